What follows belongs to an exercise in optimizing a design on an open flow for small area; a production flow would make more cautious choices. In this exercise RTL edits were held to simulation tests only and were not proved equivalent to the original. The runs stand in the order in which they began. Some may have run side by side, so a run need not build on the results above it, and the first need not be the original design. Not every run is shown, and edits may drop behaviour that the tests do not exercise. Power is estimated from default activity; no workload was simulated.

### flow/design.v
`default_nettype none
package qsfp_cfg_pkg;
   typedef logic [11:0] csr_addr_t;
   typedef logic [63:0] csr_data_t;
   typedef logic [7:0]  mod_byte_t;
   typedef logic [5:0]  byte_addr_t;
   typedef logic [2:0]  word_addr_t;
   typedef logic [15:0] i2c_cmd_t;
   localparam int SHADOW_BYTES = 64;
   localparam int SHADOW_WORDS = 8;
   localparam mod_byte_t QSFP_DEV_ADDR = 8'hA1;
endpackage
`default_nettype wire
`default_nettype none
package qsfp_csr_pkg;
   localparam logic [11:0] REG_ID      = 12'h000;
   localparam logic [11:0] REG_STATUS  = 12'h008;
   localparam logic [11:0] REG_CONFIG  = 12'h010;
   localparam logic [11:0] SHADOW_BASE = 12'h100;
   localparam logic [63:0] QSFP_FEATURE_ID = 64'h5153_4650_4354_0001;
   localparam int CFG_SOFTRST_MOD  = 0;
   localparam int CFG_SOFTRST_CTRL = 1;
   localparam int CFG_MODESEL      = 2;
   localparam int CFG_LPMODE       = 3;
   localparam int CFG_POLL_EN      = 4;
   localparam logic [63:0] CFG_RESET_VALUE = 64'h0;
   localparam int STS_MODPRSL   = 0;
   localparam int STS_INT_QSFP  = 1;
   localparam int STS_PAUSED    = 2;
   localparam int STS_CURR_ADDR = 8;
endpackage
`default_nettype wire
`timescale 1ns/1ps
`default_nettype none
module qsfp_poller (
   input  logic       clk,
   input  logic       rst_i,
   input  logic       poll_en_i,
   output logic       cmd_valid_o,
   output logic [15:0]   cmd_data_o,
   input  logic       cmd_ready_i,
   input  logic       rx_valid_i,
   input  logic [7:0]  rx_data_i,
   output logic       rx_ready_o,
   output logic       wr_en_o,
   output logic [5:0] wr_addr_o,
   output logic [7:0]  wr_data_o,
   output logic       paused_o,
   output logic [5:0] curr_addr_o
);
   typedef enum logic [1:0] {
      IDLE,
      SEND_CMD,
      WAIT_BYTE,
      STORE
   } poll_state_t;
   poll_state_t state;
   poll_state_t next_state;
   logic [5:0]  curr_addr;
   logic [7:0]   rx_byte;
   always_comb begin
      next_state = state;
      case (state)
         IDLE:      if (poll_en_i) next_state = SEND_CMD;
         SEND_CMD:  if (cmd_ready_i) next_state = WAIT_BYTE;
         WAIT_BYTE: if (rx_valid_i) next_state = STORE;
         STORE:     next_state = poll_en_i ? SEND_CMD : IDLE;
         default:   next_state = IDLE;
      endcase
   end
   always_ff @(posedge clk) begin
      if (rst_i) begin
         state     <= IDLE;
         curr_addr <= '0;
      end else begin
         state <= next_state;
         if (state == STORE) begin
            if (curr_addr == 6'(qsfp_cfg_pkg::SHADOW_BYTES - 1))
               curr_addr <= '0;
            else
               curr_addr <= curr_addr + 1'b1;
         end
      end
   end
   always_ff @(posedge clk) begin
      if (state == WAIT_BYTE && rx_valid_i)
         rx_byte <= rx_data_i;
   end
   assign cmd_valid_o = (state == SEND_CMD);
   assign cmd_data_o  = {qsfp_cfg_pkg::QSFP_DEV_ADDR, 2'b00, curr_addr};
   assign rx_ready_o  = (state == WAIT_BYTE);
   assign wr_en_o     = (state == STORE);
   assign wr_addr_o   = curr_addr;
   assign wr_data_o   = rx_byte;
   assign paused_o    = (state == IDLE);
   assign curr_addr_o = curr_addr;
endmodule
`default_nettype wire
`timescale 1ns/1ps
`default_nettype none
module qsfp_shadow_ram (
   input  logic       clk,
   input  logic       wr_en_i,
   input  logic [5:0] wr_addr_i,
   input  logic [7:0]  wr_data_i,
   input  logic       rd_en_i,
   input  logic [2:0] rd_word_i,
   output logic [63:0]  rd_data_o
);
   logic [63:0]  mem [qsfp_cfg_pkg::SHADOW_WORDS];
   logic [2:0] wr_word;
   logic [2:0] wr_lane;
   assign wr_word = wr_addr_i[5:3];
   assign wr_lane = wr_addr_i[2:0];
   always_ff @(posedge clk) begin
      if (wr_en_i)
         mem[wr_word][wr_lane*8 +: 8] <= wr_data_i;
   end
   always_ff @(posedge clk) begin
      if (rd_en_i)
         rd_data_o <= mem[rd_word_i];
   end
endmodule
`default_nettype wire
`timescale 1ns/1ps
`default_nettype none
module qsfp_csr_regs (
   input  logic       clk,
   input  logic       rst_i,
   input  logic       wr_en_i,
   input  logic [1:0] rd_sel_i,
   input  logic [63:0]  wr_data_i,
   output logic [63:0]  rd_data_o,
   input  logic       modprsl_i,
   input  logic       int_qsfp_i,
   input  logic       paused_i,
   input  logic [5:0] curr_addr_i,
   output logic       modesel_o,
   output logic       lpmode_o,
   output logic       softreset_qsfpm_o,
   output logic       softreset_ctrl_o,
   output logic       poll_en_o
);
   logic [63:0] cfg_q;
   logic [63:0] status;
   always_ff @(posedge clk) begin
      if (rst_i)
         cfg_q <= qsfp_csr_pkg::CFG_RESET_VALUE;
      else if (wr_en_i)
         cfg_q <= wr_data_i;
   end
   assign softreset_qsfpm_o = cfg_q[qsfp_csr_pkg::CFG_SOFTRST_MOD];
   assign softreset_ctrl_o  = cfg_q[qsfp_csr_pkg::CFG_SOFTRST_CTRL];
   assign modesel_o         = cfg_q[qsfp_csr_pkg::CFG_MODESEL];
   assign lpmode_o          = cfg_q[qsfp_csr_pkg::CFG_LPMODE];
   assign poll_en_o         = cfg_q[qsfp_csr_pkg::CFG_POLL_EN];
   always_comb begin
      status = '0;
      status[qsfp_csr_pkg::STS_MODPRSL]  = modprsl_i;
      status[qsfp_csr_pkg::STS_INT_QSFP] = int_qsfp_i;
      status[qsfp_csr_pkg::STS_PAUSED]   = paused_i;
      status[qsfp_csr_pkg::STS_CURR_ADDR +: 6] = curr_addr_i;
   end
   always_comb begin
      case (rd_sel_i)
         qsfp_csr_pkg::REG_ID[4:3]:     rd_data_o = qsfp_csr_pkg::QSFP_FEATURE_ID;
         qsfp_csr_pkg::REG_STATUS[4:3]: rd_data_o = status;
         qsfp_csr_pkg::REG_CONFIG[4:3]: rd_data_o = cfg_q;
         default:         rd_data_o = '0;
      endcase
   end
endmodule
`default_nettype wire
`timescale 1ns/1ps
`default_nettype none
module qsfp_csr_decoder (
   input  logic       clk,
   input  logic       rst_i,
   input  logic       csr_req_valid_i,
   output logic       csr_req_ready_o,
   input  logic       csr_write_i,
   input  logic [11:0]  csr_addr_i,
   input  logic [63:0]  csr_wdata_i,
   output logic       csr_rsp_valid_o,
   input  logic       csr_rsp_ready_i,
   output logic [63:0]  csr_rdata_o,
   output logic       reg_wr_en_o,
   output logic [1:0] reg_sel_o,
   output logic [63:0]  reg_wr_data_o,
   input  logic [63:0]  reg_rd_data_i,
   output logic       shadow_rd_en_o,
   output logic [2:0] shadow_word_o,
   input  logic [63:0]  shadow_rd_data_i
);
   logic      is_reg;
   logic      is_cfg;
   logic      is_shadow;
   logic      req_take;
   logic      rsp_valid_q;
   logic      shadow_wait_q;
   logic [63:0] rdata_q;
   assign is_cfg    = (csr_addr_i[11:3] == qsfp_csr_pkg::REG_CONFIG[11:3]);
   assign is_reg    = (csr_addr_i[11:3] == qsfp_csr_pkg::REG_ID[11:3]) ||
                      (csr_addr_i[11:3] == qsfp_csr_pkg::REG_STATUS[11:3]) || is_cfg;
   assign is_shadow = (csr_addr_i[11:6] == qsfp_csr_pkg::SHADOW_BASE[11:6]);
   assign csr_req_ready_o = !(rsp_valid_q || shadow_wait_q);
   assign req_take        = csr_req_valid_i && csr_req_ready_o;
   assign reg_sel_o      = csr_addr_i[4:3];
   assign reg_wr_data_o  = csr_wdata_i;
   assign reg_wr_en_o    = req_take && csr_write_i && is_cfg;
   assign shadow_rd_en_o = req_take && !csr_write_i && is_shadow;
   assign shadow_word_o  = csr_addr_i[5:3];
   always_ff @(posedge clk) begin
      if (rst_i) begin
         rsp_valid_q   <= 1'b0;
         shadow_wait_q <= 1'b0;
      end else if (shadow_rd_en_o) begin
         shadow_wait_q <= 1'b1;
      end else if (req_take) begin
         rsp_valid_q <= 1'b1;
      end else if (shadow_wait_q) begin
         shadow_wait_q <= 1'b0;
         rsp_valid_q   <= 1'b1;
      end else if (rsp_valid_q && csr_rsp_ready_i) begin
         rsp_valid_q <= 1'b0;
      end
   end
   always_ff @(posedge clk) begin
      if (req_take)
         rdata_q <= (!csr_write_i && is_reg) ? reg_rd_data_i : '0;
      else if (shadow_wait_q)
         rdata_q <= shadow_rd_data_i;
   end
   assign csr_rsp_valid_o = rsp_valid_q;
   assign csr_rdata_o     = rdata_q;
endmodule
`default_nettype wire
`timescale 1ns/1ps
`default_nettype none
module qsfp_ctrl_top (
   input  logic      clk,
   input  logic      rst_i,
   input  logic      csr_req_valid_i,
   output logic      csr_req_ready_o,
   input  logic      csr_write_i,
   input  logic [11:0] csr_addr_i,
   input  logic [63:0] csr_wdata_i,
   output logic      csr_rsp_valid_o,
   input  logic      csr_rsp_ready_i,
   output logic [63:0] csr_rdata_o,
   output logic      cmd_valid_o,
   output logic [15:0]  cmd_data_o,
   input  logic      cmd_ready_i,
   input  logic      rx_valid_i,
   input  logic [7:0] rx_data_i,
   output logic      rx_ready_o,
   input  logic      modprsl_i,
   input  logic      int_qsfp_i,
   output logic      modesel_o,
   output logic      lpmode_o,
   output logic      softreset_qsfpm_o
);
   logic       ctrl_rst;
   logic       softreset_ctrl;
   logic       poll_en;
   logic       paused;
   logic [5:0] curr_addr;
   logic       sh_wr_en;
   logic [5:0] sh_wr_addr;
   logic [7:0]  sh_wr_data;
   logic       sh_rd_en;
   logic [2:0] sh_rd_word;
   logic [63:0]  sh_rd_data;
   logic       reg_wr_en;
   logic [1:0] reg_sel;
   logic [63:0]  reg_wr_data;
   logic [63:0]  reg_rd_data;
   assign ctrl_rst = rst_i || softreset_ctrl;
   qsfp_poller u_poller (
      .clk         (clk),
      .rst_i       (ctrl_rst),
      .poll_en_i   (poll_en),
      .cmd_valid_o (cmd_valid_o),
      .cmd_data_o  (cmd_data_o),
      .cmd_ready_i (cmd_ready_i),
      .rx_valid_i  (rx_valid_i),
      .rx_data_i   (rx_data_i),
      .rx_ready_o  (rx_ready_o),
      .wr_en_o     (sh_wr_en),
      .wr_addr_o   (sh_wr_addr),
      .wr_data_o   (sh_wr_data),
      .paused_o    (paused),
      .curr_addr_o (curr_addr)
   );
   qsfp_shadow_ram u_shadow_ram (
      .clk       (clk),
      .wr_en_i   (sh_wr_en),
      .wr_addr_i (sh_wr_addr),
      .wr_data_i (sh_wr_data),
      .rd_en_i   (sh_rd_en),
      .rd_word_i (sh_rd_word),
      .rd_data_o (sh_rd_data)
   );
   qsfp_csr_decoder u_decoder (
      .clk              (clk),
      .rst_i            (rst_i),
      .csr_req_valid_i  (csr_req_valid_i),
      .csr_req_ready_o  (csr_req_ready_o),
      .csr_write_i      (csr_write_i),
      .csr_addr_i       (csr_addr_i),
      .csr_wdata_i      (csr_wdata_i),
      .csr_rsp_valid_o  (csr_rsp_valid_o),
      .csr_rsp_ready_i  (csr_rsp_ready_i),
      .csr_rdata_o      (csr_rdata_o),
      .reg_wr_en_o      (reg_wr_en),
      .reg_sel_o        (reg_sel),
      .reg_wr_data_o    (reg_wr_data),
      .reg_rd_data_i    (reg_rd_data),
      .shadow_rd_en_o   (sh_rd_en),
      .shadow_word_o    (sh_rd_word),
      .shadow_rd_data_i (sh_rd_data)
   );
   qsfp_csr_regs u_regs (
      .clk               (clk),
      .rst_i             (rst_i),
      .wr_en_i           (reg_wr_en),
      .rd_sel_i          (reg_sel),
      .wr_data_i         (reg_wr_data),
      .rd_data_o         (reg_rd_data),
      .modprsl_i         (modprsl_i),
      .int_qsfp_i        (int_qsfp_i),
      .paused_i          (paused),
      .curr_addr_i       (curr_addr),
      .modesel_o         (modesel_o),
      .lpmode_o          (lpmode_o),
      .softreset_qsfpm_o (softreset_qsfpm_o),
      .softreset_ctrl_o  (softreset_ctrl),
      .poll_en_o         (poll_en)
   );
endmodule
`default_nettype wire
### flow/run.sh
#!/bin/bash
# synth_recipe.tcl (not shown) runs the flow's synth.tcl, then flattens the netlist and writes it again
# the make line also repeats each setting of config.mk as NAME=value (left out here)
make -C /OpenROAD-flow-scripts/flow DESIGN_CONFIG=/design/flow/config.mk WORK_HOME=/design/flow/orfs CLKGATE_MAP_FILE= SYNTH_SCRIPT=/design/flow/synth_recipe.tcl finish
### flow/config.mk
export PLATFORM = sky130hd
export DESIGN_NAME = qsfp_ctrl_top
export DESIGN_NICKNAME = qsfp_ctrl_top
export VERILOG_FILES = /design/flow/design.v
export SDC_FILE = /design/flow/constraint.sdc
export NUM_CORES = 4
export LEC_CHECK = 0
export CAP_MARGIN = 20
export CORE_MARGIN = 2
export CORE_UTILIZATION = 40
export SLEW_MARGIN = 20
### flow/constraint.sdc
create_clock -name core_clock -period 10.0 [get_ports {clk}]
set_input_delay 2.0000 -clock core_clock [delete_from_list [all_inputs] [get_ports {clk}]]
set_output_delay 2.0000 -clock core_clock [all_outputs]
set_load 0.01 [all_outputs]
==> flow_summary.json, run 1 <==
{
  "async_flop_share": 0,
  "vdd_drop_max_v": 0.000113,
  "fin_cells": 2705,
  "postCtsHoldBufs": 0,
  "synth.top_cell.area_share": 0.698,
  "globalplace.congestion": 0.711,
  "clock_sinks": 722,
  "antenna_found_initial": 3,
  "hold_violations": 0,
  "synth_area_um2": 27900,
  "synth_warnings": 4,
  "ant_nets": 0,
  "yosysTopAreaCell": "edfxtp_1",
  "worstMarginPinSlew_ns": 1.08,
  "grt-ovfl-total": 0,
  "dp_cells": 2569,
  "grt_pass1_wl_um": 93600,
  "synth.ff_latch_count": 722,
  "synth_area_leaders": "edfxtp_1 70%, mux4_2 10%, dfxtp_1 5.3%",
  "hpwl_um": 38100,
  "cts_setup_buffers": 0,
  "cap_violations": 0,
  "drt_iter0_markers": 1097,
  "die_height_um": 268,
  "rows": 96,
  "wl_um": 63600,
  "netlist_instances": 1539,
  "seq_area_um2": 20900,
  "tritoncts": "done",
  "wl_per_cell_um": 23.5,
  "grt_pass1_vias": 14500,
  "timing.setup.tns_ns": 0,
  "slew_violations": 0,
  "final_nets": 1820,
  "start_kind": "primary input",
  "timing.slew.headroom": 0.280,
  "crit_arrival_ns": 5.06,
  "min_period_over_period": 0.472,
  "die_x_um": 268,
  "clk_latency_ns": 0.61,
  "hp-class": "flip-flop to flip-flop",
  "cts_buffer_depth": 3,
  "drtPass1Iterations": 5,
  "io_pins": 180,
  "fin_util": 0.478,
  "initial_utilization": 0.405,
  "p_leak_uw": 0.0107,
  "max_freq_ghz": 0.212,
  "setup.worst_path.class": "primary input to flip-flop",
  "yosysUniqueCellTypes": 45,
  "finalSetupViolations": 0,
  "avgSynthCellArea_um2": 18.1,
  "p_total_uw": 6350,
  "ctsResizeCount": 0,
  "cts.reportedPaths.clkPinSlew_ns": 0.06,
  "cts_buffers": 76,
  "drc": 0,
  "area_delta_synth_final_pct": 18.1,
  "fin_crit_ns": 4.72,
  "port_buffers": 166,
  "cts_max_level": 3,
  "drive_gt1_frac": 0.186,
  "p_per_area_nw_per_um2": 193,
  "core_um2": 68800,
  "cts_root_buffer": "clkbuf_16",
  "vias": 14200,
  "cp.required_ns": 10.35,
  "end_kind": "flip-flop",
  "grt_setup_unrepaired": "no",
  "setup_slack_ns": 5.28,
  "cp_max_fo": 54,
  "dieArea_um2": 71800,
  "nFillCells": 5782,
  "place_ws_ns": 4.50,
  "status": "no timing/DRC/antenna violations",
  "multi_input_area_um2": 6490,
  "track_usage": 0.179,
  "grt_start_max_net_pins": 68,
  "ys_seq_area_frac": 0.751,
  "skew_ns": 0.0126,
  "synth_ff_type": "edfxtp_1",
  "synth-edff-count": 648,
  "viasPerCell": 5.26
}
-- critical path, cell delays in order --
cell and delay, ns:
clkbuf_8 0.52, buf_4 0.72, buf_4 0.84, mux4_2 0.61, mux2_2 0.30
-- state kept, by name (all words and copies together) (netlist names) --
register,count
u_regs.cfg_q,64
u_shadow_ram.rd_data_o,64
u_poller.rx_byte,8
u_poller.state,2
u_decoder.shadow_wait_q,1
u_decoder.rsp_valid_q,1
u_poller.curr_addr,6
u_shadow_ram.mem,512
u_decoder.rdata_q,64
-- synthesized netlist by cell type, drive strengths merged, types with 10 or more instances --
library cell,n
dfxtp,74
ha,11
buf,42
and2,73
mux4,128
nor2,75
nor2b,21
a22o,37
nor3,10
clkbuf,50
o21ai,19
nand2,155
mux2,64
a21oi,68
edfxtp,648
-- final cells by class --
| type | count | area share |
|---|---|---|
| diodes | 1 | 0.0000760 |
| clock buffers | 93 | 0.0633 |
| clock inverters | 42 | 0.0126 |
| inverters | 9 | 0.00103 |
| multi-input cells | 724 | 0.197 |
| flip-flops and latches | 722 | 0.636 |
| well taps | 931 | 0.0354 |
| repair buffers | 183 | 0.0542 |
-- worst paths after layout --
| kind | startpoint | to | depth (start not counted) | slack [ns] |
|---|---|---|---|---|
| setup / recovery | csr_addr_i[3] | u_shadow_ram.rd_data_o[14] | 5 | 5.28 |
| setup reg to reg | u_decoder.rsp_valid_q | u_shadow_ram.rd_data_o[61] | 4 | 6.79 |
| hold / removal | u_regs.cfg_q[31] | u_regs.cfg_q[31] | 2 | 0.45 |
| hold reg to reg | u_regs.cfg_q[31] | u_regs.cfg_q[31] | 2 | 0.45 |
-- per-layer routing --
layer	track usage	wire (um)	part of all wire
met1	0.252	28000	0.44
met2	0.291	30600	0.48
met3	0.0312	3740	0.059
met4	0.0500	1310	0.021
met5	0	0	0
-- logic make-up (layout without fill, tap and decap cells) --
| family | after synthesis | count (layout) | share of synthesized area |
|---|---|---|---|
| xor gates and xnor gates | 1 | 1 | 0.000314 |
| buffers and inverters | 101 | 327 | 0.0173 |
| muxes | 194 | 194 | 0.130 |
| other | 2 | 11 | 0.000269 |
| and+or+nand+nor | 369 | 369 | 0.0636 |
| adders and majority gates | 11 | 11 | 0.00494 |
| AOI/OAI and AO/OA | 139 | 139 | 0.0321 |
| DFF | 722 | 722 | 0.751 |
-- report_power, final --
part | internal, uW | leakage, uW | switching, uW | total (uW)
Clock | 1700 | 0.00122 | 1120 | 2820
Sequential | 3270 | 0.00680 | 11.0 | 3280
Combinational | 125 | 0.00268 | 121 | 245
-- through the flow --
stage          hold WS [ns]  cell area (um2)
6_report              0.449            32900
4_1_cts               0.452            32900
3_3_place_gp          0.439            30400
5_1_grt               0.464            32900
2_1_floorplan         0.432            27900
3_5_place_dp          0.444            30400
-- cells in the final DEF, fill, tap and decap left out, types with 11 or more instances in the layout --
| master | instances |
|---|---|
| nor2_1 | 75 |
| clkbuf_1 | 11 |
| a22o_1 | 37 |
| clkinv_2 | 11 |
| o21ai_0 | 19 |
| clkdlybuf4s50_1 | 162 |
| ha_1 | 11 |
| mux2_2 | 64 |
| mux4_2 | 128 |
| and2_1 | 65 |
| dfxtp_1 | 74 |
| nand2_1 | 155 |
| clkinv_1 | 20 |
| nor2b_1 | 21 |
| edfxtp_1 | 648 |
| clkbuf_16 | 81 |
| buf_4 | 17 |
| a21oi_1 | 68 |
==> run 2: changes to the inputs <==
--- a/flow/design.v
+++ b/flow/design.v
@@ -36,62 +36,68 @@
    input  logic       clk,
    input  logic       rst_i,
    input  logic       poll_en_i,
+   input  logic       rx_block_i,
    output logic       cmd_valid_o,
-   output logic [15:0]   cmd_data_o,
+   output logic [15:0] cmd_data_o,
    input  logic       cmd_ready_i,
    input  logic       rx_valid_i,
-   input  logic [7:0]  rx_data_i,
+   input  logic [7:0] rx_data_i,
    output logic       rx_ready_o,
    output logic       wr_en_o,
    output logic [5:0] wr_addr_o,
-   output logic [7:0]  wr_data_o,
+   output logic [7:0] wr_data_o,
+   input  logic       wr_done_i,
    output logic       paused_o,
    output logic [5:0] curr_addr_o
 );
    typedef enum logic [1:0] {
       IDLE,
       SEND_CMD,
-      WAIT_BYTE,
-      STORE
+      WAIT_BYTE
    } poll_state_t;
    poll_state_t state;
-   poll_state_t next_state;
    logic [5:0]  curr_addr;
-   logic [7:0]   rx_byte;
-   always_comb begin
-      next_state = state;
-      case (state)
-         IDLE:      if (poll_en_i) next_state = SEND_CMD;
-         SEND_CMD:  if (cmd_ready_i) next_state = WAIT_BYTE;
-         WAIT_BYTE: if (rx_valid_i) next_state = STORE;
-         STORE:     next_state = poll_en_i ? SEND_CMD : IDLE;
-         default:   next_state = IDLE;
-      endcase
-   end
+   logic        rx_take;
+   logic [7:0]  hold_data;
+   logic [5:0]  hold_addr;
+   logic        hold_pend;
+   logic [2:0]  gap;
+   assign rx_ready_o = (state == WAIT_BYTE) && (gap == 3'd0) && !rx_block_i;
+   assign rx_take    = rx_ready_o && rx_valid_i;
    always_ff @(posedge clk) begin
       if (rst_i) begin
          state     <= IDLE;
          curr_addr <= '0;
       end else begin
-         state <= next_state;
-         if (state == STORE) begin
-            if (curr_addr == 6'(qsfp_cfg_pkg::SHADOW_BYTES - 1))
-               curr_addr <= '0;
-            else
-               curr_addr <= curr_addr + 1'b1;
-         end
+         case (state)
+            IDLE:      if (poll_en_i) state <= SEND_CMD;
+            SEND_CMD:  if (cmd_ready_i) state <= WAIT_BYTE;
+            WAIT_BYTE: if (rx_take) state <= poll_en_i ? SEND_CMD : IDLE;
+            default:   state <= IDLE;
+         endcase
+         if (rx_take)
+            curr_addr <= curr_addr + 6'd1;
       end
    end
    always_ff @(posedge clk) begin
-      if (state == WAIT_BYTE && rx_valid_i)
-         rx_byte <= rx_data_i;
+      if (rx_take) begin
+         hold_data <= rx_data_i;
+         hold_addr <= curr_addr;
+      end
+      if (rx_take)
+         hold_pend <= 1'b1;
+      else if (wr_done_i)
+         hold_pend <= 1'b0;
+      if (rx_take)
+         gap <= 3'd7;
+      else if (gap != 3'd0)
+         gap <= gap - 3'd1;
    end
    assign cmd_valid_o = (state == SEND_CMD);
    assign cmd_data_o  = {qsfp_cfg_pkg::QSFP_DEV_ADDR, 2'b00, curr_addr};
-   assign rx_ready_o  = (state == WAIT_BYTE);
-   assign wr_en_o     = (state == STORE);
-   assign wr_addr_o   = curr_addr;
-   assign wr_data_o   = rx_byte;
+   assign wr_en_o     = hold_pend;
+   assign wr_addr_o   = hold_addr;
+   assign wr_data_o   = hold_data;
    assign paused_o    = (state == IDLE);
    assign curr_addr_o = curr_addr;
 endmodule
@@ -102,24 +108,28 @@
    input  logic       clk,
    input  logic       wr_en_i,
    input  logic [5:0] wr_addr_i,
-   input  logic [7:0]  wr_data_i,
-   input  logic       rd_en_i,
+   input  logic [7:0] wr_data_i,
+   output logic       wr_done_o,
    input  logic [2:0] rd_word_i,
-   output logic [63:0]  rd_data_o
+   output logic       rd_hit_o,
+   output logic [63:0] rd_data_o
 );
-   logic [63:0]  mem [qsfp_cfg_pkg::SHADOW_WORDS];
-   logic [2:0] wr_word;
-   logic [2:0] wr_lane;
-   assign wr_word = wr_addr_i[5:3];
-   assign wr_lane = wr_addr_i[2:0];
-   always_ff @(posedge clk) begin
-      if (wr_en_i)
-         mem[wr_word][wr_lane*8 +: 8] <= wr_data_i;
+   logic [511:0] ring;    
+   logic [2:0]  phase;     
+   logic [63:0] merged;
+   assign wr_done_o = wr_en_i && (phase == wr_addr_i[5:3]);
+   always_comb begin
+      merged = ring[63:0];
+      for (int k = 0; k < 8; k++)
+         if (wr_done_o && wr_addr_i[2:0] == 3'(k))
+            merged[8*k +: 8] = wr_data_i;
    end
    always_ff @(posedge clk) begin
-      if (rd_en_i)
-         rd_data_o <= mem[rd_word_i];
+      phase <= phase + 3'd1;
+      ring  <= {merged, ring[511:64]};
    end
+   assign rd_hit_o  = (phase == rd_word_i);
+   assign rd_data_o = merged;
 endmodule
 `default_nettype wire
 `timescale 1ns/1ps
@@ -179,25 +189,29 @@
    input  logic       csr_req_valid_i,
    output logic       csr_req_ready_o,
    input  logic       csr_write_i,
-   input  logic [11:0]  csr_addr_i,
-   input  logic [63:0]  csr_wdata_i,
+   input  logic [11:0] csr_addr_i,
+   input  logic [63:0] csr_wdata_i,
    output logic       csr_rsp_valid_o,
    input  logic       csr_rsp_ready_i,
-   output logic [63:0]  csr_rdata_o,
+   output logic [63:0] csr_rdata_o,
    output logic       reg_wr_en_o,
    output logic [1:0] reg_sel_o,
-   output logic [63:0]  reg_wr_data_o,
-   input  logic [63:0]  reg_rd_data_i,
-   output logic       shadow_rd_en_o,
+   output logic [63:0] reg_wr_data_o,
+   input  logic [63:0] reg_rd_data_i,
+   output logic       shadow_busy_o,
    output logic [2:0] shadow_word_o,
-   input  logic [63:0]  shadow_rd_data_i
+   input  logic       shadow_hit_i,
+   input  logic [63:0] shadow_rd_data_i
 );
-   logic      is_reg;
-   logic      is_cfg;
-   logic      is_shadow;
-   logic      req_take;
-   logic      rsp_valid_q;
-   logic      shadow_wait_q;
+   logic        is_reg;
+   logic        is_cfg;
+   logic        is_shadow;
+   logic        req_take;
+   logic        shadow_rd;
+   logic        rsp_valid_q;
+   logic        shadow_wait_q;
+   logic [2:0]  wait_cnt_q;
+   logic [2:0]  word_q;
    logic [63:0] rdata_q;
    assign is_cfg    = (csr_addr_i[11:3] == qsfp_csr_pkg::REG_CONFIG[11:3]);
    assign is_reg    = (csr_addr_i[11:3] == qsfp_csr_pkg::REG_ID[11:3]) ||
@@ -205,30 +219,41 @@
    assign is_shadow = (csr_addr_i[11:6] == qsfp_csr_pkg::SHADOW_BASE[11:6]);
    assign csr_req_ready_o = !(rsp_valid_q || shadow_wait_q);
    assign req_take        = csr_req_valid_i && csr_req_ready_o;
+   assign shadow_rd       = req_take && !csr_write_i && is_shadow;
    assign reg_sel_o      = csr_addr_i[4:3];
    assign reg_wr_data_o  = csr_wdata_i;
    assign reg_wr_en_o    = req_take && csr_write_i && is_cfg;
-   assign shadow_rd_en_o = req_take && !csr_write_i && is_shadow;
-   assign shadow_word_o  = csr_addr_i[5:3];
+   assign shadow_busy_o  = shadow_wait_q;
+   assign shadow_word_o  = word_q;
    always_ff @(posedge clk) begin
       if (rst_i) begin
          rsp_valid_q   <= 1'b0;
          shadow_wait_q <= 1'b0;
-      end else if (shadow_rd_en_o) begin
+      end else if (shadow_rd) begin
          shadow_wait_q <= 1'b1;
       end else if (req_take) begin
          rsp_valid_q <= 1'b1;
       end else if (shadow_wait_q) begin
-         shadow_wait_q <= 1'b0;
-         rsp_valid_q   <= 1'b1;
+         if (wait_cnt_q == 3'd7) begin
+            shadow_wait_q <= 1'b0;
+            rsp_valid_q   <= 1'b1;
+         end
       end else if (rsp_valid_q && csr_rsp_ready_i) begin
          rsp_valid_q <= 1'b0;
       end
    end
    always_ff @(posedge clk) begin
+      if (shadow_rd) begin
+         wait_cnt_q <= 3'd0;
+         word_q     <= csr_addr_i[5:3];
+      end else begin
+         wait_cnt_q <= wait_cnt_q + 3'd1;
+      end
+   end
+   always_ff @(posedge clk) begin
       if (req_take)
          rdata_q <= (!csr_write_i && is_reg) ? reg_rd_data_i : '0;
-      else if (shadow_wait_q)
+      else if (shadow_wait_q && shadow_hit_i)
          rdata_q <= shadow_rd_data_i;
    end
    assign csr_rsp_valid_o = rsp_valid_q;
@@ -268,7 +293,9 @@
    logic       sh_wr_en;
    logic [5:0] sh_wr_addr;
    logic [7:0]  sh_wr_data;
-   logic       sh_rd_en;
+   logic       sh_wr_done;
+   logic       sh_busy;
+   logic       sh_rd_hit;
    logic [2:0] sh_rd_word;
    logic [63:0]  sh_rd_data;
    logic       reg_wr_en;
@@ -280,6 +307,7 @@
       .clk         (clk),
       .rst_i       (ctrl_rst),
       .poll_en_i   (poll_en),
+      .rx_block_i  (sh_busy),
       .cmd_valid_o (cmd_valid_o),
       .cmd_data_o  (cmd_data_o),
       .cmd_ready_i (cmd_ready_i),
@@ -289,6 +317,7 @@
       .wr_en_o     (sh_wr_en),
       .wr_addr_o   (sh_wr_addr),
       .wr_data_o   (sh_wr_data),
+      .wr_done_i   (sh_wr_done),
       .paused_o    (paused),
       .curr_addr_o (curr_addr)
    );
@@ -297,8 +326,9 @@
       .wr_en_i   (sh_wr_en),
       .wr_addr_i (sh_wr_addr),
       .wr_data_i (sh_wr_data),
-      .rd_en_i   (sh_rd_en),
+      .wr_done_o (sh_wr_done),
       .rd_word_i (sh_rd_word),
+      .rd_hit_o  (sh_rd_hit),
       .rd_data_o (sh_rd_data)
    );
    qsfp_csr_decoder u_decoder (
@@ -316,8 +346,9 @@
       .reg_sel_o        (reg_sel),
       .reg_wr_data_o    (reg_wr_data),
       .reg_rd_data_i    (reg_rd_data),
-      .shadow_rd_en_o   (sh_rd_en),
+      .shadow_busy_o    (sh_busy),
       .shadow_word_o    (sh_rd_word),
+      .shadow_hit_i     (sh_rd_hit),
       .shadow_rd_data_i (sh_rd_data)
    );
    qsfp_csr_regs u_regs (
==> run 2 against run 1 <==
Still clean on timing, DRC and antenna. Die area is 35% lower. First-iteration DRC count down 51%. Power is 17% lower. Sequential share of layout area up 0.81 points. Via count down 33%. Clock power shrank 17%. Final area fell by 32%. Cell count fell by 25%. Fmax fell by 6.2%. Critical path depth rose by 2. Critical path type unchanged. Critical endpoint is now u_regs.cfg_q[27]. Largest cell class unchanged.
==> flow_summary.json, run 2 <==
{
  "status": "no timing/DRC/antenna violations",
  "mostFrequentLayoutCells": "596 x dfxtp_1, 165 x clkdlybuf4s50_1, 81 x edfxtp_1",
  "max_stage_delay_ns": 0.91,
  "cts_root_buffer": "clkbuf_16",
  "cts_setup_buffers": 0,
  "tritoncts": "done",
  "max_freq_ghz": 0.199,
  "async_flop_share": 0,
  "critPathBufInv": 3,
  "setup_slack_ns": 4.97,
  "dieArea_um2": 46700,
  "sw_frac_of_total": 0.199,
  "path_cells": "clkdlybuf4s50_1 -> buf_4 -> nor2b_1 -> nand3_2 -> buf_4 -> o21ai_0 -> a21oi_1",
  "skew_ns": 0.0201,
  "synth_ff_type": "dfxtp_1",
  "drive_gt1_frac": 0.140,
  "ys_seq_area_frac": 0.799,
  "min_period_over_period": 0.503,
  "timing.setup.tns_ns": 0,
  "antenna_found_initial": 2,
  "grt-ovfl-total": 0,
  "yosysUniqueCellTypes": 47,
  "ys_top_cells_by_count": "596 x dfxtp_1, 81 x edfxtp_1, 72 x a21oi_1",
  "avgSynthCellArea_um2": 15.0,
  "design_area_um2": 22300,
  "yosysTopAreaCell": "dfxtp_1",
  "drc": 0,
  "cts.reportedPaths.clkPinSlew_ns": 0.06,
  "fin_crit_ns": 5.03,
  "end_kind": "flip-flop",
  "grt_pass1_vias": 9765,
  "vias": 9543,
  "clk_latency_ns": 0.60,
  "synth_warnings": 4,
  "io_pins": 180,
  "ctsResizeCount": 0,
  "initial_utilization": 0.406,
  "synth_area_leaders": "dfxtp_1 66%, edfxtp_1 14%, mux2_2 4.1%",
  "top_layer_used": "met4",
  "crit_arrival_ns": 5.46,
  "wl_met1_um": 17800,
  "p_leak_uw": 0.00838,
  "crit_top_cell": "buf_4",
  "cts_buffers": 61,
  "cts_max_level": 2,
  "die_height_um": 216,
  "p_per_area_nw_per_um2": 237,
  "hpwl_um": 22000,
  "hp-class": "flip-flop to flip-flop",
  "dpl-instance-area_um2": 20200,
  "area_delta_synth_final_pct": 24.0,
  "wl_per_cell_um": 18.4,
  "viasPerCell": 4.69,
  "postCtsHoldBufs": 0,
  "worstMarginPinSlew_ns": 1.09,
  "crit_slowest_cell": "nor2b_1",
  "drt_iter0_markers": 542,
  "largest_reg_flops": 512,
  "track_usage": 0.161,
  "ant_nets": 0,
  "grt_start_max_net_pins": 68,
  "netlist_instances": 1201,
  "synth.top_cell.area_share": 0.664,
  "timing.slew.headroom": 0.274,
  "vdd_drop_max_v": 0.000142,
  "start_kind": "primary input",
  "p_seq_frac": 0.527,
  "cp_max_fo": 33,
  "die_x_um": 216,
  "p_sw_uw": 1050,
  "cap_violations": 0,
  "drtPass1Iterations": 5,
  "synth_area_um2": 18000,
  "slew_violations": 0,
  "nFillCells": 3812,
  "path_delay_family": "simple AND/OR/NAND/NOR gates",
  "core_um2": 44300,
  "wl_met3_um": 1750,
  "top_register": "u_shadow_ram.ring",
  "rows": 77,
  "met2WireLength_um": 17100,
  "fin_util": 0.503,
  "globalplace.congestion": 0.730,
  "hold_violations": 0,
  "final_nets": 1487,
  "setup.worst_path.class": "primary input to flip-flop",
  "synth-edff-count": 81,
  "place_ws_ns": 4.28,
  "p_int_uw": 4220,
  "final_common_cell": "dfxtp_1",
  "grt_pass1_wl_um": 56900,
  "clock_sinks": 677,
  "clock_power_share": 0.444,
  "port_buffers": 166,
  "comb_power_share": 0.029,
  "synth.ff_latch_count": 677,
  "finalSetupViolations": 0,
  "grt_setup_unrepaired": "no",
  "wl_um": 37400,
  "top_regs": "u_shadow_ram.ring (512), u_decoder.rdata_q (64), u_regs.cfg_q (64)",
  "synth_most_common_cell": "dfxtp_1",
  "cts_buffer_depth": 3,
  "cp.required_ns": 10.43
}
## run 2: cell count changes after synthesis, moves of 63 or more
cell      delta
mux4_2     -128
dfxtp_1    +522
and2_1      -63
nor2_1      -67
nand2_1    -146
edfxtp_1   -567
## run 2: through the flow
step / power [uW] / hold slack, ns / cells
after detailed placement: 2990 / 0.312 / 1917
final: 5280 / 0.308 / 2035
after global placement: 2990 / 0.310 / 1917
after global routing: 5450 / 0.305 / 2031
after CTS: 5330 / 0.302 / 2031
after floorplan: 2910 / 0.310 / 1209
## run 2: final timing paths
| check | from | to | slack, ns | cells past startpoint |
|---|---|---|---|---|
| setup / recovery | csr_addr_i[4] | u_regs.cfg_q[27] | 4.97 | 7 |
| hold / removal | u_shadow_ram.ring[201] | u_shadow_ram.ring[137] | 0.31 | 0 |
| setup reg to reg | u_decoder.shadow_wait_q | u_decoder.rdata_q[21] | 7.01 | 4 |
| hold reg to reg | u_shadow_ram.ring[201] | u_shadow_ram.ring[137] | 0.31 | 0 |
## run 2: power groups by stage
stage                     clock network [uW]  registers, uW  logic [uW]
after floorplan                            0           2850        62.4
after global placement                     0           2840         149
after detailed placement                   0           2840         151
after CTS                               2400           2780         152
after global routing                    2510           2780         165
final                                   2340           2780         151
## run 2: layout make-up
| cell class | instances | area, um2 | area share |
|---|---|---|---|
| timing repair buffer | 179 | 1750 | 0.0787 |
| clock inverter | 21 | 194 | 0.00870 |
| antenna | 4 | 10.0 | 0.000449 |
| sequential | 677 | 14400 | 0.644 |
| clock buffer | 93 | 1880 | 0.0845 |
| multi-input combinational | 461 | 3320 | 0.149 |
| inverter | 8 | 30.0 | 0.00135 |
| tap | 592 | 741 | 0.0332 |
## run 2: logic make-up (layout without fill, tap and decap cells)
logic type	Yosys count	count (layout)	share of synthesized area
flip-flops	677	677	0.799
adder cells (fa/ha/maj)	6	6	0.00418
other	2	14	0.000418
buffers and inverters	71	301	0.0204
AO/OA/AOI/OAI	217	217	0.0798
multiplexers	66	66	0.0413
XOR/XNOR	13	13	0.00633
AND/OR/NAND/NOR	149	149	0.0486
## run 2: routing by layer
metal	vias to the layer above	track usage
met2	241	0.253
met4	0	0.0598
li1	4572	-
met3	65	0.0314
met5	-	0
met1	4665	0.221
==> run 3: changes to the inputs <==
--- a/flow/config.mk
+++ b/flow/config.mk
@@ -8,4 +8,5 @@
 export CAP_MARGIN = 20
 export CORE_MARGIN = 2
 export CORE_UTILIZATION = 40
+export CTS_BUF_LIST = sky130_fd_sc_hd__clkbuf_2
 export SLEW_MARGIN = 20
==> run 3 against run 2 <==
Still clean on timing, DRC and antenna. Power fell by 11%. Cell count rose by 8.7%. Synthesized cell count did not move. Clock power fell by 24%. Clock skew rose by 0.037 ns. Global-route usage rose by 0.52 points.
==> flow_summary.json, run 3 <==
{
  "crit_arrival_ns": 2.76,
  "ys_top_cells_by_count": "596 x dfxtp_1, 81 x edfxtp_1, 72 x a21oi_1",
  "cts_setup_buffers": 0,
  "viasPerCell": 4.59,
  "synth_area_leaders": "dfxtp_1 66%, edfxtp_1 14%, mux2_2 4.1%",
  "p_per_area_nw_per_um2": 216,
  "grt_start_max_net_pins": 68,
  "async_flop_share": 0,
  "p_leak_uw": 0.00851,
  "synth_area_um2": 18000,
  "cts.reportedPaths.clkPinSlew_ns": 0.11,
  "vdd_drop_max_v": 0.0000791,
  "yosysTopAreaCell": "dfxtp_1",
  "cts_max_level": 4,
  "globalplace.congestion": 0.730,
  "wl_um": 38000,
  "grt_setup_unrepaired": "no",
  "max_freq_ghz": 0.210,
  "cp.required_ns": 8.00,
  "synth_most_common_cell": "dfxtp_1",
  "wl_per_cell_um": 17.2,
  "hpwl_um": 22000,
  "grt_pass1_vias": 10700,
  "cts_buffers": 161,
  "yosysUniqueCellTypes": 47,
  "mostFrequentLayoutCells": "596 x dfxtp_1, 242 x clkbuf_2, 165 x clkdlybuf4s50_1",
  "grt-ovfl-total": 0,
  "avgSynthCellArea_um2": 15.0,
  "core_um2": 44300,
  "start_kind": "flip-flop",
  "grt_pass1_wl_um": 58500,
  "fin_crit_ns": 4.76,
  "synth-edff-count": 81,
  "clk_latency_ns": 1.05,
  "dieArea_um2": 46700,
  "cp_max_fo": 6,
  "top_regs": "u_shadow_ram.ring (512), u_decoder.rdata_q (64), u_regs.cfg_q (64)",
  "area_delta_synth_final_pct": 21.0,
  "end_kind": "output port",
  "hold_violations": 0,
  "final_common_cell": "dfxtp_1",
  "synth_ff_type": "dfxtp_1",
  "max_stage_delay_ns": 0.56,
  "ys_seq_area_frac": 0.799,
  "die_height_um": 216,
  "setup.worst_path.class": "flip-flop to output port",
  "slew_violations": 0,
  "dpl-instance-area_um2": 20200,
  "path_cells": "inv_1 -> ha_1 -> nor2b_1 -> and2_1 -> clkdlybuf4s50_1",
  "grtUsageMet2": 0.257,
  "dp_cells": 1917,
  "initial_utilization": 0.406,
  "synth_warnings": 4,
  "largest_reg_flops": 512,
  "grt_busiest_layer": "met2",
  "timing.setup.tns_ns": 0,
  "drtPass1Iterations": 4,
  "vias": 10100,
  "port_buffers": 166,
  "netlist_instances": 1201,
  "skew_ns": 0.0574,
  "drc": 0,
  "cts_root_buffer": "clkbuf_2",
  "final_nets": 1587,
  "top_register": "u_shadow_ram.ring",
  "fin_cells": 2212,
  "tritoncts": "done",
  "ant_nets": 0,
  "die_x_um": 216,
  "status": "no timing/DRC/antenna violations",
  "min_period_over_period": 0.476,
  "hp-class": "flip-flop to flip-flop",
  "drive_gt1_frac": 0.224,
  "io_pins": 180,
  "synth.top_cell.area_share": 0.664,
  "cts_buffer_depth": 3,
  "worstMarginPinSlew_ns": 1.11,
  "timing.slew.headroom": 0.259,
  "synth.ff_latch_count": 677,
  "cap_violations": 0,
  "antenna_found_initial": 4,
  "crit_slowest_cell": "clkdlybuf4s50_1",
  "design_area_um2": 21800,
  "use_met1": 0.216,
  "rows": 77,
  "ctsResizeCount": 0,
  "postCtsHoldBufs": 0,
  "finalSetupViolations": 0,
  "use_met3": 0.0527,
  "drt_iter0_markers": 521,
  "track_usage": 0.166,
  "clock_sinks": 677
}
-- run 3: cell families (layout without fill, tap and decap cells) --
family	Yosys count	count (layout)	share of synthesized area
other	2	17	0.000418
and+or+nand+nor	149	149	0.0486
muxes	66	66	0.0413
adders and majority gates	6	6	0.00418
buffers and inverters	71	475	0.0204
AOI/OAI and AO/OA	217	217	0.0798
xor gates and xnor gates	13	13	0.00633
DFF	677	677	0.799
-- run 3: final timing paths --
kind | start | to | slack (ns) | depth (start not counted)
min | u_shadow_ram.ring[414] | u_shadow_ram.ring[350] | 0.29 | 0
max | u_poller.gap[0] | rx_ready_o | 5.24 | 5
max reg2reg | u_decoder.shadow_wait_q | u_decoder.rdata_q[21] | 6.99 | 4
min reg2reg | u_shadow_ram.ring[414] | u_shadow_ram.ring[350] | 0.29 | 0
-- run 3: stage by stage --
step	worst slack [ns]	hold WS (ns)	power (uW)	utilization
final	5.24	0.288	4710	0.491
after global routing	4.95	0.286	4940	0.490
after CTS	5.07	0.286	4780	0.490
after detailed placement	4.28	0.312	2990	0.456
after global placement	4.36	0.310	2990	0.456
after floorplan	5.09	0.310	2910	-
-- run 3: critical path: cells and delay by family, from the launching register on --
kind	cells	cell delay (ns)
buffers and inverters	2	0.67
AND/OR/NAND/NOR	2	0.61
flip-flops	1	0.31
adder cells (fa/ha/maj)	1	0.17
-- run 3: per-layer routing --
metal  wire length (um)  up-vias
met1              17600     4941
met4                491        0
met2              17900      294
met5                  0        -
met3               2010       43
li1                   -     4867
-- run 3: where the power goes --
part | internal (uW) | switching, uW
registers | 2770 | 8.93
clock network | 772 | 1010
logic | 75.0 | 75.8
total | 3620 | 1090
-- run 3: cell type report --
type | instances | area, um2
timing repair buffer | 179 | 1750
tap | 592 | 741
clock buffer | 242 | 1210
clock inverter | 46 | 318
antenna | 7 | 17.5
sequential | 677 | 14400
fill | 4015 | 22600
multi-input combinational | 461 | 3320
inverter | 8 | 30.0
==> run 4: changes to the inputs <==
--- a/flow/config.mk
+++ b/flow/config.mk
@@ -8,5 +8,5 @@
 export CAP_MARGIN = 20
 export CORE_MARGIN = 2
 export CORE_UTILIZATION = 40
-export CTS_BUF_LIST = sky130_fd_sc_hd__clkbuf_2
+export CTS_BUF_LIST = sky130_fd_sc_hd__clkbuf_4
 export SLEW_MARGIN = 20
==> run 4 against run 3 <==
Combinational power about the same. Synthesized area unchanged. Via count up 0.39%. Critical endpoint is now u_regs.cfg_q[27]. Non-clock buffer count unchanged. Still clean. Highest routed layer unchanged. Global-route usage up 0.057 points. Sequential power about the same. Sequential cell count unchanged.
==> flow_summary.json, run 4 <==
{
  "status": "no timing/DRC/antenna violations",
  "slew_violations": 0,
  "io_pins": 180,
  "fin_hold_ws_ns": 0.304,
  "viasPerCell": 4.60,
  "p_per_area_nw_per_um2": 235,
  "wl_per_cell_um": 17.2,
  "min_period_over_period": 0.486,
  "cap_violations": 0,
  "synth.area.mux_share": 0.0413,
  "fin_util": 0.507,
  "die_x_um": 216,
  "cp.required_ns": 10.64,
  "synth_area_leaders": "dfxtp_1 66%, edfxtp_1 14%, mux2_2 4.1%",
  "grt_pass1_wl_um": 58800,
  "final_nets": 1588,
  "track_usage": 0.167,
  "yosysTopAreaCell": "dfxtp_1",
  "crit_arrival_ns": 5.50,
  "top_register": "u_shadow_ram.ring",
  "end_kind": "flip-flop",
  "skew_ns": 0.0406,
  "drc": 0,
  "clock_power_share": 0.444,
  "synth_area_um2": 18000,
  "wl_um": 38100,
  "fin_crit_ns": 4.86,
  "timing.setup.tns_ns": 0,
  "drt_iter0_markers": 505,
  "synth-simple-area-share": 0.0486,
  "synth_comb_area_leader": "compound AO/OA/AOI/OAI gates",
  "cts_setup_buffers": 0,
  "cp_max_fo": 33,
  "cts_buffers": 162,
  "ys_top_cells_by_count": "596 x dfxtp_1, 81 x edfxtp_1, 72 x a21oi_1",
  "largest_reg_flops": 512,
  "port_buffers": 166,
  "design_area_um2": 22500,
  "rows": 77,
  "cts_max_level": 4,
  "yosysUniqueCellTypes": 47,
  "cts_buffer_depth": 3,
  "top_regs": "u_shadow_ram.ring (512), u_decoder.rdata_q (64), u_regs.cfg_q (64)",
  "dpl-instance-area_um2": 20200,
  "p_seq_frac": 0.527,
  "synth.ff_latch_count": 677,
  "nFillCells": 3915,
  "hp-class": "flip-flop to flip-flop",
  "cts_root_buffer": "clkbuf_4",
  "drtPass1Iterations": 5,
  "grt_start_max_net_pins": 68,
  "cp-startpoint": "csr_addr_i[4]",
  "hold_violations": 0,
  "synth_ff_type": "dfxtp_1",
  "globalplace.congestion": 0.730,
  "core_um2": 44300,
  "drive_gt1_frac": 0.228,
  "grt_pass1_vias": 10600,
  "synth_warnings": 4,
  "dp_cells": 1917,
  "max_freq_ghz": 0.206,
  "grt-ovfl-total": 0,
  "rr_startpoint": "u_decoder.shadow_wait_q",
  "sw_frac_of_total": 0.207,
  "synth-xor-area-share": 0.00633,
  "clk_latency_ns": 0.81,
  "worstMarginPinSlew_ns": 1.08,
  "ant_nets": 0,
  "synth_compound_area_frac": 0.0798,
  "fin_cells": 2213,
  "die_height_um": 216,
  "start_kind": "primary input",
  "synth-edff-count": 81,
  "vdd_drop_max_v": 0.0000904,
  "ys_seq_area_frac": 0.799,
  "postCtsHoldBufs": 0,
  "mostFrequentLayoutCells": "596 x dfxtp_1, 247 x clkbuf_4, 165 x clkdlybuf4s50_1",
  "timing.slew.headroom": 0.276,
  "min-delay-start": "u_shadow_ram.ring[174]",
  "area_delta_synth_final_pct": 25.0,
  "antenna_found_initial": 4,
  "avgSynthCellArea_um2": 15.0,
  "hpwl_um": 22000,
  "grt_setup_unrepaired": "no",
  "tritoncts": "done",
  "synth.top_cell.area_share": 0.664,
  "p_sw_uw": 1090,
  "dieArea_um2": 46700,
  "ctsResizeCount": 0,
  "async_flop_share": 0,
  "final_common_cell": "dfxtp_1",
  "comb_power_share": 0.029,
  "clock_sinks": 677,
  "p_leak_uw": 0.00867,
  "netlist_instances": 1201,
  "synth_most_common_cell": "dfxtp_1",
  "finalSetupViolations": 0,
  "synthAdderAreaFrac": 0.00418,
  "initial_utilization": 0.406,
  "vias": 10200,
  "p_int_uw": 4180,
  "cts.reportedPaths.clkPinSlew_ns": 0.07,
  "setup.worst_path.class": "primary input to flip-flop"
}
-- run 4: worst max-delay path: stages --
cell             delay (ns)
clkdlybuf4s50_1        0.46
buf_4                  0.36
nor2b_1                0.91
nand3_2                0.80
buf_4                  0.54
o21ai_0                0.24
a21oi_1                0.11
-- run 4: layout make-up --
cell class	instances	area (um2)	share of cell area
Timing Repair Buffer	179	1750	0.0781
Inverter	8	30.0	0.00134
Clock buffer	247	1850	0.0826
Multi-Input combinational cell	461	3320	0.148
Sequential cell	677	14400	0.639
Antenna cell	5	12.5	0.000557
Clock inverter	44	389	0.0173
Tap cell	592	741	0.0330
-- run 4: stage by stage --
stage,power [uW],setup WS [ns]
6_report,5270,5.14
5_1_grt,5520,5.02
4_1_cts,5350,5.20
3_5_place_dp,2990,4.28
3_3_place_gp,2990,4.36
2_1_floorplan,2910,5.09
-- run 4: logic make-up (layout without fill, tap and decap cells) --
family                   Yosys count  in the layout
multiplexers                      66             66
adder cells (fa/ha/maj)            6              6
buffers and inverters             71            478
AND/OR/NAND/NOR                  149            149
XOR/XNOR                          13             13
other                              2             15
AO/OA/AOI/OAI                    217            217
flip-flops                       677            677
-- run 4: per-layer routing --
metal	GRT usage	routed length [um]
met1	0.217	17600
met5	0	0
met3	0.0527	2050
met4	0.0678	527
met2	0.258	17900
-- run 4: final timing paths --
kind	to	slack (ns)	cells past startpoint
setup / recovery	u_regs.cfg_q[27]	5.14	7
hold / removal	u_shadow_ram.ring[110]	0.30	0
hold reg to reg	u_shadow_ram.ring[110]	0.30	0
setup reg to reg	u_decoder.rdata_q[21]	7.04	4
-- run 4: power groups by stage --
stage | logic (uW) | registers, uW | clock network, uW
3_3_place_gp | 149 | 2840 | 0
2_1_floorplan | 62.4 | 2850 | 0
3_5_place_dp | 151 | 2840 | 0
4_1_cts | 152 | 2780 | 2420
6_report | 151 | 2780 | 2340
5_1_grt | 164 | 2780 | 2570
==> run 5: changes to the inputs <==
==> flow/design.v (replaced) <==
`default_nettype none
package qsfp_cfg_pkg;
   typedef logic [11:0] csr_addr_t;
   typedef logic [63:0] csr_data_t;
   typedef logic [7:0]  mod_byte_t;
   typedef logic [5:0]  byte_addr_t;
   typedef logic [2:0]  word_addr_t;
   typedef logic [15:0] i2c_cmd_t;
   localparam int SHADOW_BYTES = 64;
   localparam int SHADOW_WORDS = 8;
   localparam mod_byte_t QSFP_DEV_ADDR = 8'hA1;
endpackage
`default_nettype wire
`default_nettype none
package qsfp_csr_pkg;
   localparam logic [11:0] REG_ID      = 12'h000;
   localparam logic [11:0] REG_STATUS  = 12'h008;
   localparam logic [11:0] REG_CONFIG  = 12'h010;
   localparam logic [11:0] SHADOW_BASE = 12'h100;
   localparam logic [63:0] QSFP_FEATURE_ID = 64'h5153_4650_4354_0001;
   localparam int CFG_SOFTRST_MOD  = 0;
   localparam int CFG_SOFTRST_CTRL = 1;
   localparam int CFG_MODESEL      = 2;
   localparam int CFG_LPMODE       = 3;
   localparam int CFG_POLL_EN      = 4;
   localparam logic [63:0] CFG_RESET_VALUE = 64'h0;
   localparam int STS_MODPRSL   = 0;
   localparam int STS_INT_QSFP  = 1;
   localparam int STS_PAUSED    = 2;
   localparam int STS_CURR_ADDR = 8;
endpackage
`default_nettype wire
`timescale 1ns/1ps
`default_nettype none
module qsfp_poller (
   input  logic       clk,
   input  logic       rst_i,
   input  logic       poll_en_i,
   input  logic       rx_block_i,
   output logic       cmd_valid_o,
   output logic [15:0] cmd_data_o,
   input  logic       cmd_ready_i,
   input  logic       rx_valid_i,
   input  logic [7:0] rx_data_i,
   output logic       rx_ready_o,
   output logic       rx_take_o,
   output logic       wr_en_o,
   output logic [5:0] wr_addr_o,
   output logic [7:0] wr_data_o,
   input  logic       wr_done_i,
   output logic       paused_o,
   output logic [5:0] curr_addr_o
);
   typedef enum logic [1:0] {
      IDLE,
      SEND_CMD,
      WAIT_BYTE
   } poll_state_t;
   poll_state_t state;
   logic        restart;     
   logic [5:0]  curr_addr;
   logic        rx_take;
   logic [7:0]  hold_data;
   logic [5:0]  hold_addr;
   logic        hold_pend;
   assign rx_ready_o = (state == WAIT_BYTE) && !rx_block_i;
   assign rx_take    = rx_ready_o && rx_valid_i;
   assign rx_take_o  = rx_take;
   assign curr_addr = restart ? 6'd0 : hold_addr + 6'd1;
   always_ff @(posedge clk) begin
      if (rst_i) begin
         state   <= IDLE;
         restart <= 1'b1;
      end else begin
         case (state)
            IDLE:      if (poll_en_i) state <= SEND_CMD;
            SEND_CMD:  if (cmd_ready_i) state <= WAIT_BYTE;
            WAIT_BYTE: if (rx_take) state <= poll_en_i ? SEND_CMD : IDLE;
            default:   state <= IDLE;
         endcase
         if (rx_take)
            restart <= 1'b0;
      end
   end
   always_ff @(posedge clk) begin
      if (rx_take) begin
         hold_data <= rx_data_i;
         hold_addr <= curr_addr;
      end
      if (rx_take)
         hold_pend <= 1'b1;
      else if (wr_done_i)
         hold_pend <= 1'b0;
   end
   assign cmd_valid_o = (state == SEND_CMD);
   assign cmd_data_o  = {qsfp_cfg_pkg::QSFP_DEV_ADDR, 2'b00, curr_addr};
   assign wr_en_o     = hold_pend;
   assign wr_addr_o   = hold_addr;
   assign wr_data_o   = hold_data;
   assign paused_o    = (state == IDLE);
   assign curr_addr_o = curr_addr;
endmodule
`default_nettype wire
`timescale 1ns/1ps
`default_nettype none
module qsfp_shadow_ram (
   input  logic       clk,
   input  logic       wr_en_i,
   input  logic [5:0] wr_addr_i,
   input  logic [7:0] wr_data_i,
   output logic       wr_done_o,
   output logic [4:0]  slot_o,
   output logic [15:0] slot_data_o
);
   logic [511:0] ring;    
   logic [4:0]   phase;   
   logic [15:0]  merged;
   assign wr_done_o = wr_en_i && (phase == wr_addr_i[5:1]);
   always_comb begin
      merged = ring[15:0];
      if (wr_done_o) begin
         if (wr_addr_i[0])
            merged[15:8] = wr_data_i;
         else
            merged[7:0] = wr_data_i;
      end
   end
   always_ff @(posedge clk) begin
      phase <= phase + 5'd1;
      ring  <= {merged, ring[511:16]};
   end
   assign slot_o      = phase;
   assign slot_data_o = merged;
endmodule
`default_nettype wire
`timescale 1ns/1ps
`default_nettype none
module qsfp_csr_regs (
   input  logic       clk,
   input  logic       rst_i,
   input  logic       wr_en_i,
   input  logic [63:0] wr_data_i,
   output logic [63:0] cfg_o,
   output logic       modesel_o,
   output logic       lpmode_o,
   output logic       softreset_qsfpm_o,
   output logic       softreset_ctrl_o,
   output logic       poll_en_o
);
   logic [63:0] cfg_q;
   always_ff @(posedge clk) begin
      if (rst_i)
         cfg_q <= qsfp_csr_pkg::CFG_RESET_VALUE;
      else if (wr_en_i)
         cfg_q <= wr_data_i;
   end
   assign cfg_o             = cfg_q;
   assign softreset_qsfpm_o = cfg_q[qsfp_csr_pkg::CFG_SOFTRST_MOD];
   assign softreset_ctrl_o  = cfg_q[qsfp_csr_pkg::CFG_SOFTRST_CTRL];
   assign modesel_o         = cfg_q[qsfp_csr_pkg::CFG_MODESEL];
   assign lpmode_o          = cfg_q[qsfp_csr_pkg::CFG_LPMODE];
   assign poll_en_o         = cfg_q[qsfp_csr_pkg::CFG_POLL_EN];
endmodule
`default_nettype wire
`timescale 1ns/1ps
`default_nettype none
module qsfp_csr_decoder (
   input  logic       clk,
   input  logic       rst_i,
   input  logic       csr_req_valid_i,
   output logic       csr_req_ready_o,
   input  logic       csr_write_i,
   input  logic [11:0] csr_addr_i,
   output logic       csr_rsp_valid_o,
   input  logic       csr_rsp_ready_i,
   output logic [63:0] csr_rdata_o,
   output logic       cfg_wr_en_o,
   input  logic [63:0] cfg_i,
   input  logic       modprsl_i,
   input  logic       int_qsfp_i,
   input  logic       paused_i,
   input  logic [5:0] curr_addr_i,
   input  logic       rx_take_i,
   output logic       rx_block_o,
   input  logic [4:0]  slot_i,
   input  logic [15:0] slot_data_i
);
   logic        is_id;
   logic        is_sts;
   logic        is_cfg;
   logic        is_shadow;
   logic        req_take;
   logic        rd_take;
   logic        shadow_rd;
   logic        rsp_valid_q;
   logic        shadow_wait_q;
   logic [4:0]  timer_q;
   logic [2:0]  word_q;
   logic        sel_id_q;
   logic        sel_cfg_q;
   logic        sel_sts_q;
   logic        sel_sh_q;
   logic [63:0] rdata_q;
   logic [63:0] rd_mask;
   assign is_id     = (csr_addr_i[11:3] == qsfp_csr_pkg::REG_ID[11:3]);
   assign is_sts    = (csr_addr_i[11:3] == qsfp_csr_pkg::REG_STATUS[11:3]);
   assign is_cfg    = (csr_addr_i[11:3] == qsfp_csr_pkg::REG_CONFIG[11:3]);
   assign is_shadow = (csr_addr_i[11:6] == qsfp_csr_pkg::SHADOW_BASE[11:6]);
   assign csr_req_ready_o = !(rsp_valid_q || shadow_wait_q);
   assign req_take        = csr_req_valid_i && csr_req_ready_o;
   assign rd_take         = req_take && !csr_write_i;
   assign shadow_rd       = rd_take && is_shadow;
   assign cfg_wr_en_o     = req_take && csr_write_i && is_cfg;
   always_ff @(posedge clk) begin
      if (shadow_rd || rx_take_i)
         timer_q <= 5'd31;
      else if (timer_q != 5'd0)
         timer_q <= timer_q - 5'd1;
   end
   assign rx_block_o = (timer_q != 5'd0);
   always_ff @(posedge clk) begin
      if (rst_i) begin
         rsp_valid_q   <= 1'b0;
         shadow_wait_q <= 1'b0;
      end else if (shadow_rd) begin
         shadow_wait_q <= 1'b1;
      end else if (req_take) begin
         rsp_valid_q <= 1'b1;
      end else if (shadow_wait_q) begin
         if (timer_q == 5'd0) begin
            shadow_wait_q <= 1'b0;
            rsp_valid_q   <= 1'b1;
         end
      end else if (rsp_valid_q && csr_rsp_ready_i) begin
         rsp_valid_q <= 1'b0;
      end
   end
   always_ff @(posedge clk) begin
      if (req_take) begin
         sel_id_q  <= rd_take && is_id;
         sel_cfg_q <= rd_take && is_cfg;
         sel_sts_q <= rd_take && is_sts;
         sel_sh_q  <= shadow_rd;
         word_q    <= csr_addr_i[5:3];
      end
   end
   always_ff @(posedge clk) begin
      if (rd_take && is_sts) begin
         rdata_q[qsfp_csr_pkg::STS_MODPRSL]     <= modprsl_i;
         rdata_q[qsfp_csr_pkg::STS_INT_QSFP]    <= int_qsfp_i;
         rdata_q[qsfp_csr_pkg::STS_PAUSED]      <= paused_i;
         rdata_q[qsfp_csr_pkg::STS_CURR_ADDR +: 6] <= curr_addr_i;
      end
      for (int k = 0; k < 4; k++)
         if (shadow_wait_q && slot_i == {word_q, 2'(k)})
            rdata_q[16*k +: 16] <= slot_data_i;
   end
   always_comb begin
      rd_mask = {64{sel_sh_q}};
      rd_mask[qsfp_csr_pkg::STS_MODPRSL]     = sel_sh_q || sel_sts_q;
      rd_mask[qsfp_csr_pkg::STS_INT_QSFP]    = sel_sh_q || sel_sts_q;
      rd_mask[qsfp_csr_pkg::STS_PAUSED]      = sel_sh_q || sel_sts_q;
      rd_mask[qsfp_csr_pkg::STS_CURR_ADDR +: 6] = {6{sel_sh_q || sel_sts_q}};
   end
   assign csr_rsp_valid_o = rsp_valid_q;
   assign csr_rdata_o     = (rdata_q & rd_mask) |
                            (cfg_i & {64{sel_cfg_q}}) |
                            (qsfp_csr_pkg::QSFP_FEATURE_ID & {64{sel_id_q}});
endmodule
`default_nettype wire
`timescale 1ns/1ps
`default_nettype none
module qsfp_ctrl_top (
   input  logic      clk,
   input  logic      rst_i,
   input  logic      csr_req_valid_i,
   output logic      csr_req_ready_o,
   input  logic      csr_write_i,
   input  logic [11:0] csr_addr_i,
   input  logic [63:0] csr_wdata_i,
   output logic      csr_rsp_valid_o,
   input  logic      csr_rsp_ready_i,
   output logic [63:0] csr_rdata_o,
   output logic      cmd_valid_o,
   output logic [15:0]  cmd_data_o,
   input  logic      cmd_ready_i,
   input  logic      rx_valid_i,
   input  logic [7:0] rx_data_i,
   output logic      rx_ready_o,
   input  logic      modprsl_i,
   input  logic      int_qsfp_i,
   output logic      modesel_o,
   output logic      lpmode_o,
   output logic      softreset_qsfpm_o
);
   logic        ctrl_rst;
   logic        softreset_ctrl;
   logic        poll_en;
   logic        paused;
   logic [5:0]  curr_addr;
   logic        rx_take;
   logic        rx_block;
   logic        sh_wr_en;
   logic [5:0]  sh_wr_addr;
   logic [7:0]  sh_wr_data;
   logic        sh_wr_done;
   logic [4:0]  sh_slot;
   logic [15:0] sh_slot_data;
   logic        cfg_wr_en;
   logic [63:0] cfg;
   assign ctrl_rst = rst_i || softreset_ctrl;
   qsfp_poller u_poller (
      .clk         (clk),
      .rst_i       (ctrl_rst),
      .poll_en_i   (poll_en),
      .rx_block_i  (rx_block),
      .cmd_valid_o (cmd_valid_o),
      .cmd_data_o  (cmd_data_o),
      .cmd_ready_i (cmd_ready_i),
      .rx_valid_i  (rx_valid_i),
      .rx_data_i   (rx_data_i),
      .rx_ready_o  (rx_ready_o),
      .rx_take_o   (rx_take),
      .wr_en_o     (sh_wr_en),
      .wr_addr_o   (sh_wr_addr),
      .wr_data_o   (sh_wr_data),
      .wr_done_i   (sh_wr_done),
      .paused_o    (paused),
      .curr_addr_o (curr_addr)
   );
   qsfp_shadow_ram u_shadow_ram (
      .clk         (clk),
      .wr_en_i     (sh_wr_en),
      .wr_addr_i   (sh_wr_addr),
      .wr_data_i   (sh_wr_data),
      .wr_done_o   (sh_wr_done),
      .slot_o      (sh_slot),
      .slot_data_o (sh_slot_data)
   );
   qsfp_csr_decoder u_decoder (
      .clk             (clk),
      .rst_i           (rst_i),
      .csr_req_valid_i (csr_req_valid_i),
      .csr_req_ready_o (csr_req_ready_o),
      .csr_write_i     (csr_write_i),
      .csr_addr_i      (csr_addr_i),
      .csr_rsp_valid_o (csr_rsp_valid_o),
      .csr_rsp_ready_i (csr_rsp_ready_i),
      .csr_rdata_o     (csr_rdata_o),
      .cfg_wr_en_o     (cfg_wr_en),
      .cfg_i           (cfg),
      .modprsl_i       (modprsl_i),
      .int_qsfp_i      (int_qsfp_i),
      .paused_i        (paused),
      .curr_addr_i     (curr_addr),
      .rx_take_i       (rx_take),
      .rx_block_o      (rx_block),
      .slot_i          (sh_slot),
      .slot_data_i     (sh_slot_data)
   );
   qsfp_csr_regs u_regs (
      .clk               (clk),
      .rst_i             (rst_i),
      .wr_en_i           (cfg_wr_en),
      .wr_data_i         (csr_wdata_i),
      .cfg_o             (cfg),
      .modesel_o         (modesel_o),
      .lpmode_o          (lpmode_o),
      .softreset_qsfpm_o (softreset_qsfpm_o),
      .softreset_ctrl_o  (softreset_ctrl),
      .poll_en_o         (poll_en)
   );
endmodule
`default_nettype wire
==> flow/flow/run.sh (new file) <==
#!/bin/bash
# The standard layout (standard.sh), with two settings changed:
#  - ports are buffered with sky130_fd_sc_hd__buf_1, the smallest buffer,
#    instead of the cell buffer_ports picks by default;
#  - the clock tree uses clkbuf_4 buffers over clusters of up to 10 sinks,
#    without dummy loads.
# make's whole output goes to standard_make.log here; each ORFS step keeps
# its own log under orfs/logs.
set -euo pipefail
bash standard.sh \
  "BUFFER_PORTS_ARGS=-buffer_cell sky130_fd_sc_hd__buf_1" \
  "CTS_ARGS=-sink_clustering_enable -repair_clock_nets -dont_use_dummy_load -buf_list sky130_fd_sc_hd__clkbuf_4 -sink_clustering_size 10 -sink_clustering_max_diameter 50" \
  finish > standard_make.log 2>&1
==> flow/standard.sh (new file) <==
#!/bin/bash
# synth_recipe.tcl (not shown) runs the flow's synth.tcl, then flattens the netlist and writes it again
# the make line also repeats each setting of config.mk as NAME=value (left out here)
make -C /OpenROAD-flow-scripts/flow DESIGN_CONFIG=/design/flow/config.mk WORK_HOME=/design/flow/orfs CLKGATE_MAP_FILE= SYNTH_SCRIPT=/design/flow/synth_recipe.tcl "${@:-finish}"
--- a/flow/config.mk
+++ b/flow/config.mk
@@ -8,5 +8,4 @@
 export CAP_MARGIN = 20
 export CORE_MARGIN = 2
 export CORE_UTILIZATION = 40
-export CTS_BUF_LIST = sky130_fd_sc_hd__clkbuf_4
 export SLEW_MARGIN = 20
removed: flow/run.sh
==> run 5 against run 4 <==
Global-route usage decreased by 2.1 points. Register-to-register slack better by 0.19 ns. Highest routed layer unchanged. First-iteration DRC count increased by 24%. Still clean.
==> flow_summary.json, run 5 <==
{
  "status": "no timing/DRC/antenna violations",
  "die_x_um": 213,
  "dieArea_um2": 45200,
  "dp_cells": 1864,
  "yosysTopAreaCell": "dfxtp_1",
  "avgSynthCellArea_um2": 15.0,
  "rows": 76,
  "viasPerCell": 4.73,
  "drc": 0,
  "p_total_uw": 4000,
  "grt_pass1_vias": 8781,
  "final_nets": 1459,
  "r2r_end": "u_poller.state[1]",
  "postCtsHoldBufs": 0,
  "skew_ns": 0.0853,
  "port_buffers": 166,
  "synth_most_common_cell": "dfxtp_1",
  "top_regs": "u_shadow_ram.ring (512), u_decoder.rdata_q (64), u_regs.cfg_q (64)",
  "reg2reg_depth": 6,
  "cts_root_buffer": "clkbuf_4",
  "mostFrequentLayoutCells": "592 x dfxtp_1, 165 x buf_1, 85 x edfxtp_1",
  "r2r_setup_slack_ns": 7.23,
  "area_delta_synth_final_pct": 9.91,
  "ys_top_cells_by_count": "592 x dfxtp_1, 85 x edfxtp_1, 75 x o21ai_0",
  "min_period_over_period": 0.447,
  "finalSetupViolations": 0,
  "wl_um": 33000,
  "hold_violations": 0,
  "rr_startpoint": "u_decoder.timer_q[0]",
  "antenna_found_initial": 6,
  "track_usage": 0.145,
  "max_freq_ghz": 0.224,
  "setup.worst_path.class": "flip-flop to output port",
  "nFillCells": 3916,
  "cts_buffer_depth": 3,
  "drtPass1Iterations": 5,
  "crit_arrival_ns": 2.47,
  "slew_violations": 0,
  "p_leak_uw": 0.00696,
  "synth.ff_latch_count": 677,
  "synth-edff-count": 85,
  "ys_seq_area_frac": 0.828,
  "synth_area_um2": 17400,
  "ctsResizeCount": 0,
  "max_stage_delay_ns": 0.76,
  "synth.top_cell.area_share": 0.681,
  "die_height_um": 213,
  "cts_max_level": 3,
  "final_common_cell": "dfxtp_1",
  "path_cells": "inv_1 -> ha_1 -> nor4b_2 -> and3b_1 -> buf_1",
  "end_kind": "output port",
  "yosysUniqueCellTypes": 45,
  "synth_ff_type": "dfxtp_1",
  "initial_utilization": 0.405,
  "cp.required_ns": 8.00,
  "cap_violations": 0,
  "clock_sinks": 677,
  "async_flop_share": 0,
  "cts_setup_buffers": 0,
  "hpwl_um": 20500,
  "timing.setup.tns_ns": 0,
  "grt_setup_unrepaired": "no",
  "synth_warnings": 4,
  "crit_end": "rx_ready_o",
  "grt-ovfl-total": 0,
  "hp-class": "flip-flop to flip-flop",
  "cts_buffers": 79,
  "grt_pass1_wl_um": 49300,
  "fin_crit_ns": 4.47,
  "vdd_drop_max_v": 0.0000835,
  "drive_gt1_frac": 0.0817,
  "top_register": "u_shadow_ram.ring",
  "wl_per_cell_um": 16.9,
  "netlist_instances": 1161,
  "cp-startpoint": "u_decoder.timer_q[0]",
  "tritoncts": "done",
  "cp.depth": 5,
  "largest_reg_flops": 512,
  "critPathBufInv": 2,
  "crit_slowest_cell": "nor4b_2",
  "timing.slew.headroom": 0.314,
  "io_pins": 180,
  "core_um2": 43000,
  "grt_start_max_net_pins": 69,
  "globalplace.congestion": 0.805,
  "vias": 9213,
  "synth_area_leaders": "dfxtp_1 68%, edfxtp_1 15%, a22o_1 2.3%",
  "ant_nets": 0,
  "worstMarginPinSlew_ns": 1.03,
  "start_kind": "flip-flop",
  "fin_cells": 1947,
  "cts.reportedPaths.clkPinSlew_ns": 0.10,
  "cp_max_fo": 8,
  "p_per_area_nw_per_um2": 209,
  "clk_latency_ns": 0.70,
  "drt_iter0_markers": 628,
  "path_delay_family": "simple AND/OR/NAND/NOR gates"
}
[run 5: cell types whose count changed after synthesis, sizes merged, moves of 8 or more]
cell,change
mux2,-52
nor2b,-20
a221o,+19
o2bb2ai,-18
nand2,+13
buf,+9
a22o,-8
[run 5: layout make-up]
type	count	area [um2]	area share
flip-flops and latches	677	14400	0.754
multi-input cells	420	2660	0.139
well taps	585	732	0.0383
repair buffers	175	692	0.0362
clock buffers	79	593	0.0310
inverters	7	26.3	0.00137
diodes	4	10.0	0.000524
[run 5: where the power goes]
group / total, uW / leakage (uW) / internal [uW] / switching, uW
sequential: 2770 / 0.00543 / 2760 / 11.4
combinational: 114 / 0.00117 / 46.6 / 67.6
clock: 1120 / 0.000363 / 366 / 752
total: 4000 / 0.00696 / 3170 / 831
[run 5: worst min path at each step]
stage / startpoint / to / slack (ns) / depth (start not counted)
floorplan: u_shadow_ram.ring[16] / u_shadow_ram.ring[0] / 0.31 / 0
global placement: u_shadow_ram.ring[17] / u_shadow_ram.ring[1] / 0.31 / 0
detailed placement: u_shadow_ram.ring[168] / u_shadow_ram.ring[152] / 0.31 / 0
CTS: u_shadow_ram.ring[449] / u_shadow_ram.ring[433] / 0.27 / 0
global route: u_shadow_ram.ring[510] / u_shadow_ram.ring[494] / 0.27 / 0
finish: u_shadow_ram.ring[510] / u_shadow_ram.ring[494] / 0.27 / 0
[run 5: stage by stage]
| step | worst slack, ns | util | hold slack (ns) | area (um2) |
|---|---|---|---|---|
| 3_5_place_dp | 5.75 | 0.431 | 0.312 | 18500 |
| 6_report | 5.53 | 0.445 | 0.266 | 19100 |
| 2_1_floorplan | 6.34 | - | 0.310 | 17400 |
| 4_1_cts | 5.42 | 0.444 | 0.265 | 19100 |
| 5_1_grt | 5.29 | 0.445 | 0.265 | 19100 |
| 3_3_place_gp | 5.77 | 0.431 | 0.310 | 18500 |
[run 5: cells by family after synthesis]
family | after synthesis | share of synthesized area
simple gates | 154 | 0.0481
buf+inv | 72 | 0.0216
mux | 13 | 0.00842
xor+xnor | 17 | 0.00856
fa+ha+maj | 6 | 0.00432
flops | 677 | 0.828
compound gates | 220 | 0.0804
other cells | 2 | 0.000432
[run 5: metal layers]
| layer | GRT usage | vias up | wire [um] |
|---|---|---|---|
| li1 | - | 4386 | - |
| met4 | 0.0574 | 0 | 790 |
| met2 | 0.226 | 310 | 14700 |
| met1 | 0.196 | 4456 | 15300 |
| met3 | 0.0365 | 61 | 2170 |
| met5 | 0 | - | 0 |
==> run 6: changes to the inputs <==
--- a/flow/design.v
+++ b/flow/design.v
@@ -148,13 +148,24 @@
    output logic       poll_en_o
 );
    logic [63:0] cfg_q;
+   logic        cfg_clr_q;    
    always_ff @(posedge clk) begin
       if (rst_i)
-         cfg_q <= qsfp_csr_pkg::CFG_RESET_VALUE;
+         cfg_q[4:0] <= qsfp_csr_pkg::CFG_RESET_VALUE[4:0];
       else if (wr_en_i)
-         cfg_q <= wr_data_i;
+         cfg_q[4:0] <= wr_data_i[4:0];
    end
-   assign cfg_o             = cfg_q;
+   always_ff @(posedge clk) begin
+      if (wr_en_i)
+         cfg_q[63:5] <= wr_data_i[63:5];
+   end
+   always_ff @(posedge clk) begin
+      if (rst_i)
+         cfg_clr_q <= 1'b1;
+      else if (wr_en_i)
+         cfg_clr_q <= 1'b0;
+   end
+   assign cfg_o             = {cfg_q[63:5] & {59{!cfg_clr_q}}, cfg_q[4:0]};
    assign softreset_qsfpm_o = cfg_q[qsfp_csr_pkg::CFG_SOFTRST_MOD];
    assign softreset_ctrl_o  = cfg_q[qsfp_csr_pkg::CFG_SOFTRST_CTRL];
    assign modesel_o         = cfg_q[qsfp_csr_pkg::CFG_MODESEL];
==> run 6 against run 5 <==
Fmax is 1.6% higher. Still clean on timing, DRC and antenna. Cell count fell by 11%. Worst hold slack gained 0.031 ns. Utilization up 0.43 points. Routed wire length shrank 15%. Synthesized cell count shrank 17%. Worst setup slack gained 0.072 ns. Critical path depth is 1 lower. Global-route usage decreased by 1.7 points. Register-to-register slack better by 0.07 ns. Sequential power increased by 1%. Non-clock buffer count shrank 2.
==> flow_summary.json, run 6 <==
{
  "final_common_cell": "dfxtp_1",
  "viasPerCell": 4.48,
  "synth.top_cell.area_share": 0.628,
  "die_height_um": 210,
  "ant_nets": 0,
  "drc": 0,
  "p_leak_uw": 0.00691,
  "final_nets": 1287,
  "p_int_uw": 3210,
  "timing.setup.tns_ns": 0,
  "comb_power_share": 0.026,
  "drt_iter0_markers": 429,
  "synth_area_leaders": "dfxtp_1 63%, edfxtp_1 25%, a22o_1 2.3%",
  "setup_slack_ns": 5.60,
  "dieArea_um2": 44200,
  "cts_setup_buffers": 0,
  "cp.required_ns": 8.00,
  "cp_max_fo": 59,
  "cts_buffer_depth": 3,
  "synth_area_um2": 17000,
  "cts_root_buffer": "clkbuf_4",
  "p_sw_uw": 819,
  "initial_utilization": 0.406,
  "min_period_over_period": 0.440,
  "cts_buffers": 78,
  "yosysTopAreaCell": "dfxtp_1",
  "globalplace.congestion": 0.796,
  "cts.reportedPaths.clkPinSlew_ns": 0.10,
  "timing.slew.headroom": 0.330,
  "port_buffers": 166,
  "max_freq_ghz": 0.227,
  "setup.worst_path.class": "flip-flop to output port",
  "crit_arrival_ns": 2.40,
  "fin_crit_ns": 4.40,
  "crit_slowest_cell": "edfxtp_1",
  "grt_pass1_vias": 7738,
  "cts_max_level": 3,
  "top_regs": "u_shadow_ram.ring (512), u_decoder.rdata_q (64), u_regs.cfg_q (64)",
  "ys_seq_area_frac": 0.882,
  "wl_um": 27900,
  "clock_power_share": 0.275,
  "grt_pass1_wl_um": 42900,
  "async_flop_share": 0,
  "hp-class": "flip-flop to flip-flop",
  "grt_start_max_net_pins": 60,
  "yosysUniqueCellTypes": 48,
  "wl_per_cell_um": 16.2,
  "worstMarginPinSlew_ns": 1.00,
  "tritoncts": "done",
  "hold_violations": 0,
  "hpwl_um": 17800,
  "io_pins": 180,
  "nFillCells": 3716,
  "rows": 75,
  "skew_ns": 0.0715,
  "drive_gt1_frac": 0.0945,
  "vias": 7733,
  "synth_warnings": 4,
  "clock_sinks": 678,
  "vdd_drop_max_v": 0.000122,
  "synth.ff_latch_count": 678,
  "drtPass1Iterations": 4,
  "core_um2": 41900,
  "ctsResizeCount": 0,
  "mostFrequentLayoutCells": "534 x dfxtp_1, 166 x buf_1, 144 x edfxtp_1",
  "area_delta_synth_final_pct": 10.7,
  "track_usage": 0.128,
  "path_cells": "nor2b_4 -> buf_4 -> a221o_1 -> buf_1",
  "slew_violations": 0,
  "avgSynthCellArea_um2": 17.7,
  "end_kind": "output port",
  "clk_latency_ns": 0.71,
  "max_stage_delay_ns": 0.51,
  "status": "no timing/DRC/antenna violations",
  "synth-edff-count": 144,
  "sw_frac_of_total": 0.204,
  "ys_top_cells_by_count": "534 x dfxtp_1, 144 x edfxtp_1, 45 x a22o_1",
  "grt_setup_unrepaired": "no",
  "antenna_found_initial": 7,
  "synth_ff_type": "dfxtp_1",
  "p_per_area_nw_per_um2": 214,
  "netlist_instances": 960,
  "die_x_um": 210,
  "finalSetupViolations": 0,
  "top_register": "u_shadow_ram.ring",
  "p_seq_frac": 0.698,
  "grt-ovfl-total": 0,
  "postCtsHoldBufs": 0,
  "start_kind": "flip-flop",
  "synth_most_common_cell": "dfxtp_1",
  "cap_violations": 0,
  "largest_reg_flops": 512,
  "place_ws_ns": 5.56
}
-- run 6: cell count changes in the layout (fill, tap and decap cells not counted), moves of 4 or more --
cell | previous run | this run
edfxtp_1 | 85 | 144
mux2i_1 | 0 | 7
a21oi_1 | 67 | 6
inv_1 | 7 | 11
o21ai_0 | 75 | 7
nand3_1 | 72 | 11
dfxtp_1 | 592 | 534
nand2_1 | 22 | 16
-- run 6: layer usage --
layer  global-route usage  vias up  wire length (um)
met1                0.178     3680             13500
li1                     -     3737                 -
met4               0.0467        2               591
met5                    0        -                12
met2                0.192      259             12000
met3               0.0368       55              1850
-- run 6: layout make-up --
type	instances	area (um2)	share of cell area
flip-flops and latches	678	15000	0.797
multi-input cells	244	1830	0.0973
repair buffers	173	676	0.0359
well taps	539	674	0.0358
clock buffers	78	586	0.0311
inverters	12	45.0	0.00239
diodes	3	7.51	0.000399
-- run 6: cell families after synthesis --
| kind of cell | count (synthesis) | synth area share |
|---|---|---|
| compound gates | 95 | 0.0465 |
| xor+xnor | 15 | 0.00772 |
| fa+ha+maj | 7 | 0.00515 |
| buf+inv | 46 | 0.0129 |
| flops | 678 | 0.882 |
| mux | 22 | 0.0140 |
| other cells | 2 | 0.000441 |
| simple gates | 95 | 0.0310 |
-- run 6: path summary, 6_finish.rpt --
| check | from | endpoint | slack [ns] | cells after the start |
|---|---|---|---|---|
| hold reg to reg | u_shadow_ram.ring[343] | u_shadow_ram.ring[327] | 0.30 | 0 |
| setup reg to reg | u_decoder.shadow_wait_q | u_regs.cfg_q[35] | 7.30 | 4 |
| setup / recovery | u_decoder.sel_cfg_q | csr_rdata_o[25] | 5.60 | 4 |
| hold / removal | u_shadow_ram.ring[343] | u_shadow_ram.ring[327] | 0.30 | 0 |
-- run 6: power by group through the flow --
stage / logic (uW) / registers [uW] / clock network [uW]
2_1_floorplan: 70.0 / 2870 / 0
3_3_place_gp: 103 / 2870 / 0
3_5_place_dp: 107 / 2870 / 0
4_1_cts: 108 / 2810 / 1170
5_1_grt: 119 / 2810 / 1290
6_report: 106 / 2810 / 1110
-- run 6: critical path, delay by kind of cell, from the launching register on --
family          cells  cell delay (ns)
buf+inv             2             0.68
flops               1             0.51
compound gates      1             0.35
simple gates        1             0.19
-- run 6: metrics by stage --
step / utilization / cell area, um2 / total power (uW) / hold WS [ns] / std cells
after floorplan: - / 17000 / 2940 / 0.310 / 968
after global placement: 0.435 / 18200 / 2980 / 0.311 / 1646
after detailed placement: 0.435 / 18200 / 2980 / 0.312 / 1646
after CTS: 0.449 / 18800 / 4090 / 0.296 / 1724
after global routing: 0.449 / 18800 / 4220 / 0.309 / 1725
final: 0.449 / 18800 / 4020 / 0.297 / 1727
==> run 7: changes to the inputs <==
--- a/flow/design.v
+++ b/flow/design.v
@@ -109,12 +109,19 @@
    input  logic [5:0] wr_addr_i,
    input  logic [7:0] wr_data_i,
    output logic       wr_done_o,
-   output logic [4:0]  slot_o,
-   output logic [15:0] slot_data_o
+   input  logic       frz_req_i,
+   input  logic [2:0] frz_word_i,
+   input  logic       hold_i,
+   output logic       frz_take_o,
+   output logic [63:0] frz_data_o
 );
-   logic [511:0] ring;    
-   logic [4:0]   phase;   
+   logic [511:0] ring;      
+   logic [4:0]   phase;     
+   logic         frz_q;     
+   logic [2:0]   frz_w_q;
    logic [15:0]  merged;
+   logic         release_now;
+   logic         frz_next;
    assign wr_done_o = wr_en_i && (phase == wr_addr_i[5:1]);
    always_comb begin
       merged = ring[15:0];
@@ -125,12 +132,23 @@
             merged[7:0] = wr_data_i;
       end
    end
+   assign frz_take_o  = !frz_q && frz_req_i && (phase == {frz_word_i + 3'd1, 2'b00});
+   assign release_now = frz_q && !hold_i && (phase == {frz_w_q + 3'd1, 2'b00});
+   assign frz_next    = frz_take_o || (frz_q && !release_now);
    always_ff @(posedge clk) begin
-      phase <= phase + 5'd1;
-      ring  <= {merged, ring[511:16]};
+      frz_q <= frz_next;
+      if (frz_take_o)
+         frz_w_q <= frz_word_i;
+      if (frz_q && !release_now && phase == {frz_w_q, 2'b11} - 5'd4)
+         phase <= {frz_w_q + 3'd1, 2'b00};
+      else
+         phase <= phase + 5'd1;
+      ring[431:0]   <= ring[447:16];
+      ring[447:432] <= frz_next ? merged : ring[463:448];
+      if (!frz_next)
+         ring[511:448] <= {merged, ring[511:464]};
    end
-   assign slot_o      = phase;
-   assign slot_data_o = merged;
+   assign frz_data_o = ring[511:448];
 endmodule
 `default_nettype wire
 `timescale 1ns/1ps
@@ -193,8 +211,11 @@
    input  logic [5:0] curr_addr_i,
    input  logic       rx_take_i,
    output logic       rx_block_o,
-   input  logic [4:0]  slot_i,
-   input  logic [15:0] slot_data_i
+   output logic       frz_req_o,
+   output logic [2:0] frz_word_o,
+   output logic       hold_o,
+   input  logic       frz_take_i,
+   input  logic [63:0] frz_data_i
 );
    logic        is_id;
    logic        is_sts;
@@ -203,16 +224,17 @@
    logic        req_take;
    logic        rd_take;
    logic        shadow_rd;
+   logic        rsp_take;
    logic        rsp_valid_q;
    logic        shadow_wait_q;
-   logic [4:0]  timer_q;
+   logic        frozen_q;      
+   logic [5:0]  timer_q;
    logic [2:0]  word_q;
    logic        sel_id_q;
    logic        sel_cfg_q;
    logic        sel_sts_q;
    logic        sel_sh_q;
-   logic [63:0] rdata_q;
-   logic [63:0] rd_mask;
+   logic [8:0]  sts_q;
    assign is_id     = (csr_addr_i[11:3] == qsfp_csr_pkg::REG_ID[11:3]);
    assign is_sts    = (csr_addr_i[11:3] == qsfp_csr_pkg::REG_STATUS[11:3]);
    assign is_cfg    = (csr_addr_i[11:3] == qsfp_csr_pkg::REG_CONFIG[11:3]);
@@ -221,14 +243,17 @@
    assign req_take        = csr_req_valid_i && csr_req_ready_o;
    assign rd_take         = req_take && !csr_write_i;
    assign shadow_rd       = rd_take && is_shadow;
+   assign rsp_take        = rsp_valid_q && csr_rsp_ready_i;
    assign cfg_wr_en_o     = req_take && csr_write_i && is_cfg;
    always_ff @(posedge clk) begin
-      if (shadow_rd || rx_take_i)
-         timer_q <= 5'd31;
-      else if (timer_q != 5'd0)
-         timer_q <= timer_q - 5'd1;
+      if (rx_take_i)
+         timer_q <= 6'd63;
+      else if (shadow_rd)
+         timer_q <= 6'd61;
+      else if (timer_q != 6'd0)
+         timer_q <= timer_q - 6'd1;
    end
-   assign rx_block_o = (timer_q != 5'd0);
+   assign rx_block_o = (timer_q != 6'd0) || shadow_wait_q || (rsp_valid_q && sel_sh_q);
    always_ff @(posedge clk) begin
       if (rst_i) begin
          rsp_valid_q   <= 1'b0;
@@ -238,14 +263,25 @@
       end else if (req_take) begin
          rsp_valid_q <= 1'b1;
       end else if (shadow_wait_q) begin
-         if (timer_q == 5'd0) begin
+         if (timer_q == 6'd0) begin
             shadow_wait_q <= 1'b0;
             rsp_valid_q   <= 1'b1;
          end
-      end else if (rsp_valid_q && csr_rsp_ready_i) begin
+      end else if (rsp_take) begin
          rsp_valid_q <= 1'b0;
       end
    end
+   assign frz_req_o  = shadow_wait_q && !frozen_q && (timer_q <= 6'd58);
+   assign frz_word_o = word_q;
+   assign hold_o     = frozen_q;
+   always_ff @(posedge clk) begin
+      if (rst_i)
+         frozen_q <= 1'b0;
+      else if (frz_take_i)
+         frozen_q <= 1'b1;
+      else if (rsp_take)
+         frozen_q <= 1'b0;
+   end
    always_ff @(posedge clk) begin
       if (req_take) begin
          sel_id_q  <= rd_take && is_id;
@@ -254,27 +290,20 @@
          sel_sh_q  <= shadow_rd;
          word_q    <= csr_addr_i[5:3];
       end
+      if (rd_take && is_sts)
+         sts_q <= {curr_addr_i, paused_i, int_qsfp_i, modprsl_i};
    end
-   always_ff @(posedge clk) begin
-      if (rd_take && is_sts) begin
-         rdata_q[qsfp_csr_pkg::STS_MODPRSL]     <= modprsl_i;
-         rdata_q[qsfp_csr_pkg::STS_INT_QSFP]    <= int_qsfp_i;
-         rdata_q[qsfp_csr_pkg::STS_PAUSED]      <= paused_i;
-         rdata_q[qsfp_csr_pkg::STS_CURR_ADDR +: 6] <= curr_addr_i;
-      end
-      for (int k = 0; k < 4; k++)
-         if (shadow_wait_q && slot_i == {word_q, 2'(k)})
-            rdata_q[16*k +: 16] <= slot_data_i;
-   end
+   logic [63:0] sts_word;
    always_comb begin
-      rd_mask = {64{sel_sh_q}};
-      rd_mask[qsfp_csr_pkg::STS_MODPRSL]     = sel_sh_q || sel_sts_q;
-      rd_mask[qsfp_csr_pkg::STS_INT_QSFP]    = sel_sh_q || sel_sts_q;
-      rd_mask[qsfp_csr_pkg::STS_PAUSED]      = sel_sh_q || sel_sts_q;
-      rd_mask[qsfp_csr_pkg::STS_CURR_ADDR +: 6] = {6{sel_sh_q || sel_sts_q}};
+      sts_word = '0;
+      sts_word[qsfp_csr_pkg::STS_MODPRSL]       = sts_q[0];
+      sts_word[qsfp_csr_pkg::STS_INT_QSFP]      = sts_q[1];
+      sts_word[qsfp_csr_pkg::STS_PAUSED]        = sts_q[2];
+      sts_word[qsfp_csr_pkg::STS_CURR_ADDR +: 6] = sts_q[8:3];
    end
    assign csr_rsp_valid_o = rsp_valid_q;
-   assign csr_rdata_o     = (rdata_q & rd_mask) |
+   assign csr_rdata_o     = (frz_data_i & {64{sel_sh_q}}) |
+                            (sts_word & {64{sel_sts_q}}) |
                             (cfg_i & {64{sel_cfg_q}}) |
                             (qsfp_csr_pkg::QSFP_FEATURE_ID & {64{sel_id_q}});
 endmodule
@@ -315,8 +344,11 @@
    logic [5:0]  sh_wr_addr;
    logic [7:0]  sh_wr_data;
    logic        sh_wr_done;
-   logic [4:0]  sh_slot;
-   logic [15:0] sh_slot_data;
+   logic        sh_frz_req;
+   logic [2:0]  sh_frz_word;
+   logic        sh_hold;
+   logic        sh_frz_take;
+   logic [63:0] sh_frz_data;
    logic        cfg_wr_en;
    logic [63:0] cfg;
    assign ctrl_rst = rst_i || softreset_ctrl;
@@ -345,8 +377,11 @@
       .wr_addr_i   (sh_wr_addr),
       .wr_data_i   (sh_wr_data),
       .wr_done_o   (sh_wr_done),
-      .slot_o      (sh_slot),
-      .slot_data_o (sh_slot_data)
+      .frz_req_i   (sh_frz_req),
+      .frz_word_i  (sh_frz_word),
+      .hold_i      (sh_hold),
+      .frz_take_o  (sh_frz_take),
+      .frz_data_o  (sh_frz_data)
    );
    qsfp_csr_decoder u_decoder (
       .clk             (clk),
@@ -366,8 +401,11 @@
       .curr_addr_i     (curr_addr),
       .rx_take_i       (rx_take),
       .rx_block_o      (rx_block),
-      .slot_i          (sh_slot),
-      .slot_data_i     (sh_slot_data)
+      .frz_req_o       (sh_frz_req),
+      .frz_word_o      (sh_frz_word),
+      .hold_o          (sh_hold),
+      .frz_take_i      (sh_frz_take),
+      .frz_data_i      (sh_frz_data)
    );
    qsfp_csr_regs u_regs (
       .clk               (clk),
==> run 7 against run 6 <==
Still clean. Clock-buffer cell count fell by 3. Cell count up 0.35%. Combinational power grew 4%. Power is 5.6% lower. Fmax is 0.90% lower. Utilization fell by 0.17 points. Routed wire length grew 2.9%. Global-route usage rose by 0.66 points. Largest power group unchanged.
==> flow_summary.json, run 7 <==
{
  "holdPathEnd": "u_shadow_ram.ring[20]",
  "vias": 8103,
  "largest_reg_flops": 512,
  "synth_ff_type": "dfxtp_1",
  "grt_setup_unrepaired": "no",
  "drc": 0,
  "final_common_cell": "dfxtp_1",
  "worstMarginPinSlew_ns": 0.823,
  "cts.reportedPaths.clkPinSlew_ns": 0.09,
  "cp_max_fo": 59,
  "crit_slowest_cell": "buf_4",
  "vdd_drop_max_v": 0.000109,
  "ys_top_cells_by_count": "473 x dfxtp_1, 156 x edfxtp_1, 37 x a22o_1",
  "finalSetupViolations": 0,
  "postCtsHoldBufs": 0,
  "drive_gt1_frac": 0.0767,
  "yosysTopAreaCell": "dfxtp_1",
  "cts_max_level": 3,
  "reg2reg_depth": 8,
  "die_x_um": 207,
  "cts_buffer_depth": 3,
  "cts_setup_buffers": 0,
  "grt-ovfl-total": 0,
  "start_kind": "flip-flop",
  "ant_nets": 0,
  "crit_arrival_ns": 2.44,
  "hold_violations": 0,
  "drtPass1Iterations": 6,
  "p_per_area_nw_per_um2": 208,
  "die_height_um": 207,
  "setup.worst_path.class": "flip-flop to output port",
  "drt_iter0_markers": 602,
  "grt_start_max_net_pins": 66,
  "viasPerCell": 4.68,
  "tritoncts": "done",
  "slew_violations": 0,
  "path_delay_family": "buffers and inverters",
  "grt_pass1_wl_um": 45000,
  "rows": 74,
  "r2r_end": "u_shadow_ram.ring[489]",
  "avgSynthCellArea_um2": 16.7,
  "r2r_setup_slack_ns": 6.96,
  "synth_warnings": 4,
  "min-delay-start": "u_shadow_ram.ring[36]",
  "dieArea_um2": 43000,
  "synth-edff-count": 156,
  "cap_violations": 0,
  "io_pins": 180,
  "grt_pass1_vias": 8013,
  "min_period_over_period": 0.444,
  "synth_area_leaders": "dfxtp_1 57%, edfxtp_1 28%, a22o_1 2.0%",
  "synth_area_um2": 16500,
  "port_buffers": 166,
  "synth.ff_latch_count": 629,
  "globalplace.congestion": 0.854,
  "status": "no timing/DRC/antenna violations",
  "antenna_found_initial": 1,
  "max_freq_ghz": 0.225,
  "fin_crit_ns": 4.44,
  "core_um2": 40800,
  "track_usage": 0.135,
  "hp-class": "flip-flop to flip-flop",
  "ys_seq_area_frac": 0.855,
  "ctsResizeCount": 0,
  "timing.setup.tns_ns": 0,
  "async_flop_share": 0,
  "clk_latency_ns": 0.72,
  "synth.top_cell.area_share": 0.572,
  "hpwl_um": 19000,
  "wl_um": 28700,
  "end_kind": "output port",
  "critPathBufInv": 3,
  "p_leak_uw": 0.00691,
  "final_nets": 1303,
  "max_stage_delay_ns": 0.51,
  "clock_sinks": 629,
  "skew_ns": 0.0580,
  "netlist_instances": 988,
  "nFillCells": 3597,
  "timing.slew.headroom": 0.450,
  "area_delta_synth_final_pct": 10.4,
  "cp.required_ns": 8.00,
  "rr_startpoint": "u_shadow_ram.frz_w_q[0]",
  "mostFrequentLayoutCells": "473 x dfxtp_1, 166 x buf_1, 156 x edfxtp_1",
  "fin_hold_ws_ns": 0.273,
  "initial_utilization": 0.405,
  "path_cells": "nor2b_4 -> buf_4 -> a222oi_1 -> inv_1 -> buf_1",
  "cts_root_buffer": "clkbuf_4",
  "holdPathStages": 0,
  "wl_per_cell_um": 16.6,
  "top_register": "u_shadow_ram.ring",
  "synth_most_common_cell": "dfxtp_1",
  "yosysUniqueCellTypes": 49,
  "cts_buffers": 75,
  "top_regs": "u_shadow_ram.ring (512), u_regs.cfg_q (64), u_decoder.sts_q (9)"
}
[run 7: worst max-delay path by stage]
stage / slack [ns] / from / end / cells past startpoint
2_1_floorplan: 3.98 / csr_addr_i[7] / u_regs.cfg_q[10] / 4
3_3_place_gp: 5.71 / csr_addr_i[7] / u_regs.cfg_q[61] / 5
4_1_cts: 5.48 / u_decoder.sel_cfg_q / csr_rdata_o[10] / 5
3_5_place_dp: 5.69 / csr_addr_i[7] / u_regs.cfg_q[61] / 5
5_1_grt: 5.36 / u_decoder.sel_cfg_q / csr_rdata_o[10] / 5
6_report: 5.56 / u_decoder.sel_cfg_q / csr_rdata_o[10] / 5
[run 7: report_power, final]
part / switching [uW] / leakage (uW) / internal, uW
Clock: 708 / 0.000345 / 347
Combinational: 62.8 / 0.00107 / 47.0
Sequential: 18.7 / 0.00550 / 2610
[run 7: worst register-to-register path: stages, from the launching register on]
cell	delay [ns]
edfxtp_1	0.44
inv_1	0.06
ha_1	0.34
xnor2_1	0.23
a41oi_2	0.15
buf_4	0.23
a21o_1	0.44
inv_2	0.12
buf_4	0.64
[run 7: layer usage]
metal  vias up  part of all wire  track usage
met3        68             0.069       0.0372
met5         -                 0            0
met4         0             0.032       0.0640
li1       3876                 -            -
met2       300              0.44        0.199
met1      3859              0.46        0.184
[run 7: area by class of cell]
type                    count  area, um2  area share
flip-flops and latches    629      14200       0.775
multi-input cells         303       2130       0.117
repair buffers            173        676      0.0370
diodes                      1       2.50    0.000137
well taps                 532        666      0.0364
inverters                  20       75.1     0.00411
clock buffers              75        563      0.0308
[run 7: kinds of logic (layout without fill, tap and decap cells)]
group	Yosys count	in the layout	share of synthesized area
buffers and inverters	64	268	0.0185
adder cells (fa/ha/maj)	8	8	0.00605
AO/OA/AOI/OAI	147	147	0.0668
flip-flops	629	629	0.855
AND/OR/NAND/NOR	110	110	0.0357
other	2	11	0.000454
XOR/XNOR	24	24	0.0144
multiplexers	4	4	0.00257
[run 7: through the flow]
step / area, um2 / cells / worst slack [ns] / total power, uW / util
after floorplan: 16600 / 996 / 3.98 / 2760 / -
after global placement: 17700 / 1657 / 5.71 / 2790 / 0.433
after detailed placement: 17700 / 1657 / 5.69 / 2800 / 0.433
after CTS: 18300 / 1732 / 5.48 / 3860 / 0.447
after global routing: 18300 / 1733 / 5.36 / 3990 / 0.447
final: 18300 / 1733 / 5.56 / 3800 / 0.447
==> run 8: changes to the inputs <==
--- a/flow/design.v
+++ b/flow/design.v
@@ -44,10 +44,8 @@
    input  logic [7:0] rx_data_i,
    output logic       rx_ready_o,
    output logic       rx_take_o,
-   output logic       wr_en_o,
    output logic [5:0] wr_addr_o,
    output logic [7:0] wr_data_o,
-   input  logic       wr_done_i,
    output logic       paused_o,
    output logic [5:0] curr_addr_o
 );
@@ -62,7 +60,6 @@
    logic        rx_take;
    logic [7:0]  hold_data;
    logic [5:0]  hold_addr;
-   logic        hold_pend;
    assign rx_ready_o = (state == WAIT_BYTE) && !rx_block_i;
    assign rx_take    = rx_ready_o && rx_valid_i;
    assign rx_take_o  = rx_take;
@@ -87,17 +84,12 @@
          hold_data <= rx_data_i;
          hold_addr <= curr_addr;
       end
-      if (rx_take)
-         hold_pend <= 1'b1;
-      else if (wr_done_i)
-         hold_pend <= 1'b0;
    end
    assign cmd_valid_o = (state == SEND_CMD);
    assign cmd_data_o  = {qsfp_cfg_pkg::QSFP_DEV_ADDR, 2'b00, curr_addr};
-   assign wr_en_o     = hold_pend;
    assign wr_addr_o   = hold_addr;
    assign wr_data_o   = hold_data;
-   assign paused_o    = (state == IDLE);
+   assign paused_o    = (state == IDLE) && !poll_en_i;
    assign curr_addr_o = curr_addr;
 endmodule
 `default_nettype wire
@@ -105,10 +97,8 @@
 `default_nettype none
 module qsfp_shadow_ram (
    input  logic       clk,
-   input  logic       wr_en_i,
    input  logic [5:0] wr_addr_i,
    input  logic [7:0] wr_data_i,
-   output logic       wr_done_o,
    input  logic       frz_req_i,
    input  logic [2:0] frz_word_i,
    input  logic       hold_i,
@@ -119,13 +109,14 @@
    logic [4:0]   phase;     
    logic         frz_q;     
    logic [2:0]   frz_w_q;
+   logic         wr_hit;
    logic [15:0]  merged;
    logic         release_now;
    logic         frz_next;
-   assign wr_done_o = wr_en_i && (phase == wr_addr_i[5:1]);
+   assign wr_hit = (phase == wr_addr_i[5:1]);
    always_comb begin
       merged = ring[15:0];
-      if (wr_done_o) begin
+      if (wr_hit) begin
          if (wr_addr_i[0])
             merged[15:8] = wr_data_i;
          else
@@ -234,7 +225,7 @@
    logic        sel_cfg_q;
    logic        sel_sts_q;
    logic        sel_sh_q;
-   logic [8:0]  sts_q;
+   logic [1:0]  pins_q;
    assign is_id     = (csr_addr_i[11:3] == qsfp_csr_pkg::REG_ID[11:3]);
    assign is_sts    = (csr_addr_i[11:3] == qsfp_csr_pkg::REG_STATUS[11:3]);
    assign is_cfg    = (csr_addr_i[11:3] == qsfp_csr_pkg::REG_CONFIG[11:3]);
@@ -253,7 +244,8 @@
       else if (timer_q != 6'd0)
          timer_q <= timer_q - 6'd1;
    end
-   assign rx_block_o = (timer_q != 6'd0) || shadow_wait_q || (rsp_valid_q && sel_sh_q);
+   assign rx_block_o = (timer_q != 6'd0) || shadow_wait_q ||
+                       (rsp_valid_q && (sel_sh_q || sel_sts_q));
    always_ff @(posedge clk) begin
       if (rst_i) begin
          rsp_valid_q   <= 1'b0;
@@ -291,15 +283,15 @@
          word_q    <= csr_addr_i[5:3];
       end
       if (rd_take && is_sts)
-         sts_q <= {curr_addr_i, paused_i, int_qsfp_i, modprsl_i};
+         pins_q <= {int_qsfp_i, modprsl_i};
    end
    logic [63:0] sts_word;
    always_comb begin
       sts_word = '0;
-      sts_word[qsfp_csr_pkg::STS_MODPRSL]       = sts_q[0];
-      sts_word[qsfp_csr_pkg::STS_INT_QSFP]      = sts_q[1];
-      sts_word[qsfp_csr_pkg::STS_PAUSED]        = sts_q[2];
-      sts_word[qsfp_csr_pkg::STS_CURR_ADDR +: 6] = sts_q[8:3];
+      sts_word[qsfp_csr_pkg::STS_MODPRSL]       = pins_q[0];
+      sts_word[qsfp_csr_pkg::STS_INT_QSFP]      = pins_q[1];
+      sts_word[qsfp_csr_pkg::STS_PAUSED]        = paused_i;
+      sts_word[qsfp_csr_pkg::STS_CURR_ADDR +: 6] = curr_addr_i;
    end
    assign csr_rsp_valid_o = rsp_valid_q;
    assign csr_rdata_o     = (frz_data_i & {64{sel_sh_q}}) |
@@ -340,10 +332,8 @@
    logic [5:0]  curr_addr;
    logic        rx_take;
    logic        rx_block;
-   logic        sh_wr_en;
    logic [5:0]  sh_wr_addr;
    logic [7:0]  sh_wr_data;
-   logic        sh_wr_done;
    logic        sh_frz_req;
    logic [2:0]  sh_frz_word;
    logic        sh_hold;
@@ -364,19 +354,15 @@
       .rx_data_i   (rx_data_i),
       .rx_ready_o  (rx_ready_o),
       .rx_take_o   (rx_take),
-      .wr_en_o     (sh_wr_en),
       .wr_addr_o   (sh_wr_addr),
       .wr_data_o   (sh_wr_data),
-      .wr_done_i   (sh_wr_done),
       .paused_o    (paused),
       .curr_addr_o (curr_addr)
    );
    qsfp_shadow_ram u_shadow_ram (
       .clk         (clk),
-      .wr_en_i     (sh_wr_en),
       .wr_addr_i   (sh_wr_addr),
       .wr_data_i   (sh_wr_data),
-      .wr_done_o   (sh_wr_done),
       .frz_req_i   (sh_frz_req),
       .frz_word_i  (sh_frz_word),
       .hold_i      (sh_hold),
==> run 8 against run 7 <==
First-iteration DRC count down 5.6%. Clock skew fell by 0.012 ns. Sequential cell count decreased by 8. Non-clock buffer count increased by 1. Power down 0.30%. Global-route usage about the same. Clock power is essentially flat. Sequential share of layout area down 0.56 points. Clock-buffer cell count decreased by 2.
==> flow_summary.json, run 8 <==
{
  "status": "no timing/DRC/antenna violations",
  "synth_most_common_cell": "dfxtp_1",
  "rows": 74,
  "netlist_instances": 981,
  "setup.worst_path.class": "flip-flop to output port",
  "cts_root_buffer": "clkbuf_4",
  "wl_per_cell_um": 16.3,
  "io_pins": 180,
  "antenna_found_initial": 3,
  "port_buffers": 166,
  "hp-class": "flip-flop to flip-flop",
  "ys_top_cells_by_count": "472 x dfxtp_1, 149 x edfxtp_1, 40 x a22o_1",
  "wl_um": 28100,
  "drt_iter0_markers": 568,
  "crit_arrival_ns": 2.55,
  "mostFrequentLayoutCells": "472 x dfxtp_1, 166 x buf_1, 149 x edfxtp_1",
  "postCtsHoldBufs": 0,
  "cts_max_level": 3,
  "ant_nets": 0,
  "grt_pass1_wl_um": 43400,
  "synth_warnings": 4,
  "cp.required_ns": 8.00,
  "start_kind": "flip-flop",
  "fin_crit_ns": 4.55,
  "vias": 8052,
  "cts_setup_buffers": 0,
  "hpwl_um": 18700,
  "synth.ff_latch_count": 621,
  "finalSetupViolations": 0,
  "avgSynthCellArea_um2": 16.7,
  "core_um2": 40600,
  "area_delta_synth_final_pct": 10.5,
  "timing.slew.headroom": 0.401,
  "cts_buffer_depth": 3,
  "design_area_um2": 18100,
  "drtPass1Iterations": 5,
  "synth_area_leaders": "dfxtp_1 58%, edfxtp_1 27%, a22o_1 2.1%",
  "hold_violations": 0,
  "fin_cells": 1727,
  "top_register": "u_shadow_ram.ring",
  "globalplace.congestion": 0.846,
  "final_nets": 1295,
  "largest_reg_flops": 512,
  "ctsResizeCount": 0,
  "grt_pass1_vias": 7992,
  "cts_buffers": 73,
  "r2r_setup_slack_ns": 6.53,
  "timing.setup.tns_ns": 0,
  "min_period_over_period": 0.455,
  "yosysUniqueCellTypes": 48,
  "synth_ff_type": "dfxtp_1",
  "skew_ns": 0.0465,
  "top_regs": "u_shadow_ram.ring (512), u_regs.cfg_q (64), u_poller.hold_data (8)",
  "vdd_drop_max_v": 0.000127,
  "tritoncts": "done",
  "slew_violations": 0,
  "grt-ovfl-total": 0,
  "track_usage": 0.135,
  "worstMarginPinSlew_ns": 0.898,
  "dieArea_um2": 42600,
  "drc": 0,
  "final_common_cell": "dfxtp_1",
  "cap_violations": 0,
  "die_x_um": 206,
  "cts.reportedPaths.clkPinSlew_ns": 0.11,
  "clk_latency_ns": 0.72,
  "synth-edff-count": 149,
  "grt_start_max_net_pins": 60,
  "end_kind": "output port",
  "initial_utilization": 0.403,
  "synth.top_cell.area_share": 0.577,
  "p_leak_uw": 0.00690,
  "max_freq_ghz": 0.220,
  "cp_max_fo": 51,
  "grt_setup_unrepaired": "no",
  "p_per_area_nw_per_um2": 209,
  "async_flop_share": 0,
  "dp_cells": 1651,
  "dpl-instance-area_um2": 17500,
  "synth_area_um2": 16400,
  "drive_gt1_frac": 0.0814,
  "clock_sinks": 621,
  "die_height_um": 206,
  "ys_seq_area_frac": 0.850,
  "yosysTopAreaCell": "dfxtp_1",
  "viasPerCell": 4.66
}
run 8: changes by cell type in the layout (fill, tap and decap cells not counted), moves of 5 or more:
| cell | change |
|---|---|
| a31oi_1 | -9 |
| a31oi_2 | +8 |
| nand3_1 | +8 |
| nand4_1 | -8 |
| edfxtp_1 | -7 |
| inv_1 | -5 |
run 8: path summary, 6_finish.rpt:
path	end	depth (start not counted)	from
max reg2reg	u_shadow_ram.ring[472]	6	u_shadow_ram.phase[4]
min	u_shadow_ram.ring[253]	0	u_shadow_ram.ring[269]
max	csr_rdata_o[28]	4	u_decoder.sel_cfg_q
min reg2reg	u_shadow_ram.ring[253]	0	u_shadow_ram.ring[269]
run 8: power breakdown:
group	total, uW	internal [uW]	switching (uW)
combinational	110	47.7	62.1
sequential	2640	2610	30.1
clock	1030	338	695
run 8: cells by family after synthesis:
kind of cell | after synthesis | share of synthesized area
flip-flops | 621 | 0.850
multiplexers | 4 | 0.00260
adder cells (fa/ha/maj) | 8 | 0.00611
buffers and inverters | 59 | 0.0185
XOR/XNOR | 26 | 0.0157
AO/OA/AOI/OAI | 150 | 0.0708
other | 2 | 0.000458
AND/OR/NAND/NOR | 111 | 0.0361
run 8: final cells by class:
| class | instances | area (um2) |
|---|---|---|
| flip-flops and latches | 621 | 13900 |
| repair buffers | 174 | 683 |
| inverters | 15 | 56.3 |
| multi-input cells | 309 | 2220 |
| diodes | 3 | 7.51 |
| well taps | 532 | 666 |
| clock buffers | 73 | 548 |
| fillers | 3619 | 22500 |
run 8: worst max-delay path, cell delays in order, from the launching register on:
cell and delay (ns):
edfxtp_1 0.48, nor2b_4 0.33, buf_4 0.50, a22o_1 0.23, buf_1 0.27
run 8: metal layers:
| layer | GRT usage | vias to the layer above | routed length (um) |
|---|---|---|---|
| met4 | 0.0554 | 2 | 584 |
| met5 | 0 | - | 13 |
| li1 | - | 3848 | - |
| met3 | 0.0377 | 53 | 1900 |
| met1 | 0.181 | 3881 | 12900 |
| met2 | 0.208 | 268 | 12600 |
run 8: per-stage QoR:
stage / utilization / total power [uW] / hold slack, ns / worst slack, ns
6_report: 0.445 / 3790 / 0.292 / 5.45
5_1_grt: 0.445 / 3970 / 0.275 / 5.26
4_1_cts: 0.445 / 3840 / 0.294 / 5.39
3_5_place_dp: 0.432 / 2810 / 0.312 / 5.96
3_3_place_gp: 0.432 / 2800 / 0.310 / 5.98
2_1_floorplan: - / 2760 / 0.310 / 3.89
==> run 9: changes to the inputs <==
--- a/flow/design.v
+++ b/flow/design.v
@@ -220,11 +220,11 @@
    logic        shadow_wait_q;
    logic        frozen_q;      
    logic [5:0]  timer_q;
-   logic [2:0]  word_q;
-   logic        sel_id_q;
-   logic        sel_cfg_q;
-   logic        sel_sts_q;
-   logic        sel_sh_q;
+   logic [2:0]  word_q;       
+   logic        sel_reg_q;    
+   logic        sel_id;
+   logic        sel_cfg;
+   logic        sel_sts;
    logic [1:0]  pins_q;
    assign is_id     = (csr_addr_i[11:3] == qsfp_csr_pkg::REG_ID[11:3]);
    assign is_sts    = (csr_addr_i[11:3] == qsfp_csr_pkg::REG_STATUS[11:3]);
@@ -244,8 +244,8 @@
       else if (timer_q != 6'd0)
          timer_q <= timer_q - 6'd1;
    end
-   assign rx_block_o = (timer_q != 6'd0) || shadow_wait_q ||
-                       (rsp_valid_q && (sel_sh_q || sel_sts_q));
+   assign rx_block_o = (timer_q != 6'd0) || shadow_wait_q || frozen_q ||
+                       (rsp_valid_q && sel_sts);
    always_ff @(posedge clk) begin
       if (rst_i) begin
          rsp_valid_q   <= 1'b0;
@@ -276,10 +276,7 @@
    end
    always_ff @(posedge clk) begin
       if (req_take) begin
-         sel_id_q  <= rd_take && is_id;
-         sel_cfg_q <= rd_take && is_cfg;
-         sel_sts_q <= rd_take && is_sts;
-         sel_sh_q  <= shadow_rd;
+         sel_reg_q <= rd_take && (is_id || is_sts || is_cfg);
          word_q    <= csr_addr_i[5:3];
       end
       if (rd_take && is_sts)
@@ -293,11 +290,14 @@
       sts_word[qsfp_csr_pkg::STS_PAUSED]        = paused_i;
       sts_word[qsfp_csr_pkg::STS_CURR_ADDR +: 6] = curr_addr_i;
    end
+   assign sel_id  = sel_reg_q && (word_q[1:0] == qsfp_csr_pkg::REG_ID[4:3]);
+   assign sel_sts = sel_reg_q && (word_q[1:0] == qsfp_csr_pkg::REG_STATUS[4:3]);
+   assign sel_cfg = sel_reg_q && (word_q[1:0] == qsfp_csr_pkg::REG_CONFIG[4:3]);
    assign csr_rsp_valid_o = rsp_valid_q;
-   assign csr_rdata_o     = (frz_data_i & {64{sel_sh_q}}) |
-                            (sts_word & {64{sel_sts_q}}) |
-                            (cfg_i & {64{sel_cfg_q}}) |
-                            (qsfp_csr_pkg::QSFP_FEATURE_ID & {64{sel_id_q}});
+   assign csr_rdata_o     = (frz_data_i & {64{frozen_q}}) |
+                            (sts_word & {64{sel_sts}}) |
+                            (cfg_i & {64{sel_cfg}}) |
+                            (qsfp_csr_pkg::QSFP_FEATURE_ID & {64{sel_id}});
 endmodule
 `default_nettype wire
 `timescale 1ns/1ps
==> run 9 against run 8 <==
Still clean. Clock skew increased by 0.020 ns. Clock-buffer cell count is the same. Via count down 0.19%. Fmax is 16% lower. Critical path type unchanged. Largest power group unchanged.
==> flow_summary.json, run 9 <==
{
  "min_period_over_period": 0.541,
  "setup.worst_path.class": "flip-flop to output port",
  "ctsResizeCount": 0,
  "rr_startpoint": "u_decoder.frozen_q",
  "timing.slew.headroom": 0.415,
  "grt_setup_unrepaired": "no",
  "ys_seq_area_frac": 0.849,
  "cp.depth": 7,
  "wl_um": 28700,
  "ant_nets": 0,
  "final_common_cell": "dfxtp_1",
  "max_freq_ghz": 0.185,
  "io_pins": 180,
  "dp_cells": 1642,
  "grt_pass1_vias": 7785,
  "cts_buffers": 73,
  "async_flop_share": 0,
  "cp-startpoint": "u_decoder.word_q[0]",
  "top_register": "u_shadow_ram.ring",
  "reg2reg_depth": 7,
  "hp-class": "flip-flop to flip-flop",
  "worstMarginPinSlew_ns": 0.878,
  "die_height_um": 206,
  "netlist_instances": 979,
  "vias": 8037,
  "cap_violations": 0,
  "drc": 0,
  "cts.reportedPaths.clkPinSlew_ns": 0.10,
  "crit_arrival_ns": 3.41,
  "avgSynthCellArea_um2": 16.6,
  "path_delay_family": "simple AND/OR/NAND/NOR gates",
  "drive_gt1_frac": 0.0765,
  "grt-ovfl-total": 0,
  "cp.required_ns": 8.00,
  "p_leak_uw": 0.00684,
  "r2r_end": "u_shadow_ram.ring[510]",
  "grt_pass1_wl_um": 43700,
  "hpwl_um": 19000,
  "r2r_setup_slack_ns": 6.62,
  "p_per_area_nw_per_um2": 207,
  "slew_violations": 0,
  "max_stage_delay_ns": 0.68,
  "ys_top_cells_by_count": "472 x dfxtp_1, 146 x edfxtp_1, 38 x a22o_1",
  "synth_area_leaders": "dfxtp_1 58%, edfxtp_1 27%, a22o_1 2.0%",
  "synth_most_common_cell": "dfxtp_1",
  "hold_violations": 0,
  "fin_cells": 1719,
  "crit_slowest_cell": "nor2b_4",
  "cts_max_level": 3,
  "vdd_drop_max_v": 0.000131,
  "critPathBufInv": 3,
  "wl_per_cell_um": 16.7,
  "crit_end": "csr_rdata_o[22]",
  "area_delta_synth_final_pct": 10.5,
  "synth_ff_type": "dfxtp_1",
  "fin_util": 0.450,
  "postCtsHoldBufs": 0,
  "skew_ns": 0.0665,
  "synth-edff-count": 146,
  "drt_iter0_markers": 485,
  "cp_max_fo": 39,
  "cts_root_buffer": "clkbuf_4",
  "synth_area_um2": 16300,
  "grt_start_max_net_pins": 68,
  "final_nets": 1297,
  "viasPerCell": 4.68,
  "synth.ff_latch_count": 618,
  "min-delay-start": "u_shadow_ram.ring[27]",
  "end_kind": "output port",
  "path_cells": "inv_1 -> ha_1 -> and2_0 -> nor2b_4 -> buf_4 -> a221o_1 -> buf_1",
  "synth_warnings": 4,
  "rows": 73,
  "largest_reg_flops": 512,
  "cts_setup_buffers": 0,
  "track_usage": 0.138,
  "dieArea_um2": 42400,
  "finalSetupViolations": 0,
  "timing.setup.tns_ns": 0,
  "synth.top_cell.area_share": 0.580,
  "tritoncts": "done",
  "start_kind": "flip-flop",
  "port_buffers": 166,
  "die_x_um": 206,
  "globalplace.congestion": 0.841,
  "mostFrequentLayoutCells": "471 x dfxtp_1, 166 x buf_1, 146 x edfxtp_1",
  "yosysTopAreaCell": "dfxtp_1",
  "clk_latency_ns": 0.71,
  "top_regs": "u_shadow_ram.ring (512), u_regs.cfg_q (64), u_poller.hold_data (8)",
  "antenna_found_initial": 2,
  "core_um2": 40000,
  "fin_crit_ns": 5.41,
  "status": "no timing/DRC/antenna violations",
  "initial_utilization": 0.407,
  "yosysUniqueCellTypes": 53,
  "drtPass1Iterations": 5,
  "clock_sinks": 618,
  "cts_buffer_depth": 3
}
-- run 9: cell types whose count changed after synthesis, moves of 3 or more --
cell      change
a31oi_1       +8
a31oi_2       -8
and2_1        +6
a221o_1       +5
ha_1          +4
nand3_1       -4
a222oi_1      -3
edfxtp_1      -3
nand2_1       +3
nor2_1        -3
-- run 9: metal layers --
| layer | vias up | GRT usage | routed length (um) |
|---|---|---|---|
| li1 | 3842 | - | - |
| met1 | 3869 | 0.194 | 13600 |
| met2 | 259 | 0.197 | 12300 |
| met3 | 67 | 0.0361 | 1790 |
| met4 | 0 | 0.0709 | 1040 |
| met5 | - | 0 | 0 |
-- run 9: worst reg2reg max path: stages (launching register included) --
cell and delay [ns]:
dfxtp_2 0.34, buf_4 0.56, nand4bb_1 0.28, nor4_4 0.06, buf_4 0.22, a21o_1 0.46
inv_2 0.46, buf_4 0.58
-- run 9: logic make-up (layout without fill, tap and decap cells) --
logic type	Yosys count	after routing	synth area share
buffers and inverters	59	262	0.0177
adders and majority gates	12	12	0.00921
other	2	14	0.000461
muxes	5	5	0.00322
AOI/OAI and AO/OA	147	147	0.0692
DFF	618	618	0.849
and+or+nand+nor	112	112	0.0368
xor gates and xnor gates	24	24	0.0147
-- run 9: how the worst min path moves through the flow --
stage	to	slack [ns]	depth (start not counted)
after floorplan	u_shadow_ram.ring[0]	0.31	0
after global placement	u_shadow_ram.ring[418]	0.31	0
after detailed placement	u_shadow_ram.ring[180]	0.31	0
after CTS	u_shadow_ram.ring[11]	0.28	0
after global routing	u_shadow_ram.ring[11]	0.31	0
final	u_shadow_ram.ring[11]	0.29	0
-- run 9: per-stage QoR --
stage	setup slack (ns)	hold WS [ns]	instance area, um2	power [uW]
floorplan	4.03	0.310	16300	2710
global placement	5.34	0.311	17400	2740
detailed placement	5.31	0.312	17400	2750
CTS	4.47	0.284	18000	3780
global route	4.30	0.306	18000	3900
finish	4.59	0.295	18000	3720
-- run 9: power by group --
group,internal (uW),leakage [uW],total (uW),switching (uW)
clock,338,0.000336,1030,696
sequential,2570,0.00540,2580,17.0
combinational,44.5,0.00111,105,60.2
total,2950,0.00684,3720,773
-- run 9: cell type report --
class | count | area (um2)
antenna | 4 | 10.0
tap | 525 | 657
sequential | 618 | 13800
timing repair buffer | 173 | 676
fill | 3587 | 22000
clock buffer | 73 | 548
inverter | 16 | 60.1
multi-input combinational | 310 | 2220
==> run 10: changes to the inputs <==
--- a/flow/design.v
+++ b/flow/design.v
@@ -237,15 +237,15 @@
    assign rsp_take        = rsp_valid_q && csr_rsp_ready_i;
    assign cfg_wr_en_o     = req_take && csr_write_i && is_cfg;
    always_ff @(posedge clk) begin
-      if (rx_take_i)
-         timer_q <= 6'd63;
-      else if (shadow_rd)
+      if (shadow_rd)
          timer_q <= 6'd61;
+      else if (rx_take_i)
+         timer_q <= 6'd63;
       else if (timer_q != 6'd0)
          timer_q <= timer_q - 6'd1;
    end
    assign rx_block_o = (timer_q != 6'd0) || shadow_wait_q || frozen_q ||
-                       (rsp_valid_q && sel_sts);
+                       (rsp_valid_q && sel_sts) || (rd_take && (is_sts || is_shadow));
    always_ff @(posedge clk) begin
       if (rst_i) begin
          rsp_valid_q   <= 1'b0;
==> run 10 against run 9 <==
Clock skew decreased by 0.0029 ns. Synthesized area increased by 0.19%. Sequential share of layout area decreased by 0.26 points. Critical endpoint is now rx_ready_o. Non-clock buffer count increased by 2. Critical path depth decreased by 2. Sequential cell count unchanged. Clock power about the same. Worst setup slack got worse by 0.15 ns. Final area increased by 0.33%. Critical path type is now primary input to output port. Clock-buffer cell count unchanged. Highest routed layer unchanged. Cell count increased by 0.81%. Still clean.
==> flow_summary.json, run 10 <==
{
  "avgSynthCellArea_um2": 16.5,
  "r2r_end": "u_shadow_ram.ring[481]",
  "synth_compound_area_frac": 0.0734,
  "synth_ff_type": "dfxtp_1",
  "end_kind": "output port",
  "cts.reportedPaths.clkPinSlew_ns": 0.09,
  "globalplace.congestion": 0.859,
  "synth_warnings": 4,
  "hpwl_um": 19100,
  "synth.ff_latch_count": 618,
  "postCtsHoldBufs": 0,
  "tritoncts": "done",
  "r2r_setup_slack_ns": 6.86,
  "async_flop_share": 0,
  "synth.top_cell.area_share": 0.579,
  "fin_hold_ws_ns": 0.277,
  "crit_end": "rx_ready_o",
  "area_delta_synth_final_pct": 10.6,
  "setup_slack_ns": 4.44,
  "p_per_area_nw_per_um2": 206,
  "synth-xor-area-share": 0.0148,
  "drt_iter0_markers": 527,
  "status": "no timing/DRC/antenna violations",
  "grt_start_max_net_pins": 68,
  "ys_top_cells_by_count": "472 x dfxtp_1, 146 x edfxtp_1, 38 x a22o_1",
  "p_int_uw": 2950,
  "p_seq_frac": 0.694,
  "cts_buffers": 73,
  "cap_violations": 0,
  "hp-class": "flip-flop to flip-flop",
  "die_x_um": 206,
  "mostFrequentLayoutCells": "471 x dfxtp_1, 166 x buf_1, 146 x edfxtp_1",
  "largest_reg_flops": 512,
  "vias": 8189,
  "clock_sinks": 618,
  "cp.required_ns": 8.00,
  "top_register": "u_shadow_ram.ring",
  "drtPass1Iterations": 5,
  "initial_utilization": 0.403,
  "dieArea_um2": 42500,
  "clock_power_share": 0.277,
  "start_kind": "primary input",
  "timing.slew.headroom": 0.456,
  "rows": 74,
  "place_ws_ns": 4.50,
  "cp_max_fo": 9,
  "netlist_instances": 990,
  "cts_max_level": 3,
  "reg2reg_depth": 8,
  "synth_most_common_cell": "dfxtp_1",
  "yosysUniqueCellTypes": 55,
  "synth.area.mux_share": 0.00192,
  "hold_violations": 0,
  "synth-simple-area-share": 0.0358,
  "sw_frac_of_total": 0.208,
  "viasPerCell": 4.73,
  "vdd_drop_max_v": 0.000109,
  "yosysTopAreaCell": "dfxtp_1",
  "port_buffers": 166,
  "timing.setup.tns_ns": 0,
  "cp-startpoint": "csr_addr_i[9]",
  "fin_crit_ns": 5.56,
  "p_leak_uw": 0.00687,
  "rr_startpoint": "u_shadow_ram.frz_w_q[0]",
  "ctsResizeCount": 0,
  "p_sw_uw": 775,
  "core_um2": 40600,
  "synthAdderAreaFrac": 0.00919,
  "final_nets": 1307,
  "antenna_found_initial": 2,
  "wl_per_cell_um": 16.6,
  "drc": 0,
  "top_regs": "u_shadow_ram.ring (512), u_regs.cfg_q (64), u_poller.hold_data (8)",
  "drive_gt1_frac": 0.0792,
  "ant_nets": 0,
  "min_period_over_period": 0.556,
  "ys_seq_area_frac": 0.847,
  "cts_buffer_depth": 3,
  "setup.worst_path.class": "primary input to output port",
  "finalSetupViolations": 0,
  "synth-edff-count": 146,
  "dp_cells": 1659,
  "slew_violations": 0,
  "grt_setup_unrepaired": "no",
  "die_height_um": 206,
  "grt_pass1_wl_um": 44100,
  "grt-ovfl-total": 0,
  "track_usage": 0.139,
  "wl_um": 28800,
  "fin_cells": 1733,
  "nFillCells": 3681,
  "clk_latency_ns": 0.73,
  "max_freq_ghz": 0.180,
  "cts_setup_buffers": 0,
  "worstMarginPinSlew_ns": 0.817,
  "fin_util": 0.446,
  "synth_area_leaders": "dfxtp_1 58%, edfxtp_1 27%, a22o_1 2.0%",
  "grt_pass1_vias": 7829,
  "io_pins": 180,
  "crit_arrival_ns": 3.56,
  "skew_ns": 0.0636,
  "comb_power_share": 0.029,
  "synth_comb_area_leader": "compound AO/OA/AOI/OAI gates",
  "cts_root_buffer": "clkbuf_4",
  "final_common_cell": "dfxtp_1",
  "synth_area_um2": 16300
}
run 10: power by group through the flow:
stage               Clock (uW)  Combinational (uW)  Sequential [uW]
CTS                       1090                 109             2580
detailed placement           0                 109             2640
floorplan                    0                73.9             2640
finish                    1030                 109             2580
global placement             0                 104             2640
global route              1190                 121             2590
run 10: per-layer routing:
metal,GRT usage,routed length [um]
met5,0,0
met4,0.0630,918
met3,0.0369,1840
met2,0.200,12400
met1,0.195,13600
run 10: critical path, stage by stage:
cell and delay [ns]:
buf_1 0.09, nor4b_1 0.57, nand2_1 0.39, o31a_1 0.38, buf_1 0.13
run 10: cells by family (layout without fill, tap and decap cells):
logic type,Yosys count,after routing
AND/OR/NAND/NOR,114,114
flip-flops,618,618
other,2,11
AO/OA/AOI/OAI,151,151
XOR/XNOR,26,26
adder cells (fa/ha/maj),12,12
multiplexers,3,3
buffers and inverters,64,266
run 10: metrics by stage:
step	power, uW	area [um2]
after floorplan	2710	16400
after global placement	2740	17500
after detailed placement	2750	17500
after CTS	3780	18100
after global routing	3900	18100
final	3720	18100
run 10: worst min-delay path by stage:
stage	from	to	cells after the start
after floorplan	u_shadow_ram.ring[16]	u_shadow_ram.ring[0]	0
after global placement	u_shadow_ram.ring[236]	u_shadow_ram.ring[220]	0
after detailed placement	u_shadow_ram.ring[18]	u_shadow_ram.ring[2]	0
after CTS	u_shadow_ram.ring[408]	u_shadow_ram.ring[392]	0
after global routing	u_shadow_ram.ring[408]	u_shadow_ram.ring[392]	0
final	u_shadow_ram.ring[262]	u_shadow_ram.ring[246]	0
run 10: area by class of cell:
type	count	area, um2	share of cell area
flip-flops and latches	618	13800	0.766
multi-input cells	316	2260	0.125
repair buffers	175	691	0.0382
well taps	532	666	0.0368
clock buffers	73	548	0.0303
inverters	18	67.6	0.00374
diodes	1	2.50	0.000139
==> run 11: changes to the inputs <==
--- a/flow/design.v
+++ b/flow/design.v
@@ -244,8 +244,9 @@
       else if (timer_q != 6'd0)
          timer_q <= timer_q - 6'd1;
    end
-   assign rx_block_o = (timer_q != 6'd0) || shadow_wait_q || frozen_q ||
-                       (rsp_valid_q && sel_sts) || (rd_take && (is_sts || is_shadow));
+   assign rx_block_o = (timer_q != 6'd0) || shadow_wait_q ||
+                       ((frozen_q || (rsp_valid_q && sel_sts)) && !rsp_take) ||
+                       (rd_take && (is_sts || is_shadow));
    always_ff @(posedge clk) begin
       if (rst_i) begin
          rsp_valid_q   <= 1'b0;
==> run 11 against run 10 <==
Synthesized cell count is 0.10% lower. Clock-buffer cell count stayed put. Register-to-register slack gained 0.28 ns. First-iteration DRC count down 2.1%. Routed wire length shrank 1.9%. Global-route usage fell by 0.43 points. Worst setup slack improved by 0.062 ns. Sequential cell count did not move. Sequential share of layout area about the same. Synthesized area about the same.
==> flow_summary.json, run 11 <==
{
  "dpl-instance-area_um2": 17500,
  "rows": 74,
  "clock_sinks": 618,
  "vias": 8078,
  "async_flop_share": 0,
  "final_common_cell": "dfxtp_1",
  "core_um2": 40600,
  "p_per_area_nw_per_um2": 206,
  "die_height_um": 206,
  "max_freq_ghz": 0.182,
  "p_total_uw": 3730,
  "finalSetupViolations": 0,
  "wl_per_cell_um": 16.3,
  "cts_buffer_depth": 3,
  "cts.reportedPaths.clkPinSlew_ns": 0.10,
  "ctsResizeCount": 0,
  "dieArea_um2": 42500,
  "crit_arrival_ns": 3.50,
  "min_period_over_period": 0.550,
  "viasPerCell": 4.65,
  "final_nets": 1308,
  "drtPass1Iterations": 5,
  "status": "no timing/DRC/antenna violations",
  "start_kind": "primary input",
  "yosysTopAreaCell": "dfxtp_1",
  "cts_setup_buffers": 0,
  "top_regs": "u_shadow_ram.ring (512), u_regs.cfg_q (64), u_poller.hold_data (8)",
  "cts_max_level": 3,
  "cap_violations": 0,
  "grt_setup_unrepaired": "no",
  "drc": 0,
  "cp.required_ns": 8.00,
  "grt_pass1_vias": 8017,
  "area_delta_synth_final_pct": 10.6,
  "track_usage": 0.134,
  "synth.top_cell.area_share": 0.578,
  "skew_ns": 0.0815,
  "grt-ovfl-total": 0,
  "nFillCells": 3614,
  "hpwl_um": 18700,
  "timing.setup.tns_ns": 0,
  "fin_crit_ns": 5.50,
  "drive_gt1_frac": 0.0808,
  "drt_iter0_markers": 516,
  "timing.slew.headroom": 0.348,
  "initial_utilization": 0.403,
  "synth_most_common_cell": "dfxtp_1",
  "synth_area_um2": 16300,
  "ys_seq_area_frac": 0.846,
  "clk_latency_ns": 0.70,
  "grt_start_max_net_pins": 69,
  "slew_violations": 0,
  "ys_top_cells_by_count": "472 x dfxtp_1, 146 x edfxtp_1, 38 x a22o_1",
  "synth_warnings": 4,
  "hp-class": "flip-flop to flip-flop",
  "globalplace.congestion": 0.817,
  "mostFrequentLayoutCells": "471 x dfxtp_1, 166 x buf_1, 146 x edfxtp_1",
  "grt_pass1_wl_um": 43400,
  "tritoncts": "done",
  "io_pins": 180,
  "worstMarginPinSlew_ns": 0.964,
  "setup.worst_path.class": "primary input to output port",
  "synth_ff_type": "dfxtp_1",
  "cts_buffers": 73,
  "wl_um": 28200,
  "postCtsHoldBufs": 0,
  "avgSynthCellArea_um2": 16.5,
  "end_kind": "output port",
  "vdd_drop_max_v": 0.000106,
  "netlist_instances": 989,
  "yosysUniqueCellTypes": 57,
  "synth.ff_latch_count": 618,
  "die_x_um": 206,
  "antenna_found_initial": 2,
  "fin_hold_ws_ns": 0.276,
  "synth_area_leaders": "dfxtp_1 58%, edfxtp_1 27%, a22o_1 2.0%",
  "hold_violations": 0,
  "p_leak_uw": 0.00690,
  "top_register": "u_shadow_ram.ring",
  "cts_root_buffer": "clkbuf_4",
  "cp_max_fo": 5,
  "ant_nets": 0,
  "largest_reg_flops": 512,
  "design_area_um2": 18100,
  "synth-edff-count": 146,
  "port_buffers": 166
}
[run 11: cells by family (layout without fill, tap and decap cells)]
logic type	Yosys count	count (layout)	synth area share
simple gates	112	112	0.0364
compound gates	152	152	0.0710
mux	4	4	0.00260
flops	618	618	0.846
fa+ha+maj	12	12	0.00919
other cells	2	13	0.000459
xor+xnor	25	25	0.0152
buf+inv	64	268	0.0188
[run 11: final timing paths]
check / start / endpoint / slack, ns / cells past startpoint
min reg2reg: u_shadow_ram.ring[135] / u_shadow_ram.ring[119] / 0.28 / 0
max reg2reg: u_decoder.frozen_q / u_shadow_ram.ring[473] / 7.14 / 7
min: u_shadow_ram.ring[135] / u_shadow_ram.ring[119] / 0.28 / 0
max: csr_addr_i[7] / rx_ready_o / 4.50 / 5
[run 11: stage by stage]
step | util | worst slack [ns] | instances
3_5_place_dp | 0.432 | 4.50 | 1660
5_1_grt | 0.446 | 4.44 | 1735
2_1_floorplan | - | 3.79 | 997
3_3_place_gp | 0.432 | 4.51 | 1660
6_report | 0.446 | 4.50 | 1736
4_1_cts | 0.445 | 4.50 | 1733
[run 11: worst max-delay path, stage by stage]
cell,delay [ns]
buf_1,0.07
or4_1,0.58
or3_1,0.45
o2111a_1,0.28
buf_1,0.13
[run 11: layer usage]
layer | share of wire | vias to the layer above | GRT usage
li1 | - | 3882 | -
met3 | 0.062 | 61 | 0.0371
met4 | 0.030 | 0 | 0.0597
met1 | 0.48 | 3875 | 0.186
met5 | 0 | - | 0
met2 | 0.43 | 260 | 0.197
[run 11: where the power goes]
| part | internal (uW) | switching [uW] | leakage (uW) | total [uW] |
|---|---|---|---|---|
| Clock | 338 | 702 | 0.000336 | 1040 |
| Combinational | 49.5 | 57.6 | 0.00119 | 107 |
| Sequential | 2570 | 19.1 | 0.00538 | 2580 |
| Total | 2950 | 778 | 0.00690 | 3730 |
[run 11: final cells by class]
type | count | area, um2 | share of cell area
timing repair buffer | 175 | 691 | 0.0382
antenna | 3 | 7.51 | 0.000415
multi-input combinational | 315 | 2250 | 0.124
sequential | 618 | 13800 | 0.766
tap | 532 | 666 | 0.0368
clock buffer | 73 | 548 | 0.0303
inverter | 20 | 75.1 | 0.00415
==> run 12: changes to the inputs <==
==> flow/flow/run.sh (replaced) <==
#!/bin/bash
# The standard layout (standard.sh), with three settings changed:
#  - ports are buffered with sky130_fd_sc_hd__buf_1, the smallest buffer,
#    instead of the cell buffer_ports picks by default;
#  - the clock tree uses clkbuf_4 buffers over clusters of up to 10 sinks,
#    without dummy loads;
#  - after global routing, repair_timing -recover_power 100 downsizes
#    gates that have slack to spare (RECOVER_POWER).
# make's whole output goes to standard_make.log here; each ORFS step keeps
# its own log under orfs/logs.
set -euo pipefail
bash standard.sh \
  "BUFFER_PORTS_ARGS=-buffer_cell sky130_fd_sc_hd__buf_1" \
  "CTS_ARGS=-sink_clustering_enable -repair_clock_nets -dont_use_dummy_load -buf_list sky130_fd_sc_hd__clkbuf_4 -sink_clustering_size 10 -sink_clustering_max_diameter 50" \
  "RECOVER_POWER=100" \
  finish > standard_make.log 2>&1
==> run 12 against run 11 <==
The layout now fails its checks (max-capacitance violations, max-slew violations). Clock skew rose by 0.0010 ns. Register-to-register slack lost 3.7 ns. Sequential power about the same. Utilization shrank 0.12 points. Clock-buffer cell count unchanged. Non-clock buffer count unchanged.
==> flow_summary.json, run 12 <==
{
  "status": "finished with violations",
  "violations": "max-capacitance violations, max-slew violations",
  "netlist_instances": 989,
  "crit_slowest_cell": "clkbuf_1",
  "area_delta_synth_final_pct": 10.3,
  "skew_ns": 0.0825,
  "cts_buffers": 73,
  "synth_most_common_cell": "dfxtp_1",
  "top_layer_used": "met4",
  "top_register": "u_shadow_ram.ring",
  "cts_max_level": 3,
  "p_per_area_nw_per_um2": 207,
  "largest_reg_flops": 512,
  "wl_met1_um": 13400,
  "drc": 0,
  "track_usage": 0.134,
  "finalSetupViolations": 0,
  "synth_warnings": 4,
  "synth_area_leaders": "dfxtp_1 58%, edfxtp_1 27%, a22o_1 2.0%",
  "met2WireLength_um": 12200,
  "r2r_setup_slack_ns": 3.44,
  "globalplace.congestion": 0.817,
  "ys_seq_area_frac": 0.846,
  "max_stage_delay_ns": 2.41,
  "rr_startpoint": "u_decoder.frozen_q",
  "p_leak_uw": 0.00688,
  "clk_latency_ns": 0.70,
  "rows": 74,
  "vdd_drop_max_v": 0.000106,
  "path_cells": "clkbuf_1 -> or4bb_1 -> nor4_1 -> clkbuf_1 -> a21o_1 -> clkinv_1 -> clkbuf_1",
  "setup.worst_path.class": "flip-flop to flip-flop",
  "crit_end": "u_shadow_ram.ring[473]",
  "holdPathStages": 0,
  "cts_buffer_depth": 3,
  "async_flop_share": 0,
  "hp-class": "flip-flop to flip-flop",
  "ctsResizeCount": 0,
  "cp.required_ns": 10.19,
  "die_x_um": 206,
  "wl_met3_um": 1840,
  "drtPass1Iterations": 5,
  "slew_violations": 192,
  "yosysUniqueCellTypes": 57,
  "avgSynthCellArea_um2": 16.5,
  "top_regs": "u_shadow_ram.ring (512), u_regs.cfg_q (64), u_poller.hold_data (8)",
  "start_kind": "flip-flop",
  "min_period_over_period": 0.656,
  "cts_root_buffer": "clkbuf_4",
  "cap_violations": 3,
  "io_pins": 180,
  "cp-startpoint": "u_decoder.frozen_q",
  "cts.reportedPaths.clkPinSlew_ns": 0.10,
  "wl_per_cell_um": 16.3,
  "cts_setup_buffers": 0,
  "initial_utilization": 0.403,
  "grt_setup_unrepaired": "no",
  "grt_start_max_net_pins": 69,
  "antenna_found_initial": 2,
  "grt_pass1_vias": 8017,
  "postCtsHoldBufs": 0,
  "cp_max_fo": 68,
  "design_area_um2": 18000,
  "max_freq_ghz": 0.152,
  "reg2reg_depth": 7,
  "synth_area_um2": 16300,
  "tritoncts": "done",
  "wl_um": 28200,
  "drt_iter0_markers": 508,
  "vias": 8057,
  "dieArea_um2": 42500,
  "nFillCells": 3620,
  "fin_crit_ns": 6.56,
  "viasPerCell": 4.64,
  "hpwl_um": 18700,
  "drive_gt1_frac": 0.0733,
  "port_buffers": 166,
  "synth_ff_type": "dfxtp_1",
  "synth.ff_latch_count": 618,
  "core_um2": 40600,
  "dpl-instance-area_um2": 17500,
  "clock_sinks": 618,
  "timing.slew.headroom": -1.29,
  "ys_top_cells_by_count": "472 x dfxtp_1, 146 x edfxtp_1, 38 x a22o_1",
  "timing.setup.tns_ns": 0,
  "r2r_end": "u_shadow_ram.ring[473]",
  "mostFrequentLayoutCells": "471 x dfxtp_1, 165 x buf_1, 146 x edfxtp_1",
  "synth.top_cell.area_share": 0.578,
  "worstMarginPinSlew_ns": 3.44,
  "final_common_cell": "dfxtp_1",
  "die_height_um": 206,
  "crit_arrival_ns": 6.76,
  "ant_nets": 0,
  "synth-edff-count": 146,
  "crit_top_cell": "clkbuf_1",
  "final_nets": 1308,
  "grt-ovfl-total": 0,
  "yosysTopAreaCell": "dfxtp_1",
  "grt_pass1_wl_um": 43400,
  "end_kind": "flip-flop",
  "hold_violations": 0
}
[run 12: worst max-delay path: cells and delay by family (launching register included)]
kind            cells  cell delay [ns]
flops               1             0.32
buf+inv             4             4.94
compound gates      1             0.31
simple gates        2             0.45
[run 12: worst min path at each step]
stage	from	to	slack [ns]
2_1_floorplan	u_shadow_ram.ring[16]	u_shadow_ram.ring[0]	0.31
3_3_place_gp	u_shadow_ram.ring[294]	u_shadow_ram.ring[278]	0.31
3_5_place_dp	u_shadow_ram.ring[60]	u_shadow_ram.ring[44]	0.31
4_1_cts	u_shadow_ram.ring[135]	u_shadow_ram.ring[119]	0.28
5_1_grt	u_shadow_ram.ring[191]	u_shadow_ram.ring[175]	0.28
6_report	u_shadow_ram.ring[135]	u_shadow_ram.ring[119]	0.28
[run 12: stage by stage]
stage / utilization / hold WS, ns / setup slack (ns) / instances / power [uW]
2_1_floorplan: - / 0.310 / 3.79 / 997 / 2710
3_3_place_gp: 0.432 / 0.310 / 4.51 / 1660 / 2740
3_5_place_dp: 0.432 / 0.312 / 4.50 / 1660 / 2750
4_1_cts: 0.445 / 0.277 / 4.50 / 1733 / 3790
5_1_grt: 0.444 / 0.279 / 2.81 / 1735 / 3900
6_report: 0.444 / 0.279 / 3.44 / 1736 / 3730
[run 12: area by class of cell]
type                       instances  area (um2)  share of cell area
sequential                       618       13800               0.768
multi-input combinational        315        2220               0.123
timing repair buffer             175         672              0.0373
tap                              532         666              0.0369
clock buffer                      73         548              0.0304
inverter                          20        75.1             0.00417
antenna                            3        7.51            0.000417
[run 12: metal layers]
| layer | vias up | GRT usage |
|---|---|---|
| met5 | - | 0 |
| met4 | 0 | 0.0597 |
| met3 | 65 | 0.0371 |
| met2 | 263 | 0.197 |
| met1 | 3846 | 0.186 |
| li1 | 3883 | - |
[run 12: power by group]
| group | leakage (uW) | internal, uW | total [uW] | switching [uW] |
|---|---|---|---|---|
| Sequential | 0.00538 | 2570 | 2580 | 19.1 |
| Combinational | 0.00116 | 49.4 | 105 | 55.8 |
| Clock | 0.000336 | 338 | 1040 | 703 |
[run 12: logic make-up after synthesis]
family / Yosys count / share of synthesized area
adder cells (fa/ha/maj): 12 / 0.00919
other: 2 / 0.000459
multiplexers: 4 / 0.00260
AND/OR/NAND/NOR: 112 / 0.0364
flip-flops: 618 / 0.846
buffers and inverters: 64 / 0.0188
XOR/XNOR: 25 / 0.0152
AO/OA/AOI/OAI: 152 / 0.0710

re-timing with driven ports:
The flow's constraints put no driver on any port. The routed layouts listed below were extracted and timed again, unchanged, in two steps.
Step 1, drivers: a clkbuf_16 drives clk and a buf_2 each remaining input, both assumed.
Step 2 times the ports against the registers' clock, not the clock port: input delays grow and output delays shrink by t, the midpoint of the rising clock arrivals with the driver on.
Three values: no drivers, after step 1, after step 2; two values: the first two.
run	t, ns	setup slack, ns	hold WS [ns]
run 1	0.656	5.284 / 5.279 / 4.623	0.449 / 0.449 / 0.449
run 2	0.643	4.970 / 4.990 / 4.347	0.308 / 0.308 / 0.308
run 3	1.059	5.237 / 5.191 / 4.286	0.288 / 0.288 / 0.288
run 4	0.839	5.136 / 5.151 / 4.312	0.304 / 0.304 / 0.304
run 5	0.716	5.526 / 5.476 / 5.746	0.266 / 0.266 / 0.266
run 6	0.718	5.598 / 5.551 / 5.585	0.297 / 0.297 / 0.297
run 7	0.726	5.558 / 5.511 / 5.675	0.273 / 0.273 / 0.273
run 8	0.742	5.447 / 5.403 / 5.956	0.292 / 0.292 / 0.292
run 9	0.724	4.587 / 4.541 / 5.266	0.295 / 0.295 / 0.295
run 10	0.727	4.435 / 4.414 / 4.414	0.277 / 0.277 / 0.277
run 11	0.706	4.498 / 4.478 / 4.478	0.276 / 0.276 / 0.276
run 12	0.713	3.437 / 3.437 / 3.437	0.279 / 0.279 / 0.279
For run 3, which loses most, drivers alone change the setup slack by -0.046 ns; drivers and shift together by -0.951 ns.
